Context: an optimization exercise on an open-source flow, tuned for small area. The choices shown serve that exercise and are no tape-out recipe.
Only simulation tests tie the RTL to the original design; equivalence was not proved.
Runs are listed by start time; runs that overlapped did not see each other's results, and the first one shown may already differ from the original design.
The series may have gaps, and a smaller design here may also do less where the tests do not look.
Power is estimated from default activity; no workload was simulated.

**flow/run.sh**
```bash
#!/bin/bash
# synth_recipe.tcl (not shown) runs the flow's synth.tcl, then flattens the netlist and writes it again
# the make line also repeats each setting of config.mk as NAME=value (left out here)
make -C /OpenROAD-flow-scripts/flow DESIGN_CONFIG=/design/flow/config.mk WORK_HOME=/design/flow/orfs CLKGATE_MAP_FILE= SYNTH_SCRIPT=/design/flow/synth_recipe.tcl finish
```
**flow/config.mk**
```make
export PLATFORM = sky130hd
export DESIGN_NAME = wb_req_arbiter
export DESIGN_NICKNAME = wb_req_arbiter
export VERILOG_FILES = /design/flow/design.v
export SDC_FILE = /design/flow/constraint.sdc
export NUM_CORES = 4
export LEC_CHECK = 0
export CAP_MARGIN = 20
export CORE_MARGIN = 2
export CORE_UTILIZATION = 40
export SLEW_MARGIN = 20
```
**flow/constraint.sdc**
```tcl
create_clock -name core_clock -period 5.0 [get_ports {clock}]
set_input_delay 1.0000 -clock core_clock [delete_from_list [all_inputs] [get_ports {clock}]]
set_output_delay 1.0000 -clock core_clock [all_outputs]
set_load 0.01 [all_outputs]
```
**flow/design.v**
```verilog
module wb_req_arbiter #(
   parameter int DATA_W  = 96,
   parameter int THR_W   = 2,
   parameter int NUM_THR = 4,
   parameter int DEPTH   = 2
) (
   input  logic               clock,
   input  logic               reset,
   input  logic               alu_req_valid,
   input  logic [DATA_W-1:0]  alu_req_info,
   input  logic [THR_W-1:0]   alu_thread_id,
   output logic               alu_req_ready,
   input  logic               mul_req_valid,
   input  logic [DATA_W-1:0]  mul_req_info,
   input  logic [THR_W-1:0]   mul_thread_id,
   output logic               mul_req_ready,
   input  logic               cache_req_valid,
   input  logic [DATA_W-1:0]  cache_req_info,
   input  logic [THR_W-1:0]   cache_thread_id,
   output logic               cache_req_ready,
   input  logic [NUM_THR-1:0] flush,
   input  logic               rob_ready,
   output logic               out_valid,
   output logic [DATA_W-1:0]  out_info,
   output logic [THR_W-1:0]   out_thread_id,
   output logic [1:0]         out_source
);
   localparam int         NS      = 3;
   localparam logic [2:0] DEPTH_C = 3'(DEPTH);
   localparam logic [1:0] LAST_C  = 2'(DEPTH - 1);
   logic [NS-1:0][3:0][DATA_W-1:0] info_q;
   logic [NS-1:0][3:0][DATA_W-1:0] info_d;
   logic [NS-1:0][3:0][THR_W-1:0]  thr_q;
   logic [NS-1:0][3:0][THR_W-1:0]  thr_d;
   logic [NS-1:0][3:0]        live_q;
   logic [NS-1:0][3:0]        live_d;
   logic [NS-1:0][1:0]        rd_q;
   logic [NS-1:0][1:0]        rd_d;
   logic [NS-1:0][1:0]        wr_q;
   logic [NS-1:0][1:0]        wr_d;
   logic [NS-1:0][2:0]        cnt_q;
   logic [NS-1:0][2:0]        cnt_d;
   logic [1:0]        rr_q, rr_d;
   logic              out_valid_q, out_valid_d;
   logic [DATA_W-1:0] out_info_q, out_info_d;
   logic [THR_W-1:0]  out_thr_q, out_thr_d;
   logic [1:0]        out_src_q, out_src_d;
   logic [NS-1:0]     in_valid;
   logic [NS-1:0][DATA_W-1:0] in_info;
   logic [NS-1:0][THR_W-1:0]  in_thr;
   logic [NS-1:0]     ready, push, eligible, discard, take, pop;
   logic [NS-1:0][DATA_W-1:0] head_info;
   logic [NS-1:0][THR_W-1:0]  head_thr;
   logic              load, found;
   logic [1:0]        rr_eff, gnt_idx, idx_c;
   logic [2:0]        sum_c;
   assign in_valid   = {cache_req_valid, mul_req_valid, alu_req_valid};
   assign in_info[0] = alu_req_info;
   assign in_info[1] = mul_req_info;
   assign in_info[2] = cache_req_info;
   assign in_thr[0]  = alu_thread_id;
   assign in_thr[1]  = mul_thread_id;
   assign in_thr[2]  = cache_thread_id;
   assign alu_req_ready   = ready[0];
   assign mul_req_ready   = ready[1];
   assign cache_req_ready = ready[2];
   assign out_valid       = out_valid_q;
   assign out_info        = out_info_q;
   assign out_thread_id   = out_thr_q;
   assign out_source      = out_src_q;
   function automatic logic [1:0] next_ptr(input logic [1:0] p);
      next_ptr = (p == LAST_C) ? 2'd0 : p + 2'd1;
   endfunction
   always_comb begin
      for (int s = 0; s < NS; s++) begin
         ready[s]     = (cnt_q[s] < DEPTH_C);
         push[s]      = in_valid[s] && ready[s];
         head_info[s] = info_q[s][rd_q[s]];
         head_thr[s]  = thr_q[s][rd_q[s]];
         eligible[s]  = (cnt_q[s] != 3'd0) && live_q[s][rd_q[s]] && !flush[head_thr[s]];
         discard[s]   = (cnt_q[s] != 3'd0) && !live_q[s][rd_q[s]];
      end
   end
   always_comb begin
      load        = !out_valid_q || rob_ready;
      rr_eff      = (rr_q == 2'd3) ? 2'd0 : rr_q;
      found       = 1'b0;
      gnt_idx     = 2'd0;
      sum_c       = 3'd0;
      idx_c       = 2'd0;
      for (int i = 0; i < NS; i++) begin
         sum_c = {1'b0, rr_eff} + 3'(i);
         idx_c = (sum_c >= 3'd3) ? 2'(sum_c - 3'd3) : 2'(sum_c);
         if (!found && eligible[idx_c]) begin
            found   = 1'b1;
            gnt_idx = idx_c;
         end
      end
      for (int s = 0; s < NS; s++) begin
         take[s] = load && found && (gnt_idx == 2'(s));
         pop[s]  = take[s] || discard[s];
      end
      rr_d        = rr_eff;
      out_valid_d = out_valid_q;
      out_info_d  = out_info_q;
      out_thr_d   = out_thr_q;
      out_src_d   = out_src_q;
      if (load) begin
         if (found) begin
            out_valid_d = 1'b1;
            out_info_d  = head_info[gnt_idx];
            out_thr_d   = head_thr[gnt_idx];
            out_src_d   = gnt_idx;
            rr_d        = (gnt_idx == 2'd2) ? 2'd0 : gnt_idx + 2'd1;
         end else begin
            out_valid_d = 1'b0;
         end
      end else if (flush[out_thr_q]) begin
         out_valid_d = 1'b0;
      end
   end
   always_comb begin
      for (int s = 0; s < NS; s++) begin
         for (int e = 0; e < 4; e++) begin
            if (push[s] && (wr_q[s] == 2'(e))) begin
               info_d[s][e] = in_info[s];
               thr_d[s][e]  = in_thr[s];
               live_d[s][e] = !flush[in_thr[s]];
            end else begin
               info_d[s][e] = info_q[s][e];
               thr_d[s][e]  = thr_q[s][e];
               live_d[s][e] = live_q[s][e] && !flush[thr_q[s][e]];
            end
         end
         wr_d[s]  = push[s] ? next_ptr(wr_q[s]) : wr_q[s];
         rd_d[s]  = pop[s] ? next_ptr(rd_q[s]) : rd_q[s];
         cnt_d[s] = cnt_q[s] + 3'(push[s]) - 3'(pop[s]);
      end
   end
   always_ff @(posedge clock or posedge reset) begin
      if (reset) begin
         for (int s = 0; s < NS; s++) begin
            for (int e = 0; e < 4; e++) begin
               info_q[s][e] <= '0;
               thr_q[s][e]  <= '0;
            end
            live_q[s] <= '0;
            rd_q[s]   <= '0;
            wr_q[s]   <= '0;
            cnt_q[s]  <= '0;
         end
         rr_q        <= 2'd0;
         out_valid_q <= 1'b0;
         out_info_q  <= '0;
         out_thr_q   <= '0;
         out_src_q   <= 2'd0;
      end else begin
         info_q      <= info_d;
         thr_q       <= thr_d;
         live_q      <= live_d;
         rd_q        <= rd_d;
         wr_q        <= wr_d;
         cnt_q       <= cnt_d;
         rr_q        <= rr_d;
         out_valid_q <= out_valid_d;
         out_info_q  <= out_info_d;
         out_thr_q   <= out_thr_d;
         out_src_q   <= out_src_d;
      end
   end
endmodule
```
==> summary.txt, run 1 <==
----------------------------------------------------
[Setup path]
  Reg-to-reg critical path endpoint ... cnt_q[2]
  Depth of the most critical reg-to-reg path ... 12
  Startpoint Class ... flip-flop
  Worst reg2reg startpoint ... rd_q[4]
  Cells along the critical path ... mux4_2 -> and3_1 -> a22oi_4 -> o21ai_4 -> a221o_1 -> a41o_1 -> ha_1 -> inv_1 -> ha_1 -> inv_1 -> fa_1 -> xor2_1
  Worst endpoint data arrival time ... 4.57 ns
  Type of the setup path with the least slack ... flip-flop to flip-flop
  Maximum fanout count along the critical path ... 13
  Flop2flop setup slack ... 1.08 ns
  Worst setup EP type ... flip-flop
  Stage delay of the slowest cell on the critical path ... 0.66 ns
  Critical path required time ... 5.66 ns
  Capturing element of the worst setup path ... cnt_q[2]
  Critical Path Slowest Stage Cell ... dfrtp_4
  Worst setup path startpoint ... rd_q[4]

[Cells and area]
  Leading cell type in the layout, fill and taps excluded ... dfrtp_1
  Count of filler cells inserted in the layout ... 12800
  Commonest cells after routing, fill and taps aside ... 1306 x dfrtp_1, 1146 x mux2_2, 407 x clkdlybuf4s50_1
  Final-stage net count ... 4627
  Area growth from synthesis to final layout ... 19.6%
  Post-route standard cell area excluding fillers ... 70700 sq um
  Share of post-route cells with drive strength above 1 ... 40.6%

[Global routing]
  Largest net degree at the start of global routing ... 115
  Number of global-route vias before repair ... 37900
  Number of antenna violations at the first check in global routing ... 48
  Aggregate global-route resource usage ... 22.6%
  Congestion Overflow GR ... 0
  First-pass GRT wire length ... 254000 um

[Clock network]
  Root buffer cell ... clkbuf_16
  CTS Buf Count ... 151
  Register clock-pin slew on the reported worst setup and hold paths ... 0.06 ns
  Post-CTS setup buffers ... 0
  Clock latency at the later pin of the worst-skew pair ... 0.79 ns
  Number of buffers between clock root and the deepest sink ... 3
  Hold bufs inserted after CTS ... 0
  TritonCTS clock tree ... done
  Maximum level of the CTS H-tree ... 4
  Total clock sinks ... 1312
  Quantity of gates resized following cts ... 0

[Detailed routing]
  Initial detailed-routing violation count ... 1986
  Antenna viol nets, final ... 0
  Wirelength, routed ... 168000 um
  Routed length per instance ... 26.4 um
  Post-detailed-route via-to-cell ratio ... 5.59
  Via count ... 35600
  Iteration count of the initial detailed-routing pass ... 6
  DRC ... 0

[Synth]
  Fraction of the yosys area taken by sequential cells ... 55.5%
  Arithmetic-cell share of the synthesized area counting full adders, half adders and majority gates ... 0.377%
  Post-synthesis share of cell area spent on and, or, nand and nor gates ... 3.73%
  Yosys cell types ... 53
  Number of flops mapped to enable cells by yosys ... 0
  Post-synthesis async set-or-reset flop share ... 100%
  Share of the synthesized area in compound gates (AO/OA/AOI/OAI) ... 2.97%
  Count of warnings emitted by yosys ... 1
  Share of cell area taken by muxes after synthesis ... 34.6%
  Post-synth net total ... 4265
  XOR/XNOR share of the synthesized area ... 0.104%
  Average cell area after synthesis ... 15.0 sq um
  Syn Inst Count ... 3945
  Combinational family with the most area after synthesis ... multiplexers
  Main synth FF type ... dfrtp_1
  Cell area after synthesis ... 59100 sq um
  Number of flip-flops and latches in the synthesized netlist ... 1312

[Placed design]
  Final weighted congestion in routability-driven placement ... 0.799
  IO buf count ... 407
  Placed cell areas ... 65700 sq um
  Post-detail-place hpwl ... 105000 um

[Power and ir drop]
  Power density over the cells ... 558 nW/um^2
  Net Switching ... 12200 uW
  IR Drop Worst-Case VDD ... 420 uV
  Cell-internal power ... 27300 uW
  Clock power frac ... 28.0%
  Sw Ratio ... 30.9%
  Sequential power share ... 38.3%
  Leakage power of the design ... 0.0323 uW
  Combinational group share of total power ... 33.7%

[Floorplanning]
  Placeable core region ... 147000 sq um
  Number of cell rows ... 141
  Horizontal die dimension ... 389 um
  Height of the die ... 389 um
  I/O pin count ... 408
  Die area ... 151000 sq um
  Initial Util ... 40.1%

[STA]
  Final Skew ... 0.0263 ns
  Setup violators final ... 0
  Unrepaired setup endpoints after global routing ... false
  Number of hold violations in the final report ... 0
  Min cycle time layout ... 3.92 ns
  Worst max-slew margin expressed relative to the limit ... 22.7%
  Final-report max-slew violation count ... 0
  Ratio of final minimum period to clock period ... 78.3%
  Total Neg Setup Slack ... 0 ns
  Worst slew pin tran ... 1.16 ns
  Max Freq ... 255 MHz

[Run]
  Number of violations of the max-capacitance limit ... 0

[Hold path]
  Hold/Removal Path Class ... flip-flop to flip-flop

[Run status]
  Result of the run ... complete, no violations

----------------------------------------------------
final cells by class:
class / instances / area, sq um / share of cell area, %
sequential: 1312 / 32900 / 46.4
multi-input combinational: 2225 / 24800 / 35.1
timing repair buffer: 498 / 5190 / 7.34
clock buffer: 235 / 4420 / 6.24
tap: 1930 / 2410 / 3.41
clock inverter: 37 / 552 / 0.780
inverter: 119 / 450 / 0.637
antenna: 14 / 35.0 / 0.0495
cells by family after synthesis:
group	count (synthesis)
AO/OA/AOI/OAI	233
XOR/XNOR	7
adder cells (fa/ha/maj)	16
buffers and inverters	408
flip-flops	1312
multiplexers	1506
AND/OR/NAND/NOR	463
power by group through the flow:
| stage | Sequential [uW] | Combinational [uW] | Clock [uW] |
|---|---|---|---|
| 2_1_floorplan | 14900 | 9270 | 0 |
| 3_3_place_gp | 15200 | 13300 | 0 |
| 3_5_place_dp | 15300 | 13500 | 0 |
| 4_1_cts | 15100 | 13500 | 11400 |
| 5_1_grt | 15500 | 14300 | 11800 |
| 6_report | 15100 | 13300 | 11100 |
registers in the layout, indices dropped and copies added (netlist names), 2 cells and up:
name / cells
rd_q: 6
out_info_q: 96
cnt_q: 9
rr_q: 2
info_q: 1152
thr_q: 24
live_q: 12
wr_q: 6
out_src_q: 2
out_thr_q: 2
worst max-delay path: cells and delay by family, from the launching register on:
kind                     cells  cell delay (ns)
adder cells (fa/ha/maj)      3             0.81
AND/OR/NAND/NOR              1             0.26
multiplexers                 1             0.63
XOR/XNOR                     1             0.17
buffers and inverters        2             0.11
AO/OA/AOI/OAI                4             1.16
flip-flops                   1             0.66
stage by stage:
step                      worst slack, ns  hold slack (ns)  util [%]  cells  power, uW
after floorplan                    -14.14            0.441         -   3945      24200
after global placement              0.672            0.454      44.6   6083      28500
after detailed placement            0.647            0.461      44.6   6083      28700
after CTS                            1.06            0.474      48.0   6355      40000
after global routing                0.926            0.487      48.0   6366      41600
final                                1.08            0.468      48.0   6370      39500
routing by layer:
| metal | up-vias | part of all wire (%) | global-route usage [%] |
|---|---|---|---|
| met5 | - | 0.20 | 0 |
| met4 | 50 | 2.6 | 7.23 |
| met3 | 291 | 5.9 | 5.66 |
| met2 | 835 | 47 | 35.7 |
| met1 | 19100 | 44 | 30.5 |
| li1 | 15300 | - | - |
worst min-delay path by stage:
stage / startpoint / end / cells past startpoint
6_report: info_q[21] / info_q[21] / 2
3_5_place_dp: info_q[66] / info_q[66] / 2
2_1_floorplan: info_q[0] / info_q[0] / 2
4_1_cts: info_q[21] / info_q[21] / 2
3_3_place_gp: info_q[18] / info_q[18] / 2
5_1_grt: info_q[5] / info_q[5] / 2
cell usage after synthesis, drive strengths merged (2+ instances only):
library cell | n | area [sq um]
buf | 51 | 262
inv | 119 | 447
o21a | 2 | 15.0
xnor2 | 4 | 35.0
a221o | 2 | 20.0
nand2b | 4 | 25.0
mux2 | 1180 | 13300
and2 | 3 | 18.8
nand2 | 314 | 1180
nor4 | 2 | 18.8
a21oi | 3 | 15.0
xor2 | 3 | 26.3
a31oi | 98 | 613
o21ai | 6 | 33.8
o22ai | 11 | 68.8
a21o | 2 | 15.0
a211o | 97 | 850
nor3 | 12 | 65.1
nand3 | 7 | 35.0
mux4 | 313 | 7050
dfrtp | 1312 | 32800
nor3b | 98 | 741
mux2i | 13 | 130
nor2 | 9 | 33.8
ha | 13 | 163
fa | 3 | 60.1
or3 | 4 | 25.0
clkbuf | 238 | 893
a21boi | 2 | 18.8
nand4 | 4 | 25.0
or2 | 4 | 25.0
==> inputs of run 2 (changes only) <==
==> flow/design.v (replaced) <==
module wb_req_arbiter #(
   parameter int DATA_W  = 96,
   parameter int THR_W   = 2,
   parameter int NUM_THR = 4,
   parameter int DEPTH   = 2
) (
   input  logic               clock,
   input  logic               reset,
   input  logic               alu_req_valid,
   input  logic [DATA_W-1:0]  alu_req_info,
   input  logic [THR_W-1:0]   alu_thread_id,
   output logic               alu_req_ready,
   input  logic               mul_req_valid,
   input  logic [DATA_W-1:0]  mul_req_info,
   input  logic [THR_W-1:0]   mul_thread_id,
   output logic               mul_req_ready,
   input  logic               cache_req_valid,
   input  logic [DATA_W-1:0]  cache_req_info,
   input  logic [THR_W-1:0]   cache_thread_id,
   output logic               cache_req_ready,
   input  logic [NUM_THR-1:0] flush,
   input  logic               rob_ready,
   output logic               out_valid,
   output logic [DATA_W-1:0]  out_info,
   output logic [THR_W-1:0]   out_thread_id,
   output logic [1:0]         out_source
);
   localparam int NS = 3;
   localparam int W  = DATA_W + THR_W;    
   logic [NS-1:0]         in_valid;
   logic [NS*W-1:0]       in_word;
   logic [NS-1:0]         full, eligible, discard, take, push;
   logic [NS*W-1:0]       e0, e1;         
   logic [NS-1:0]         rd;             
   logic [NS-1:0]         rr_q;           
   logic                  out_valid_q;
   logic [W-1:0]          out_q;
   logic [1:0]            out_src_q;
   logic                  load, any_take;
   logic [NS-1:0]         g;
   assign in_valid = {cache_req_valid, mul_req_valid, alu_req_valid};
   assign in_word  = {cache_thread_id, cache_req_info,
                      mul_thread_id, mul_req_info,
                      alu_thread_id, alu_req_info};
   assign alu_req_ready   = !full[0];
   assign mul_req_ready   = !full[1];
   assign cache_req_ready = !full[2];
   assign out_valid       = out_valid_q;
   assign out_info        = out_q[DATA_W-1:0];
   assign out_thread_id   = out_q[W-1:DATA_W];
   assign out_source      = out_src_q;
   for (genvar s = 0; s < NS; s++) begin : g_src
      logic [W-1:0] m0, m1;
      logic         l0, l1;           
      logic         rd_q, ne_q, full_q;
      logic         wr, hlive, pop;
      logic [THR_W-1:0] hthr;
      logic [W-1:0] inw;
      assign inw   = in_word[s*W +: W];
      assign hlive = rd_q ? l1 : l0;
      assign hthr  = rd_q ? m1[W-1:DATA_W] : m0[W-1:DATA_W];
      assign eligible[s] = ne_q && hlive && !flush[hthr];
      assign discard[s]  = ne_q && !hlive;
      assign push[s]     = in_valid[s] && !full_q;
      assign wr          = rd_q ^ ne_q;
      assign pop         = take[s] || discard[s];
      assign full[s]     = full_q;
      assign rd[s]       = rd_q;
      assign e0[s*W +: W] = m0;
      assign e1[s*W +: W] = m1;
      logic we0, we1;
      assign we0 = push[s] && !wr;
      assign we1 = push[s] && wr;
      logic [W-1:0] m0_d, m1_d;
      wba_hold #(.W(W)) u_h0 (.we(we0), .web(!we0), .d(inw), .q(m0), .y(m0_d));
      wba_hold #(.W(W)) u_h1 (.we(we1), .web(!we1), .d(inw), .q(m1), .y(m1_d));
      always_ff @(posedge clock) begin
         m0 <= m0_d;
         m1 <= m1_d;
         l0 <= we0 ? !flush[inw[W-1:DATA_W]] : (l0 && !flush[m0[W-1:DATA_W]]);
         l1 <= we1 ? !flush[inw[W-1:DATA_W]] : (l1 && !flush[m1[W-1:DATA_W]]);
      end
      always_ff @(posedge clock or posedge reset) begin
         if (reset) begin
            rd_q   <= 1'b0;
            ne_q   <= 1'b0;
            full_q <= 1'b0;
         end else begin
            rd_q <= rd_q ^ pop;
            if (push[s] && !pop) begin
               ne_q   <= 1'b1;
               full_q <= ne_q;
            end else if (!push[s] && pop) begin
               ne_q   <= full_q;
               full_q <= 1'b0;
            end
         end
      end
   end
   assign load = !out_valid_q || rob_ready;
   assign g[0] = eligible[0] && (rr_q[0] || (rr_q[1] && !eligible[1] && !eligible[2]) || (rr_q[2] && !eligible[2]));
   assign g[1] = eligible[1] && (rr_q[1] || (rr_q[2] && !eligible[2] && !eligible[0]) || (rr_q[0] && !eligible[0]));
   assign g[2] = eligible[2] && (rr_q[2] || (rr_q[0] && !eligible[0] && !eligible[1]) || (rr_q[1] && !eligible[1]));
   assign take     = {NS{load}} & g;
   assign any_take = |take;
   logic [W-1:0] out_d;
   wba_omux #(.W(W)) u_omux (
      .s00(take[0] && !rd[0]), .s01(take[0] && rd[0]),
      .s10(take[1] && !rd[1]), .s11(take[1] && rd[1]),
      .s20(take[2] && !rd[2]), .s21(take[2] && rd[2]),
      .sh(!any_take),
      .d00(e0[0*W +: W]), .d01(e1[0*W +: W]),
      .d10(e0[1*W +: W]), .d11(e1[1*W +: W]),
      .d20(e0[2*W +: W]), .d21(e1[2*W +: W]),
      .dh(out_q), .y(out_d));
   always_ff @(posedge clock) begin
      out_q     <= out_d;
      out_src_q <= ({2{any_take}} & {take[2], take[1]}) | ({2{!any_take}} & out_src_q);
   end
   always_ff @(posedge clock or posedge reset) begin
      if (reset) begin
         rr_q        <= 3'b001;
         out_valid_q <= 1'b0;
      end else if (load) begin
         out_valid_q <= any_take;
         if (any_take) rr_q <= {take[1], take[0], take[2]};
      end else if (flush[out_q[W-1:DATA_W]]) begin
         out_valid_q <= 1'b0;
      end
   end
endmodule
module wba_hold #(
   parameter int W = 1
) (
   input  logic         we,
   input  logic         web,
   input  logic [W-1:0] d,
   input  logic [W-1:0] q,
   output logic [W-1:0] y
);
   assign y = ({W{we}} & d) | ({W{web}} & q);
endmodule
module wba_omux #(
   parameter int W = 1
) (
   input  logic         s00, s01, s10, s11, s20, s21, sh,
   input  logic [W-1:0] d00, d01, d10, d11, d20, d21, dh,
   output logic [W-1:0] y
);
   assign y = ({W{s00}} & d00) | ({W{s01}} & d01) | ({W{s10}} & d10) | ({W{s11}} & d11)
            | ({W{s20}} & d20) | ({W{s21}} & d21) | ({W{sh}} & dh);
endmodule
--- a/flow/config.mk
+++ b/flow/config.mk
@@ -11 +11,3 @@
 export SLEW_MARGIN = 20
+export SYNTH_HIERARCHICAL = 1
+export SYNTH_MINIMUM_KEEP_SIZE = 0
==> summary.txt, run 2 <==
----------------------------------------------------
[Cells and area]
  Core Util, Final ... 51.6%
  Post-route standard cell area excluding fillers ... 31700 sq um
  Leading cell type in the layout, fill and taps excluded ... dfxtp_1
  Final-stage net count ... 2669
  Commonest cells after routing, fill and taps aside ... 692 x dfxtp_1, 590 x a22o_1, 407 x clkdlybuf4s50_1
  Area growth from synthesis to final layout ... 27.8%
  Largest registers ranked by flip-flop count ... g_src.m0 x294, g_src.m1 x294, out_q x98
  Share of post-route cells with drive strength above 1 ... 8.63%
  Count of filler cells inserted in the layout ... 5297

[Placed design]
  Final weighted congestion in routability-driven placement ... 0.845
  IO buf count ... 407
  Post-placement setup slack ... 0.674 ns
  Placed cell areas ... 29200 sq um
  Post-detail-place hpwl ... 52300 um

[Floorplanning]
  Number of cell rows ... 91
  Placeable core region ... 61500 sq um
  Die area ... 64100 sq um
  I/O pin count ... 408
  Horizontal die dimension ... 253 um
  Height of the die ... 253 um
  Initial Util ... 40.4%

[STA]
  Min cycle time layout ... 3.93 ns
  Worst Hold Slack ... 0.470 ns
  Setup violators final ... 0
  Number of hold violations in the final report ... 0
  Final Skew ... 0.0219 ns
  Max Freq ... 254 MHz
  Unrepaired setup endpoints after global routing ... false
  Final-report max-slew violation count ... 0
  Total Neg Setup Slack ... 0 ns
  Worst max-slew margin expressed relative to the limit ... 36.5%
  Smallest setup slack after layout ... 1.07 ns
  Worst slew pin tran ... 0.953 ns
  Ratio of final minimum period to clock period ... 78.6%

[Synth]
  Post-synthesis async set-or-reset flop share ... 1.84%
  Top cells by area, synth ... dfxtp_1 56%, a22o_1 21%, a22oi_1 6.0%, a222oi_1 4.0%, buf_6 2.6%
  Area share of the leading cell type in the synthesized netlist ... 55.8%
  Average cell area after synthesis ... 12.1 sq um
  Post-synth net total ... 2359
  Main synth FF type ... dfxtp_1
  Most common cell in the synthesized netlist ... dfxtp_1
  Top cells by instance count after synthesis ... 692 x dfxtp_1, 590 x a22o_1, 197 x a22oi_1
  Yosys cell types ... 52
  Number of flip-flops and latches in the synthesized netlist ... 707
  Cell area after synthesis ... 24800 sq um
  Number of flops mapped to enable cells by yosys ... 2
  Count of warnings emitted by yosys ... 7
  Fraction of the yosys area taken by sequential cells ... 57.4%
  Cell type with the highest aggregate area in the netlist ... dfxtp_1
  Syn Inst Count ... 2052

[Detailed routing]
  DRC ... 0
  Iteration count of the initial detailed-routing pass ... 9
  Post-detailed-route via-to-cell ratio ... 6.26
  Wirelength, routed ... 89000 um
  Antenna viol nets, final ... 0
  Via count ... 20200
  Routed length per instance ... 27.6 um
  Initial detailed-routing violation count ... 2117

[Setup path]
  Type of the setup path with the least slack ... flip-flop to flip-flop
  Critical path required time ... 5.55 ns
  Number of buffer and inverter instances along the worst setup path ... 1
  Startpoint Class ... flip-flop
  Maximum fanout count along the critical path ... 34
  Worst setup EP type ... flip-flop
  Kind of cell adding the most delay to the critical path ... simple AND/OR/NAND/NOR gates
  Cells along the critical path ... mux2i_2 -> mux4_2 -> or4_1 -> a221oi_2 -> and2_4 -> buf_4 -> a22oi_1 -> nand3_1
  Stage delay of the slowest cell on the critical path ... 0.68 ns
  Worst endpoint data arrival time ... 4.48 ns
  Critical Path Slowest Stage Cell ... and2_4

[Power and ir drop]
  Clock power frac ... 23.5%
  IR Drop Worst-Case VDD ... 384 uV
  Sequential power share ... 41.7%
  Sw Ratio ... 35.1%
  Net Switching ... 8580 uW
  Combinational group share of total power ... 34.9%
  Power density over the cells ... 771 nW/um^2
  Leakage power of the design ... 0.0131 uW
  Cell-internal power ... 15900 uW

[Global routing]
  Largest net degree at the start of global routing ... 99
  Number of global-route vias before repair ... 20700
  Number of antenna violations at the first check in global routing ... 18
  Aggregate global-route resource usage ... 26.9%
  Congestion Overflow GR ... 0
  First-pass GRT wire length ... 131000 um

[Clock network]
  Post-CTS setup buffers ... 0
  Quantity of gates resized following cts ... 0
  TritonCTS clock tree ... done
  Hold bufs inserted after CTS ... 0
  Root buffer cell ... clkbuf_16
  Total clock sinks ... 707
  Number of buffers between clock root and the deepest sink ... 3
  Maximum level of the CTS H-tree ... 3
  Clock latency at the later pin of the worst-skew pair ... 0.61 ns
  CTS Buf Count ... 74
  Register clock-pin slew on the reported worst setup and hold paths ... 0.06 ns

[Run status]
  Result of the run ... complete, no violations

[Hold path]
  Hold/Removal Path Class ... flip-flop to flip-flop

[Run]
  Number of violations of the max-capacitance limit ... 0

----------------------------------------------------
run 2: area by class of cell:
| cell class | instances | area (sq um) | area share (%) |
|---|---|---|---|
| Tap cell | 790 | 988 | 3.11 |
| Multi-Input combinational cell | 1110 | 9220 | 29.1 |
| Sequential cell | 707 | 14200 | 44.9 |
| Antenna cell | 10 | 25.0 | 0.0788 |
| Inverter | 18 | 82.6 | 0.260 |
| Timing Repair Buffer | 451 | 4630 | 14.6 |
| Clock inverter | 31 | 334 | 1.05 |
| Clock buffer | 104 | 2220 | 6.99 |
run 2: layer usage:
| layer | share of wire (%) | vias up | global-route usage (%) |
|---|---|---|---|
| met4 | 3.1 | 16 | 10.9 |
| met5 | 0.11 | - | 0 |
| met2 | 47 | 973 | 43.5 |
| met3 | 7.8 | 203 | 5.78 |
| met1 | 42 | 10100 | 34.9 |
| li1 | - | 8898 | - |
run 2: power by group through the flow:
stage                     clock network, uW  registers [uW]  logic (uW)
after floorplan                           0            9850        5780
after global placement                    0           10100        8270
after detailed placement                  0           10200        8450
after CTS                              5820           10100        8510
after global routing                   6040           10500        9100
final                                  5740           10200        8530
run 2: path summary, 6_finish.rpt:
| check | start | end | slack [ns] | depth (start not counted) |
|---|---|---|---|---|
| worst min register to register | g_src[1].m0[70] | g_src[1].m0[70] | 0.47 | 1 |
| min in group asynchronous | reset | g_src[2].rd_q | 0.75 | 2 |
| worst max-delay path | g_src[1].rd_q | out_q[92] | 1.07 | 8 |
| worst min-delay path | g_src[1].m0[70] | g_src[1].m0[70] | 0.47 | 1 |
| worst max register to register | g_src[1].rd_q | out_q[92] | 1.07 | 8 |
| max in group asynchronous | reset | g_src[2].full_q | 3.88 | 2 |
run 2: cells by family after synthesis:
| logic type | synth area share (%) |
|---|---|
| compound gates | 32.0 |
| xor+xnor | 0.106 |
| fa+ha+maj | 0.151 |
| buf+inv | 5.81 |
| flops | 57.4 |
| mux | 1.46 |
| simple gates | 3.14 |
run 2: metrics by stage:
stage / instances / total power [uW]
6_report: 3221 / 24500
5_1_grt: 3219 / 25600
4_1_cts: 3211 / 24500
3_5_place_dp: 3076 / 18700
3_3_place_gp: 3076 / 18400
2_1_floorplan: 2052 / 15600
==> inputs of run 3 (changes only) <==
--- a/flow/design.v
+++ b/flow/design.v
@@ -149,4 +149,15 @@
 );
-   assign y = ({W{s00}} & d00) | ({W{s01}} & d01) | ({W{s10}} & d10) | ({W{s11}} & d11)
-            | ({W{s20}} & d20) | ({W{s21}} & d21) | ({W{sh}} & dh);
+   logic [W-1:0] na, nb;
+   wba_aoi3 #(.W(W)) u_a (.s0(s00), .s1(s01), .s2(s10), .d0(d00), .d1(d01), .d2(d10), .yn(na));
+   wba_aoi3 #(.W(W)) u_b (.s0(s11), .s1(s20), .s2(s21), .d0(d11), .d1(d20), .d2(d21), .yn(nb));
+   assign y = ~(na & nb) | ({W{sh}} & dh);
 endmodule
+module wba_aoi3 #(
+   parameter int W = 1
+) (
+   input  logic         s0, s1, s2,
+   input  logic [W-1:0] d0, d1, d2,
+   output logic [W-1:0] yn
+);
+   assign yn = ~(({W{s0}} & d0) | ({W{s1}} & d1) | ({W{s2}} & d2));
+endmodule
--- a/flow/config.mk
+++ b/flow/config.mk
@@ -9,3 +9,5 @@
 export CORE_MARGIN = 2
-export CORE_UTILIZATION = 40
+export CORE_UTILIZATION = 60
+export CTS_BUF_LIST = sky130_fd_sc_hd__clkbuf_4
+export CTS_CLUSTER_SIZE = 20
 export SLEW_MARGIN = 20
==> summary.txt, run 3 <==
----------------------------------------------------
[Detailed routing]
  Iteration count of the initial detailed-routing pass ... 9
  Wirelength, routed ... 80800 um
  Initial detailed-routing violation count ... 2832
  DRC ... 0
  Routed length per instance ... 25.9 um
  Antenna viol nets, final ... 0
  Post-detailed-route via-to-cell ratio ... 6.79
  Via count ... 21200

[Cells and area]
  Commonest cells after routing, fill and taps aside ... 692 x dfxtp_1, 590 x a22o_1, 407 x clkdlybuf4s50_1
  Leading cell type in the layout, fill and taps excluded ... dfxtp_1
  Share of post-route cells with drive strength above 1 ... 12.9%
  Area growth from synthesis to final layout ... 23.7%
  Largest registers ranked by flip-flop count ... g_src.m0 x294, g_src.m1 x294, out_q x98
  Final-stage net count ... 2761

[STA]
  Final Skew ... 0.0622 ns
  Worst max-slew margin expressed relative to the limit ... 28.3%
  Final-report max-slew violation count ... 0
  Unrepaired setup endpoints after global routing ... false
  Setup violators final ... 0
  Worst slew pin tran ... 1.08 ns
  Max Freq ... 267 MHz
  Number of hold violations in the final report ... 0
  Total Neg Setup Slack ... 0 ns
  Ratio of final minimum period to clock period ... 75.0%
  Worst Hold Slack ... 0.440 ns
  Min cycle time layout ... 3.75 ns

[Floorplanning]
  Initial Util ... 60.7%
  Height of the die ... 207 um
  Placeable core region ... 40800 sq um
  Die area ... 43000 sq um
  Number of cell rows ... 74
  Horizontal die dimension ... 207 um
  I/O pin count ... 408

[Power and ir drop]
  IR Drop Worst-Case VDD ... 542 uV
  Power density over the cells ... 750 nW/um^2
  Leakage power of the design ... 0.0131 uW

[Setup path]
  Worst reg2reg startpoint ... g_src[1].rd_q
  Type of the setup path with the least slack ... flip-flop to flip-flop
  Stage delay of the slowest cell on the critical path ... 0.62 ns
  Depth of the most critical reg-to-reg path ... 10
  Startpoint Class ... flip-flop
  Critical path required time ... 5.74 ns
  Reg-to-reg critical path endpoint ... out_q[5]
  Worst setup EP type ... flip-flop
  Critical Path Slowest Stage Cell ... dfrtp_1
  Cells along the critical path ... mux2i_2 -> mux4_2 -> or3_1 -> o2111a_1 -> a21oi_4 -> inv_2 -> and2_4 -> buf_4 -> a222oi_1 -> nand3_1
  Flop2flop setup slack ... 1.25 ns
  Worst endpoint data arrival time ... 4.49 ns
  Maximum fanout count along the critical path ... 42

[Run]
  Number of violations of the max-capacitance limit ... 0

[Placed design]
  Final weighted congestion in routability-driven placement ... 0.872
  Post-detail-place hpwl ... 47300 um
  IO buf count ... 407

[Global routing]
  First-pass GRT wire length ... 123000 um
  Largest net degree at the start of global routing ... 75
  Aggregate global-route resource usage ... 36.1%
  Congestion Overflow GR ... 0
  Number of antenna violations at the first check in global routing ... 15
  Number of global-route vias before repair ... 21400

[Synth]
  Number of flip-flops and latches in the synthesized netlist ... 707
  Syn Inst Count ... 2052
  Most common cell in the synthesized netlist ... dfxtp_1
  Post-synth net total ... 2359
  Number of flops mapped to enable cells by yosys ... 2
  Top cells by area, synth ... dfxtp_1 56%, a22o_1 21%, a222oi_1 8.0%, buf_6 3.2%, nand3_1 2.0%
  Average cell area after synthesis ... 12.1 sq um
  Cell area after synthesis ... 24800 sq um
  Count of warnings emitted by yosys ... 7
  Main synth FF type ... dfxtp_1
  Area share of the leading cell type in the synthesized netlist ... 55.9%
  Yosys cell types ... 52
  Fraction of the yosys area taken by sequential cells ... 57.4%
  Post-synthesis async set-or-reset flop share ... 1.84%
  Cell type with the highest aggregate area in the netlist ... dfxtp_1
  Top cells by instance count after synthesis ... 692 x dfxtp_1, 590 x a22o_1, 197 x a222oi_1

[Run status]
  Result of the run ... complete, no violations

[Clock network]
  Root buffer cell ... clkbuf_4
  Clock latency at the later pin of the worst-skew pair ... 0.92 ns
  Number of buffers between clock root and the deepest sink ... 3
  Hold bufs inserted after CTS ... 0
  Maximum level of the CTS H-tree ... 4
  Register clock-pin slew on the reported worst setup and hold paths ... 0.07 ns
  Post-CTS setup buffers ... 0
  CTS Buf Count ... 172
  Total clock sinks ... 707
  TritonCTS clock tree ... done
  Quantity of gates resized following cts ... 0

[Hold path]
  Hold/Removal Path Class ... input port to async pin

----------------------------------------------------
-- run 3: cell type report --
cell class,count,area [sq um]
antenna,15,37.5
multi-input combinational,1110,9100
tap,532,666
fill,2865,10200
clock inverter,40,151
timing repair buffer,445,4550
clock buffer,248,1860
sequential,707,14200
inverter,18,75.1
-- run 3: cells by family (layout without fill, tap and decap cells) --
logic type               Yosys count  count (layout)  share of synthesized area (%)
multiplexers                      22              22                           1.46
other                              0              15                              0
adder cells (fa/ha/maj)            3               3                          0.151
AO/OA/AOI/OAI                    829             829                           30.0
buffers and inverters            235             751                           6.18
XOR/XNOR                           3               3                          0.106
flip-flops                       707             707                           57.4
AND/OR/NAND/NOR                  253             253                           4.63
-- run 3: worst max-delay path by stage --
stage	slack (ns)	cells after the start	to	from
6_report	1.25	10	out_q[5]	g_src[1].rd_q
5_1_grt	1.16	10	out_q[35]	g_src[1].rd_q
4_1_cts	1.38	10	out_q[24]	g_src[1].rd_q
3_5_place_dp	0.75	10	out_q[96]	flush[1]
3_3_place_gp	0.82	10	out_q[96]	flush[1]
2_1_floorplan	1.84	11	out_q[76]	flush[1]
-- run 3: metal layers --
layer  share of wire [%]  GRT usage (%)  routed length (um)  up-vias
met1                  41           48.3               33300    10400
met5               0.046              0                  37        -
met3                  11           8.88                8500      167
met2                  45           56.4               36700     1403
li1                    -              -                   -     9161
met4                 2.8           14.8                2260        6
-- run 3: worst max-delay path: cells and delay by family (launching register included) --
kind | cells | cell delay (ns)
buffers and inverters | 2 | 0.44
AOI/OAI and AO/OA | 3 | 0.75
DFF | 1 | 0.62
and+or+nand+nor | 3 | 0.83
muxes | 2 | 0.95
-- run 3: through the flow --
stage / worst slack (ns) / instance area [sq um] / power (uW) / cells / util, %
6_report: 1.25 / 30700 / 23000 / 3115 / 75.1
2_1_floorplan: 1.84 / 24800 / 15700 / 2052 / -
3_5_place_dp: 0.749 / 28600 / 18400 / 2812 / 70.1
4_1_cts: 1.38 / 30600 / 22900 / 3100 / 75.0
5_1_grt: 1.16 / 30700 / 24100 / 3113 / 75.1
3_3_place_gp: 0.824 / 28600 / 18000 / 2812 / 70.1
-- run 3: power breakdown --
| part | total (uW) | leakage [uW] | internal [uW] | switching [uW] |
|---|---|---|---|---|
| Sequential | 10200 | 0.00598 | 8540 | 1710 |
| Clock | 4480 | 0.00122 | 2260 | 2230 |
| Combinational | 8280 | 0.00586 | 3910 | 4370 |
==> inputs of run 4 (changes only) <==
==> flow/flow/run.sh (new file) <==
#!/bin/bash
# Standard synthesis, then the standard layout with 1x port buffers.
set -euo pipefail
bash standard.sh synth > synth_step.log 2>&1
bash standard.sh BUFFER_PORTS_ARGS="-buffer_cell sky130_fd_sc_hd__buf_1" finish > layout_step.log 2>&1
==> flow/standard.sh (new file) <==
#!/bin/bash
# synth_recipe.tcl (not shown) runs the flow's synth.tcl, then flattens the netlist and writes it again
# the make line also repeats each setting of config.mk as NAME=value (left out here)
make -C /OpenROAD-flow-scripts/flow DESIGN_CONFIG=/design/flow/config.mk WORK_HOME=/design/flow/orfs CLKGATE_MAP_FILE= SYNTH_SCRIPT=/design/flow/synth_recipe.tcl "${@:-finish}"
removed: flow/run.sh
==> summary.txt, run 4 <==
----------------------------------------------------
[Synth]
  Yosys cell types ... 52
  Top cells by instance count after synthesis ... 692 x dfxtp_1, 590 x a22o_1, 197 x a222oi_1
  Count of warnings emitted by yosys ... 7
  Area share of the leading cell type in the synthesized netlist ... 55.9%
  Fraction of the yosys area taken by sequential cells ... 57.4%
  Cell type with the highest aggregate area in the netlist ... dfxtp_1
  Post-synthesis async set-or-reset flop share ... 1.84%
  Top cells by area, synth ... dfxtp_1 56%, a22o_1 21%, a222oi_1 8.0%, buf_6 3.2%, nand3_1 2.0%
  Most common cell in the synthesized netlist ... dfxtp_1
  Syn Inst Count ... 2052
  Number of flops mapped to enable cells by yosys ... 2
  Number of flip-flops and latches in the synthesized netlist ... 707
  Average cell area after synthesis ... 12.1 sq um
  Main synth FF type ... dfxtp_1
  Post-synth net total ... 2359
  Cell area after synthesis ... 24800 sq um

[Setup path]
  Critical Path Slowest Stage Cell ... dfrtp_1
  Kind of cell adding the most delay to the critical path ... multiplexers
  Worst endpoint data arrival time ... 4.49 ns
  Stage delay of the slowest cell on the critical path ... 0.62 ns
  Cells along the critical path ... mux2i_2 -> mux4_2 -> or3_1 -> o2111a_1 -> a21oi_4 -> inv_2 -> and2_4 -> buf_4 -> a222oi_1 -> nand3_1
  Number of buffer and inverter instances along the worst setup path ... 2
  Critical path required time ... 5.68 ns
  Maximum fanout count along the critical path ... 46
  Startpoint Class ... flip-flop
  Worst setup EP type ... flip-flop
  Type of the setup path with the least slack ... flip-flop to flip-flop

[Run status]
  Result of the run ... complete, no violations

[Floorplanning]
  I/O pin count ... 408
  Height of the die ... 207 um
  Horizontal die dimension ... 207 um
  Placeable core region ... 40800 sq um
  Number of cell rows ... 74
  Initial Util ... 60.7%
  Die area ... 43000 sq um

[STA]
  Setup violators final ... 0
  Final Skew ... 0.0407 ns
  Smallest setup slack after layout ... 1.19 ns
  Total Neg Setup Slack ... 0 ns
  Number of hold violations in the final report ... 0
  Unrepaired setup endpoints after global routing ... false
  Worst max-slew margin expressed relative to the limit ... 29.8%
  Final-report max-slew violation count ... 0
  Worst Hold Slack ... 0.157 ns
  Worst slew pin tran ... 1.05 ns
  Max Freq ... 263 MHz
  Ratio of final minimum period to clock period ... 76.2%
  Min cycle time layout ... 3.81 ns

[Power and ir drop]
  Power density over the cells ... 798 nW/um^2
  Leakage power of the design ... 0.0119 uW
  IR Drop Worst-Case VDD ... 540 uV
  Total chip power ... 22300 uW

[Clock network]
  Total clock sinks ... 707
  Register clock-pin slew on the reported worst setup and hold paths ... 0.07 ns
  Quantity of gates resized following cts ... 0
  CTS Buf Count ... 171
  TritonCTS clock tree ... done
  Post-CTS setup buffers ... 0
  Hold bufs inserted after CTS ... 0
  Maximum level of the CTS H-tree ... 4
  Number of buffers between clock root and the deepest sink ... 3
  Clock latency at the later pin of the worst-skew pair ... 0.87 ns
  Root buffer cell ... clkbuf_4

[Detailed routing]
  Iteration count of the initial detailed-routing pass ... 10
  Routed length per instance ... 25.9 um
  Antenna viol nets, final ... 0
  Post-detailed-route via-to-cell ratio ... 6.71
  Wirelength, routed ... 80500 um
  DRC ... 0
  Initial detailed-routing violation count ... 2918
  Via count ... 20900

[Run]
  Number of violations of the max-capacitance limit ... 0

[Global routing]
  Aggregate global-route resource usage ... 36.0%
  Largest net degree at the start of global routing ... 71
  Number of global-route vias before repair ... 20800
  First-pass GRT wire length ... 122000 um
  Congestion Overflow GR ... 0
  Number of antenna violations at the first check in global routing ... 24

[Placed design]
  Final weighted congestion in routability-driven placement ... 0.831
  IO buf count ... 407
  Post-detail-place hpwl ... 45900 um
  Placed cell areas ... 26000 sq um
  Post-placement setup slack ... 1.03 ns

[Cells and area]
  Commonest cells after routing, fill and taps aside ... 692 x dfxtp_1, 590 x a22o_1, 407 x buf_1
  Area growth from synthesis to final layout ... 12.9%
  Final-stage net count ... 2760
  Share of post-route cells with drive strength above 1 ... 12.5%
  Largest registers ranked by flip-flop count ... g_src.m0 x294, g_src.m1 x294, out_q x98
  Post-route standard cell area excluding fillers ... 28000 sq um
  Leading cell type in the layout, fill and taps excluded ... dfxtp_1
  Count of filler cells inserted in the layout ... 3268

[Hold path]
  Hold/Removal Path Class ... input port to async pin

----------------------------------------------------
## run 4: cell counts after synthesis
Identical to the previous run, type by type.
## run 4: cell type report
type                       count  area (sq um)  area share (%)
timing repair buffer         445          1880            6.70
clock buffer                 240          1800            6.44
multi-input combinational   1110          9100            32.5
antenna                       19          47.5           0.170
tap                          532           666            2.38
clock inverter                42           185           0.662
sequential                   707         14200            50.9
inverter                      18          75.1           0.268
## run 4: path summary, 6_finish.rpt
| path | startpoint | end | slack, ns | cells past startpoint |
|---|---|---|---|---|
| worst max-delay path | g_src[1].rd_q | out_q[38] | 1.19 | 10 |
| worst min-delay path | reset | g_src[1].full_q | 0.16 | 2 |
| worst max register to register | g_src[1].rd_q | out_q[38] | 1.19 | 10 |
| worst min register to register | g_src[1].m1[62] | g_src[1].m1[62] | 0.47 | 1 |
| max in group asynchronous | reset | rr_q[0] | 4.47 | 2 |
| min in group core_clock | mul_req_info[6] | g_src[1].m1[6] | 0.39 | 2 |
## run 4: report_power, final
group / internal, uW / total (uW) / switching, uW / leakage, uW
combinational: 3320 / 7730 / 4420 / 0.00474
clock: 2240 / 4450 / 2210 / 0.00119
sequential: 8530 / 10200 / 1630 / 0.00598
total: 14100 / 22300 / 8260 / 0.0119
## run 4: cell families (layout without fill, tap and decap cells)
family	after synthesis	after routing	share of synthesized area (%)
XOR/XNOR	3	3	0.106
multiplexers	22	22	1.46
buffers and inverters	235	745	6.18
flip-flops	707	707	57.4
AO/OA/AOI/OAI	829	829	30.0
other	0	19	0
AND/OR/NAND/NOR	253	253	4.63
adder cells (fa/ha/maj)	3	3	0.151
## run 4: through the flow
step | cells | util [%]
3_3_place_gp | 2812 | 63.6
3_5_place_dp | 2812 | 63.6
4_1_cts | 3094 | 68.4
5_1_grt | 3108 | 68.5
6_report | 3113 | 68.5
2_1_floorplan | 2052 | -
## run 4: routing by layer
layer / track usage (%) / routed length [um] / up-vias
li1: - / - / 9157
met1: 47.4 / 33300 / 10400
met2: 55.0 / 36000 / 1189
met3: 11.3 / 8620 / 164
met4: 14.9 / 2540 / 14
met5: 0 / 83 / -
==> inputs of run 5 (changes only) <==
==> flow/flow/run.sh (replaced) <==
#!/bin/bash
# Standard synthesis, then the standard layout with 1x port buffers and a
# clock tree of clkbuf_4 leaf clusters without dummy loads.
set -euo pipefail
bash standard.sh synth > synth_step.log 2>&1
bash standard.sh \
  BUFFER_PORTS_ARGS="-buffer_cell sky130_fd_sc_hd__buf_1" \
  CTS_ARGS="-sink_clustering_enable -repair_clock_nets -sink_clustering_size 10 -sink_clustering_max_diameter 40 -buf_list sky130_fd_sc_hd__clkbuf_4 -dont_use_dummy_load" \
  finish > layout_step.log 2>&1
--- a/flow/config.mk
+++ b/flow/config.mk
@@ -9,5 +9,3 @@
 export CORE_MARGIN = 2
-export CORE_UTILIZATION = 60
-export CTS_BUF_LIST = sky130_fd_sc_hd__clkbuf_4
-export CTS_CLUSTER_SIZE = 20
+export CORE_UTILIZATION = 70
 export SLEW_MARGIN = 20
==> summary.txt, run 5 <==
----------------------------------------------------
[Global routing]
  Number of global-route vias before repair ... 20300
  Congestion Overflow GR ... 0
  Aggregate global-route resource usage ... 39.6%
  First-pass GRT wire length ... 113000 um
  Number of antenna violations at the first check in global routing ... 19
  Largest net degree at the start of global routing ... 99

[Setup path]
  Worst setup EP type ... flip-flop
  Type of the setup path with the least slack ... flip-flop to flip-flop
  Startpoint Class ... flip-flop
  Maximum fanout count along the critical path ... 66
  Critical path required time ... 5.73 ns
  Worst endpoint data arrival time ... 4.84 ns

[Synth]
  Top cells by instance count after synthesis ... 692 x dfxtp_1, 590 x a22o_1, 197 x a222oi_1
  Count of warnings emitted by yosys ... 7
  Number of flops mapped to enable cells by yosys ... 2
  Post-synth net total ... 2359
  Yosys cell types ... 52
  Number of flip-flops and latches in the synthesized netlist ... 707
  Average cell area after synthesis ... 12.1 sq um
  Post-synthesis async set-or-reset flop share ... 1.84%
  Fraction of the yosys area taken by sequential cells ... 57.4%
  Cell type with the highest aggregate area in the netlist ... dfxtp_1
  Main synth FF type ... dfxtp_1
  Syn Inst Count ... 2052
  Top cells by area, synth ... dfxtp_1 56%, a22o_1 21%, a222oi_1 8.0%, buf_6 3.2%, nand3_1 2.0%
  Area share of the leading cell type in the synthesized netlist ... 55.9%
  Cell area after synthesis ... 24800 sq um
  Most common cell in the synthesized netlist ... dfxtp_1

[Clock network]
  Total clock sinks ... 707
  CTS Buf Count ... 85
  Clock latency at the later pin of the worst-skew pair ... 0.82 ns
  Number of buffers between clock root and the deepest sink ... 3
  Post-CTS setup buffers ... 0
  Root buffer cell ... clkbuf_4
  Maximum level of the CTS H-tree ... 3
  Quantity of gates resized following cts ... 0
  Hold bufs inserted after CTS ... 0
  Register clock-pin slew on the reported worst setup and hold paths ... 0.11 ns
  TritonCTS clock tree ... done

[Placed design]
  Post-placement setup slack ... 0.841 ns
  IO buf count ... 407
  Final weighted congestion in routability-driven placement ... 0.890
  Post-detail-place hpwl ... 44300 um
  Cell Count Post-Placement ... 2729

[STA]
  Ratio of final minimum period to clock period ... 82.3%
  Total Neg Setup Slack ... 0 ns
  Worst slew pin tran ... 1.13 ns
  Worst max-slew margin expressed relative to the limit ... 24.7%
  Unrepaired setup endpoints after global routing ... false
  Setup violators final ... 0
  Smallest setup slack after layout ... 0.887 ns
  Number of hold violations in the final report ... 0
  Min cycle time layout ... 4.11 ns
  Final Skew ... 0.0676 ns
  Worst Hold Slack ... 0.166 ns
  Final-report max-slew violation count ... 0
  Max Freq ... 243 MHz

[Cells and area]
  Largest registers ranked by flip-flop count ... g_src.m0 x294, g_src.m1 x294, out_q x98
  Final-stage net count ... 2668
  Layout Cells excl Fill ... 2829
  Count of filler cells inserted in the layout ... 2446
  Leading cell type in the layout, fill and taps excluded ... dfxtp_1
  Commonest cells after routing, fill and taps aside ... 692 x dfxtp_1, 590 x a22o_1, 407 x buf_1
  Area occupied by registers ... 14200 sq um
  Multi-input gate area ... 9100 sq um
  Area growth from synthesis to final layout ... 6.94%
  Share of post-route cells with drive strength above 1 ... 6.61%

[Detailed routing]
  Initial detailed-routing violation count ... 2835
  Antenna viol nets, final ... 0
  DRC ... 0
  Via count ... 20300
  Wirelength, routed ... 74500 um
  Iteration count of the initial detailed-routing pass ... 10
  Post-detailed-route via-to-cell ratio ... 7.19
  Routed length per instance ... 26.3 um

[Run status]
  Result of the run ... complete, no violations

[Run]
  Number of violations of the max-capacitance limit ... 0

[Floorplanning]
  Die area ... 36900 sq um
  Placeable core region ... 34700 sq um
  Height of the die ... 192 um
  Horizontal die dimension ... 192 um
  I/O pin count ... 408
  Initial Util ... 71.4%
  Number of cell rows ... 68

[Power and ir drop]
  Leakage power of the design ... 0.0111 uW
  Power density over the cells ... 765 nW/um^2
  Total chip power ... 20300 uW
  IR Drop Worst-Case VDD ... 557 uV

[Hold path]
  Hold/Removal Path Class ... input port to async pin

----------------------------------------------------
[run 5: final cells by class]
| cell class | count | area share, % |
|---|---|---|
| tap | 455 | 2.15 |
| multi-input combinational | 1110 | 34.3 |
| timing repair buffer | 439 | 7.00 |
| sequential | 707 | 53.7 |
| inverter | 18 | 0.283 |
| antenna | 15 | 0.142 |
| clock buffer | 85 | 2.41 |
[run 5: cells by family (layout without fill, tap and decap cells)]
family / count (synthesis) / in the layout / synth area share, %
muxes: 22 / 22 / 1.46
xor gates and xnor gates: 3 / 3 / 0.106
DFF: 707 / 707 / 57.4
other: 0 / 15 / 0
adders and majority gates: 3 / 3 / 0.151
AOI/OAI and AO/OA: 829 / 829 / 30.0
buffers and inverters: 235 / 542 / 6.18
and+or+nand+nor: 253 / 253 / 4.63
[run 5: path summary, 6_finish.rpt]
| check | start | to | slack [ns] | depth (start not counted) |
|---|---|---|---|---|
| worst max-delay path | g_src[1].rd_q | out_q[70] | 0.89 | 9 |
| worst min-delay path | reset | g_src[0].ne_q | 0.17 | 2 |
| worst max register to register | g_src[1].rd_q | out_q[70] | 0.89 | 9 |
| worst min register to register | g_src[1].m0[14] | g_src[1].m0[14] | 0.48 | 1 |
| max in group asynchronous | reset | g_src[2].rd_q | 4.42 | 2 |
| min in group core_clock | alu_req_info[82] | g_src[0].m1[82] | 0.43 | 2 |
[run 5: metrics by stage]
step	cell area, sq um	util [%]
after global routing	26500	76.4
after global placement	25800	74.4
after detailed placement	25800	74.4
final	26500	76.4
after floorplan	24800	-
after CTS	26500	76.3
[run 5: where the power goes]
group          switching, uW  leakage (uW)  total [uW]  internal, uW
sequential              1670       0.00598       10200          8520
clock                   1730      0.000391        2520           783
combinational           4250       0.00472        7570          3320
total                   7660        0.0111       20300         12600
[run 5: layer usage]
| metal | routed length (um) | GRT usage [%] | vias up | part of all wire [%] |
|---|---|---|---|---|
| met5 | 73 | 0 | - | 0.098 |
| met4 | 2850 | 18.5 | 12 | 3.8 |
| met3 | 8960 | 10.6 | 202 | 12 |
| met2 | 33900 | 62.6 | 1347 | 45 |
| met1 | 28700 | 50.6 | 9932 | 39 |
| li1 | - | - | 8850 | - |
[run 5: worst max-delay path, cell delays in order (launching register included)]
cell and delay [ns]:
dfrtp_1 0.64, mux2i_2 0.43, mux4_2 0.55, or4_1 0.46, a221oi_2 0.52, inv_1 0.23
nor2_4 0.46, buf_12 0.41, a222oi_1 0.14, nand3_1 0.16
==> inputs of run 6 (changes only) <==
==> flow/flow/run.sh (replaced) <==
#!/bin/bash
# Standard synthesis, then the standard layout with 1x port buffers and a
# clock tree of clkbuf_4 without dummy loads.
set -euo pipefail
bash standard.sh synth > synth_step.log 2>&1
bash standard.sh \
  BUFFER_PORTS_ARGS="-buffer_cell sky130_fd_sc_hd__buf_1" \
  CTS_ARGS="-sink_clustering_enable -repair_clock_nets -sink_clustering_size 8 -sink_clustering_max_diameter 40 -buf_list sky130_fd_sc_hd__clkbuf_4 -dont_use_dummy_load" \
  finish > layout_step.log 2>&1
--- a/flow/config.mk
+++ b/flow/config.mk
@@ -9,3 +9,3 @@
 export CORE_MARGIN = 2
-export CORE_UTILIZATION = 70
+export CORE_UTILIZATION = 80
 export SLEW_MARGIN = 20
==> summary.txt, run 6 <==
----------------------------------------------------
[Floorplanning]
  Placeable core region ... 30600 sq um
  I/O pin count ... 408
  Horizontal die dimension ... 180 um
  Number of cell rows ... 64
  Height of the die ... 180 um
  Initial Util ... 81.1%
  Die area ... 32400 sq um

[Synth]
  Syn Inst Count ... 2052
  Top cells by area, synth ... dfxtp_1 56%, a22o_1 21%, a222oi_1 8.0%, buf_6 3.2%, nand3_1 2.0%
  Main synth FF type ... dfxtp_1
  Post-synthesis async set-or-reset flop share ... 1.84%
  Cell area after synthesis ... 24800 sq um
  Fraction of the yosys area taken by sequential cells ... 57.4%
  Average cell area after synthesis ... 12.1 sq um
  Number of flip-flops and latches in the synthesized netlist ... 707
  Cell type with the highest aggregate area in the netlist ... dfxtp_1
  Post-synth net total ... 2359
  Yosys cell types ... 52
  Count of warnings emitted by yosys ... 7
  Area share of the leading cell type in the synthesized netlist ... 55.9%
  Top cells by instance count after synthesis ... 692 x dfxtp_1, 590 x a22o_1, 197 x a222oi_1
  Most common cell in the synthesized netlist ... dfxtp_1
  Number of flops mapped to enable cells by yosys ... 2

[Clock network]
  Register clock-pin slew on the reported worst setup and hold paths ... 0.10 ns
  Number of buffers between clock root and the deepest sink ... 3
  Hold bufs inserted after CTS ... 0
  Quantity of gates resized following cts ... 0
  TritonCTS clock tree ... done
  Post-CTS setup buffers ... 0
  Total clock sinks ... 707
  Clock latency at the later pin of the worst-skew pair ... 0.79 ns
  Maximum level of the CTS H-tree ... 3
  Root buffer cell ... clkbuf_4
  CTS Buf Count ... 98

[Power and ir drop]
  Sw Ratio ... 38.1%
  Combinational group share of total power ... 37.3%
  IR Drop Worst-Case VDD ... 680 uV
  Power density over the cells ... 775 nW/um^2
  Net Switching ... 7840 uW
  Cell-internal power ... 12700 uW
  Leakage power of the design ... 0.0111 uW
  Clock power frac ... 13.0%
  Sequential power share ... 49.7%

[Detailed routing]
  Initial detailed-routing violation count ... 3547
  Via count ... 21100
  Antenna viol nets, final ... 0
  DRC ... 0
  Iteration count of the initial detailed-routing pass ... 12
  Routed length per instance ... 27.0 um
  Wirelength, routed ... 75200 um
  Post-detailed-route via-to-cell ratio ... 7.58

[Setup path]
  Startpoint Class ... flip-flop
  Critical Path Most Common Cell ... a222oi_1
  Worst endpoint data arrival time ... 4.44 ns
  Number of buffer and inverter instances along the worst setup path ... 1
  Stage delay of the slowest cell on the critical path ... 0.75 ns
  Worst setup EP type ... flip-flop
  Type of the setup path with the least slack ... flip-flop to flip-flop
  Critical path required time ... 5.69 ns
  Maximum fanout count along the critical path ... 44
  Critical Path Slowest Stage Cell ... and2_4
  Kind of cell adding the most delay to the critical path ... simple AND/OR/NAND/NOR gates
  Cells along the critical path ... mux2_2 -> nor4b_1 -> a222oi_1 -> a21oi_1 -> nor2_1 -> and2_4 -> buf_4 -> a222oi_1 -> nand3_1

[Global routing]
  Congestion Overflow GR ... 0
  Number of antenna violations at the first check in global routing ... 24
  First-pass GRT wire length ... 116000 um
  Aggregate global-route resource usage ... 44.8%
  Largest net degree at the start of global routing ... 69
  Number of global-route vias before repair ... 21100

[STA]
  Unrepaired setup endpoints after global routing ... false
  Worst slew pin tran ... 0.937 ns
  Max Freq ... 267 MHz
  Final Skew ... 0.0558 ns
  Smallest setup slack after layout ... 1.25 ns
  Final-report max-slew violation count ... 0
  Number of hold violations in the final report ... 0
  Setup violators final ... 0
  Min cycle time layout ... 3.75 ns
  Ratio of final minimum period to clock period ... 75.0%
  Total Neg Setup Slack ... 0 ns
  Worst max-slew margin expressed relative to the limit ... 37.5%

[Cells and area]
  Core Util, Final ... 86.8%
  Multi-input gate area ... 9100 sq um
  Leading cell type in the layout, fill and taps excluded ... dfxtp_1
  Area growth from synthesis to final layout ... 7.13%
  Final-stage net count ... 2679
  Largest registers ranked by flip-flop count ... g_src.m0 x294, g_src.m1 x294, out_q x98
  Area occupied by registers ... 14200 sq um
  Share of post-route cells with drive strength above 1 ... 7.05%
  Post-route standard cell area excluding fillers ... 26600 sq um
  Commonest cells after routing, fill and taps aside ... 692 x dfxtp_1, 590 x a22o_1, 407 x buf_1
  Count of filler cells inserted in the layout ... 1592

[Placed design]
  Post-detail-place hpwl ... 44500 um
  Placed cell areas ... 25800 sq um
  IO buf count ... 407
  Post-placement setup slack ... 1.13 ns
  Final weighted congestion in routability-driven placement ... 0.920

[Hold path]
  Hold/Removal Path Class ... input port to async pin

[Run status]
  Result of the run ... complete, no violations

[Run]
  Number of violations of the max-capacitance limit ... 0

----------------------------------------------------
[run 6: cell counts after synthesis]
No cell type changed its count.
[run 6: path summary, 6_finish.rpt]
path / startpoint / endpoint / slack [ns] / cells after the start
worst max-delay path: g_src[1].rd_q / out_q[72] / 1.25 / 9
worst min-delay path: reset / g_src[0].full_q / 0.19 / 2
worst max register to register: g_src[1].rd_q / out_q[72] / 1.25 / 9
worst min register to register: g_src[2].m1[64] / out_q[64] / 0.47 / 2
max in group asynchronous: reset / g_src[1].rd_q / 4.45 / 2
min in group core_clock: alu_req_info[15] / g_src[0].m0[15] / 0.46 / 2
[run 6: routing by layer]
| metal | track usage (%) | vias up | share of wire (%) |
|---|---|---|---|
| met3 | 13.0 | 289 | 15 |
| met5 | 0 | - | 0.10 |
| li1 | - | 8868 | - |
| met1 | 58.2 | 10100 | 36 |
| met2 | 67.8 | 1852 | 45 |
| met4 | 24.8 | 12 | 4.8 |
[run 6: logic make-up (layout without fill, tap and decap cells)]
| kind of cell | after synthesis | count (layout) | share of synthesized area [%] |
|---|---|---|---|
| multiplexers | 22 | 22 | 1.46 |
| AO/OA/AOI/OAI | 829 | 829 | 30.0 |
| other | 0 | 20 | 0 |
| adder cells (fa/ha/maj) | 3 | 3 | 0.151 |
| XOR/XNOR | 3 | 3 | 0.106 |
| flip-flops | 707 | 707 | 57.4 |
| AND/OR/NAND/NOR | 253 | 253 | 4.63 |
| buffers and inverters | 235 | 553 | 6.18 |
[run 6: layout make-up]
type                       instances  area share [%]
sequential                       707            53.6
inverter                          18           0.283
tap                              396            1.87
multi-input combinational       1110            34.3
clock buffer                      98            2.77
antenna                           20           0.188
timing repair buffer             437            7.02
[run 6: worst reg2reg max path: stages (launching register included)]
cell	delay [ns]
dfrtp_1	0.64
mux2_2	0.43
nor4b_1	0.16
a222oi_1	0.32
a21oi_1	0.18
nor2_1	0.47
and2_4	0.75
buf_4	0.42
a222oi_1	0.16
nand3_1	0.15
[run 6: per-stage QoR]
| step | hold slack [ns] | power (uW) | cells |
|---|---|---|---|
| after floorplan | 0.439 | 15700 | 2052 |
| after global placement | 0.451 | 17200 | 2668 |
| after detailed placement | 0.452 | 17600 | 2668 |
| after CTS | 0.189 | 20300 | 2766 |
| after global routing | 0.215 | 21500 | 2782 |
| final | 0.193 | 20600 | 2786 |
[run 6: power by group through the flow]
stage	Sequential [uW]	Clock, uW	Combinational [uW]
2_1_floorplan	9870	0	5820
3_3_place_gp	10100	0	7080
3_5_place_dp	10200	0	7400
4_1_cts	10200	2660	7460
5_1_grt	10500	2890	8120
6_report	10200	2680	7670
==> inputs of run 7 (changes only) <==
==> flow/flow/run.sh (replaced) <==
#!/bin/bash
# Standard synthesis, then the standard layout with 1x port buffers and a
# clock tree of clkbuf_4 leaf clusters without dummy loads.
set -euo pipefail
bash standard.sh synth > synth_step.log 2>&1
bash standard.sh \
  BUFFER_PORTS_ARGS="-buffer_cell sky130_fd_sc_hd__buf_1" \
  CTS_ARGS="-sink_clustering_enable -repair_clock_nets -sink_clustering_size 10 -sink_clustering_max_diameter 40 -buf_list sky130_fd_sc_hd__clkbuf_4 -dont_use_dummy_load" \
  finish > layout_step.log 2>&1
--- a/flow/config.mk
+++ b/flow/config.mk
@@ -7,6 +7,6 @@
 export LEC_CHECK = 0
-export CAP_MARGIN = 20
+export CAP_MARGIN = 10
 export CORE_MARGIN = 2
 export CORE_UTILIZATION = 80
-export SLEW_MARGIN = 20
+export SLEW_MARGIN = 10
 export SYNTH_HIERARCHICAL = 1
==> summary.txt, run 7 <==
----------------------------------------------------
[STA]
  Final Skew ... 0.0994 ns
  Number of hold violations in the final report ... 0
  Ratio of final minimum period to clock period ... 74.7%
  Unrepaired setup endpoints after global routing ... false
  Setup violators final ... 0
  Total Neg Setup Slack ... 0 ns
  Worst slew pin tran ... 0.967 ns
  Worst max-slew margin expressed relative to the limit ... 35.5%
  Max Freq ... 268 MHz
  Final-report max-slew violation count ... 0
  Smallest setup slack after layout ... 1.26 ns
  Min cycle time layout ... 3.74 ns

[Setup path]
  Critical Path Slowest Stage Cell ... and2_4
  Stage delay of the slowest cell on the critical path ... 0.75 ns
  Worst setup EP type ... flip-flop
  Flop2flop setup slack ... 1.26 ns
  Depth of the most critical reg-to-reg path ... 9
  Maximum fanout count along the critical path ... 44
  Worst endpoint data arrival time ... 4.35 ns
  Critical path required time ... 5.62 ns
  Worst reg2reg startpoint ... g_src[1].rd_q
  Critical Path Stages ... 9
  Critical Path Most Common Cell ... a222oi_1
  Cells along the critical path ... mux2i_1 -> nor4b_1 -> a222oi_1 -> a21oi_1 -> nor2_1 -> and2_4 -> buf_12 -> a222oi_1 -> nand3_1
  Type of the setup path with the least slack ... flip-flop to flip-flop
  Worst setup path startpoint ... g_src[1].rd_q
  Capturing element of the worst setup path ... out_q[86]
  Number of buffer and inverter instances along the worst setup path ... 1
  Reg-to-reg critical path endpoint ... out_q[86]
  Kind of cell adding the most delay to the critical path ... simple AND/OR/NAND/NOR gates
  Startpoint Class ... flip-flop

[Synth]
  Yosys cell types ... 52
  Most common cell in the synthesized netlist ... dfxtp_1
  Top cells by area, synth ... dfxtp_1 56%, a22o_1 21%, a222oi_1 8.0%, buf_6 3.2%, nand3_1 2.0%
  Number of flip-flops and latches in the synthesized netlist ... 707
  Combinational family with the most area after synthesis ... compound AO/OA/AOI/OAI gates
  Share of cell area taken by muxes after synthesis ... 1.46%
  Main synth FF type ... dfxtp_1
  Syn Inst Count ... 2052
  Number of flops mapped to enable cells by yosys ... 2
  Top cells by instance count after synthesis ... 692 x dfxtp_1, 590 x a22o_1, 197 x a222oi_1
  Arithmetic-cell share of the synthesized area counting full adders, half adders and majority gates ... 0.151%
  Cell area after synthesis ... 24800 sq um
  Area share of the leading cell type in the synthesized netlist ... 55.9%
  Share of the synthesized area in compound gates (AO/OA/AOI/OAI) ... 30.0%
  XOR/XNOR share of the synthesized area ... 0.106%
  Post-synth net total ... 2359
  Cell type with the highest aggregate area in the netlist ... dfxtp_1
  Average cell area after synthesis ... 12.1 sq um
  Count of warnings emitted by yosys ... 7
  Post-synthesis share of cell area spent on and, or, nand and nor gates ... 4.63%
  Post-synthesis async set-or-reset flop share ... 1.84%
  Fraction of the yosys area taken by sequential cells ... 57.4%

[Floorplanning]
  Die area ... 32400 sq um
  Placeable core region ... 30600 sq um
  Initial Util ... 81.1%
  I/O pin count ... 408
  Number of cell rows ... 64
  Horizontal die dimension ... 180 um
  Height of the die ... 180 um

[Clock network]
  Post-CTS setup buffers ... 0
  Root buffer cell ... clkbuf_4
  Quantity of gates resized following cts ... 0
  Clock latency at the later pin of the worst-skew pair ... 0.77 ns
  Register clock-pin slew on the reported worst setup and hold paths ... 0.11 ns
  CTS Buf Count ... 81
  TritonCTS clock tree ... done
  Total clock sinks ... 707
  Maximum level of the CTS H-tree ... 3
  Number of buffers between clock root and the deepest sink ... 3
  Hold bufs inserted after CTS ... 0

[Global routing]
  First-pass GRT wire length ... 115000 um
  Congestion Overflow GR ... 0
  Number of global-route vias before repair ... 20700
  Number of antenna violations at the first check in global routing ... 22
  Aggregate global-route resource usage ... 44.1%
  Largest net degree at the start of global routing ... 69

[Placed design]
  Post-placement setup slack ... 1.13 ns
  Cell Count Post-Placement ... 2668
  IO buf count ... 407
  Post-detail-place hpwl ... 44500 um
  Final weighted congestion in routability-driven placement ... 0.920

[Cells and area]
  Area growth from synthesis to final layout ... 6.59%
  Leading cell type in the layout, fill and taps excluded ... dfxtp_1
  Largest registers ranked by flip-flop count ... g_src.m0 x294, g_src.m1 x294, out_q x98
  Count of filler cells inserted in the layout ... 1611
  Share of post-route cells with drive strength above 1 ... 6.37%
  Final-stage net count ... 2662
  Layout Cells excl Fill ... 2767
  Commonest cells after routing, fill and taps aside ... 692 x dfxtp_1, 590 x a22o_1, 407 x buf_1

[Detailed routing]
  Wirelength, routed ... 74600 um
  Via count ... 21000
  Initial detailed-routing violation count ... 3837
  Routed length per instance ... 27.0 um
  Iteration count of the initial detailed-routing pass ... 10
  Antenna viol nets, final ... 0
  DRC ... 0
  Post-detailed-route via-to-cell ratio ... 7.57

[Power and ir drop]
  IR Drop Worst-Case VDD ... 679 uV
  Power density over the cells ... 770 nW/um^2
  Leakage power of the design ... 0.0111 uW

[Run status]
  Result of the run ... complete, no violations

[Hold path]
  Hold/Removal Path Class ... input port to async pin

[Run]
  Number of violations of the max-capacitance limit ... 0

----------------------------------------------------
-- run 7: changes by cell type in the layout (fill, tap and decap cells not counted) --
cell and delta:
clkbuf_4 -17, diode_2 -2
-- run 7: per-layer routing --
| layer | up-vias | share of wire, % | GRT usage, % |
|---|---|---|---|
| met5 | - | 0.098 | 0 |
| met4 | 12 | 4.7 | 23.8 |
| met3 | 277 | 15 | 12.4 |
| met2 | 1767 | 45 | 67.4 |
| met1 | 10100 | 36 | 57.3 |
| li1 | 8824 | - | - |
-- run 7: how the worst min path moves through the flow --
| stage | startpoint | to | slack [ns] | cells past startpoint |
|---|---|---|---|---|
| finish | reset | out_valid_q | 0.25 | 2 |
| global route | reset | g_src[0].ne_q | 0.28 | 2 |
| CTS | reset | out_valid_q | 0.24 | 2 |
| detailed placement | g_src[0].m0[30] | g_src[0].m0[30] | 0.45 | 1 |
| global placement | g_src[1].m1[15] | g_src[1].m1[15] | 0.45 | 1 |
| floorplan | g_src[0].m1[0] | g_src[0].m1[0] | 0.44 | 1 |
-- run 7: power by group --
part           total (uW)  switching (uW)  internal [uW]
clock                2470            1720            748
combinational        7660            4340           3320
sequential          10200            1710           8520
-- run 7: metrics by stage --
step / utilization [%] / total power, uW / cell area, sq um / hold slack [ns]
after floorplan: - / 15700 / 24800 / 0.439
after global placement: 84.3 / 17200 / 25800 / 0.451
after detailed placement: 84.3 / 17600 / 25800 / 0.452
after CTS: 86.2 / 20000 / 26400 / 0.245
after global routing: 86.4 / 21200 / 26400 / 0.280
final: 86.4 / 20400 / 26400 / 0.246
-- run 7: cell type report --
class,count,area [sq um],share of cell area [%]
Clock buffer,81,608,2.30
Sequential cell,707,14200,53.9
Multi-Input combinational cell,1110,9100,34.4
Timing Repair Buffer,437,1870,7.06
Inverter,18,75.1,0.284
Antenna cell,18,45.0,0.170
Tap cell,396,495,1.87
-- run 7: cells by family (layout without fill, tap and decap cells) --
| family | count (synthesis) | count (layout) |
|---|---|---|
| mux | 22 | 22 |
| buf+inv | 235 | 536 |
| simple gates | 253 | 253 |
| xor+xnor | 3 | 3 |
| fa+ha+maj | 3 | 3 |
| flops | 707 | 707 |
| compound gates | 829 | 829 |
| other cells | 0 | 18 |
==> inputs of run 8 (changes only) <==
--- a/flow/design.v
+++ b/flow/design.v
@@ -55,12 +55,14 @@
       logic         rd_q, ne_q, full_q;
-      logic         wr, hlive, pop;
-      logic [THR_W-1:0] hthr;
-      logic [W-1:0] inw;
-      assign inw   = in_word[s*W +: W];
-      assign hlive = rd_q ? l1 : l0;
-      assign hthr  = rd_q ? m1[W-1:DATA_W] : m0[W-1:DATA_W];
-      assign eligible[s] = ne_q && hlive && !flush[hthr];
-      assign discard[s]  = ne_q && !hlive;
+      logic         wr, pop, ok0, ok1, lin, we0, we1;
+      logic [W-1:0] inw, m0_d, m1_d;
+      assign inw = in_word[s*W +: W];
+      assign ok0 = l0 && !flush[m0[W-1:DATA_W]];
+      assign ok1 = l1 && !flush[m1[W-1:DATA_W]];
+      assign lin = !flush[inw[W-1:DATA_W]];
+      assign eligible[s] = ne_q && (rd_q ? ok1 : ok0);
+      assign discard[s]  = ne_q && !(rd_q ? l1 : l0);
       assign push[s]     = in_valid[s] && !full_q;
       assign wr          = rd_q ^ ne_q;
+      assign we0         = push[s] && !wr;
+      assign we1         = push[s] && wr;
       assign pop         = take[s] || discard[s];
@@ -70,6 +72,2 @@
       assign e1[s*W +: W] = m1;
-      logic we0, we1;
-      assign we0 = push[s] && !wr;
-      assign we1 = push[s] && wr;
-      logic [W-1:0] m0_d, m1_d;
       wba_hold #(.W(W)) u_h0 (.we(we0), .web(!we0), .d(inw), .q(m0), .y(m0_d));
@@ -79,4 +77,4 @@
          m1 <= m1_d;
-         l0 <= we0 ? !flush[inw[W-1:DATA_W]] : (l0 && !flush[m0[W-1:DATA_W]]);
-         l1 <= we1 ? !flush[inw[W-1:DATA_W]] : (l1 && !flush[m1[W-1:DATA_W]]);
+         l0 <= we0 ? lin : ok0;
+         l1 <= we1 ? lin : ok1;
       end
@@ -89,8 +87,5 @@
             rd_q <= rd_q ^ pop;
-            if (push[s] && !pop) begin
-               ne_q   <= 1'b1;
-               full_q <= ne_q;
-            end else if (!push[s] && pop) begin
-               ne_q   <= full_q;
-               full_q <= 1'b0;
+            if (push[s] != pop) begin
+               ne_q   <= push[s] || full_q;
+               full_q <= push[s] && ne_q;
             end
--- a/flow/config.mk
+++ b/flow/config.mk
@@ -7,6 +7,6 @@
 export LEC_CHECK = 0
-export CAP_MARGIN = 10
+export CAP_MARGIN = 20
 export CORE_MARGIN = 2
-export CORE_UTILIZATION = 80
-export SLEW_MARGIN = 10
+export CORE_UTILIZATION = 70
+export SLEW_MARGIN = 20
 export SYNTH_HIERARCHICAL = 1
==> summary.txt, run 8 <==
----------------------------------------------------
[Setup path]
  Depth of the most critical reg-to-reg path ... 8
  Worst setup path startpoint ... g_src[2].m0[96]
  Startpoint Class ... flip-flop
  Maximum fanout count along the critical path ... 66
  Worst setup EP type ... flip-flop
  Critical path required time ... 5.71 ns
  Kind of cell adding the most delay to the critical path ... simple AND/OR/NAND/NOR gates
  Worst endpoint data arrival time ... 4.23 ns
  Flop2flop setup slack ... 1.48 ns
  Type of the setup path with the least slack ... flip-flop to flip-flop
  Reg-to-reg critical path endpoint ... out_q[36]
  Cells along the critical path ... mux4_1 -> nand2b_1 -> o22ai_1 -> o2111a_2 -> and2_4 -> buf_4 -> a222oi_1 -> nand3_1
  Critical Path Slowest Stage Cell ... and2_4
  Number of buffer and inverter instances along the worst setup path ... 1
  Worst reg2reg startpoint ... g_src[2].m0[96]
  Stage delay of the slowest cell on the critical path ... 0.84 ns

[Global routing]
  First-pass GRT wire length ... 115000 um
  Number of global-route vias before repair ... 20300
  Congestion Overflow GR ... 0
  Number of antenna violations at the first check in global routing ... 35
  Largest net degree at the start of global routing ... 78
  Aggregate global-route resource usage ... 40.6%

[Cells and area]
  Leading cell type in the layout, fill and taps excluded ... dfxtp_1
  Post-route standard cell area excluding fillers ... 26300 sq um
  Largest registers ranked by flip-flop count ... g_src.m0 x294, g_src.m1 x294, out_q x98
  Area growth from synthesis to final layout ... 7.07%
  Layout Cells excl Fill ... 2807
  Commonest cells after routing, fill and taps aside ... 692 x dfxtp_1, 589 x a22o_1, 407 x buf_1
  Share of post-route cells with drive strength above 1 ... 6.49%
  Final-stage net count ... 2633

[Placed design]
  Final weighted congestion in routability-driven placement ... 0.882
  Cell Count Post-Placement ... 2697
  Placed cell areas ... 25600 sq um
  Post-placement setup slack ... 0.826 ns
  IO buf count ... 407
  Post-detail-place hpwl ... 44500 um

[Detailed routing]
  Antenna viol nets, final ... 0
  DRC ... 0
  Iteration count of the initial detailed-routing pass ... 10
  Routed length per instance ... 27.1 um
  Initial detailed-routing violation count ... 2905
  Post-detailed-route via-to-cell ratio ... 7.27
  Via count ... 20400
  Wirelength, routed ... 76200 um

[Synth]
  XOR/XNOR share of the synthesized area ... 0.178%
  Syn Inst Count ... 2017
  Post-synthesis async set-or-reset flop share ... 1.84%
  Area share of the leading cell type in the synthesized netlist ... 56.3%
  Combinational family with the most area after synthesis ... compound AO/OA/AOI/OAI gates
  Cell area after synthesis ... 24600 sq um
  Post-synth net total ... 2321
  Share of cell area taken by muxes after synthesis ... 1.39%
  Post-synthesis share of cell area spent on and, or, nand and nor gates ... 4.79%
  Number of flops mapped to enable cells by yosys ... 2
  Average cell area after synthesis ... 12.2 sq um
  Number of flip-flops and latches in the synthesized netlist ... 707
  Top cells by area, synth ... dfxtp_1 56%, a22o_1 21%, a222oi_1 8.0%, buf_6 3.2%, nand3_1 2.0%
  Cell type with the highest aggregate area in the netlist ... dfxtp_1
  Count of warnings emitted by yosys ... 7
  Yosys cell types ... 48
  Main synth FF type ... dfxtp_1
  Arithmetic-cell share of the synthesized area counting full adders, half adders and majority gates ... 0%
  Fraction of the yosys area taken by sequential cells ... 57.9%
  Most common cell in the synthesized netlist ... dfxtp_1
  Share of the synthesized area in compound gates (AO/OA/AOI/OAI) ... 29.7%
  Top cells by instance count after synthesis ... 692 x dfxtp_1, 589 x a22o_1, 196 x a222oi_1

[Clock network]
  Root buffer cell ... clkbuf_4
  CTS Buf Count ... 85
  Register clock-pin slew on the reported worst setup and hold paths ... 0.10 ns
  Number of buffers between clock root and the deepest sink ... 3
  Post-CTS setup buffers ... 0
  Total clock sinks ... 707
  Quantity of gates resized following cts ... 0
  Hold bufs inserted after CTS ... 0
  Clock latency at the later pin of the worst-skew pair ... 0.83 ns
  Maximum level of the CTS H-tree ... 3
  TritonCTS clock tree ... done

[STA]
  Ratio of final minimum period to clock period ... 70.3%
  Min cycle time layout ... 3.52 ns
  Max Freq ... 284 MHz
  Number of hold violations in the final report ... 0
  Final Skew ... 0.0822 ns
  Final-report max-slew violation count ... 0
  Worst slew pin tran ... 1.13 ns
  Total Neg Setup Slack ... 0 ns
  Worst max-slew margin expressed relative to the limit ... 24.4%
  Smallest setup slack after layout ... 1.48 ns
  Unrepaired setup endpoints after global routing ... false
  Setup violators final ... 0

[Floorplanning]
  Die area ... 36600 sq um
  Horizontal die dimension ... 191 um
  Initial Util ... 71.2%
  Number of cell rows ... 68
  I/O pin count ... 408
  Height of the die ... 191 um
  Placeable core region ... 34500 sq um

[Power and ir drop]
  Total chip power ... 17600 uW
  IR Drop Worst-Case VDD ... 629 uV
  Leakage power of the design ... 0.0110 uW
  Power density over the cells ... 670 nW/um^2

[Run]
  Number of violations of the max-capacitance limit ... 0

[Run status]
  Result of the run ... complete, no violations

[Hold path]
  Hold/Removal Path Class ... input port to async pin

----------------------------------------------------
run 8: cell count changes after synthesis, sizes merged, moves of 3 or more:
cell    change
nand2b      +3
ha          -3
o21ai       -5
inv         -6
clkbuf      -3
nand2       -9
o22ai       -5
xor2        +4
a21oi       -3
run 8: per-layer routing:
| layer | wire length (um) | vias up | track usage, % |
|---|---|---|---|
| met2 | 33700 | 1524 | 61.9 |
| met4 | 3270 | 26 | 20.7 |
| met5 | 188 | - | 0 |
| met3 | 10700 | 246 | 13.0 |
| met1 | 28300 | 9877 | 51.7 |
| li1 | - | 8729 | - |
run 8: worst max-delay path by stage:
stage,slack (ns),depth (start not counted),to
global route,1.37,9,out_q[88]
finish,1.48,8,out_q[36]
CTS,1.59,10,out_q[1]
detailed placement,0.83,9,out_q[47]
global placement,0.90,9,out_q[41]
floorplan,1.55,10,out_q[76]
run 8: cell type report:
| type | count | area [sq um] |
|---|---|---|
| clock buffer | 85 | 638 |
| antenna | 25 | 62.6 |
| timing repair buffer | 438 | 1840 |
| fill | 2475 | 8220 |
| inverter | 12 | 60.1 |
| multi-input combinational | 1085 | 8920 |
| tap | 455 | 569 |
| sequential | 707 | 14200 |
run 8: cells by family (layout without fill, tap and decap cells):
family	count (synthesis)	in the layout
compound gates	808	808
flops	707	707
simple gates	252	252
buf+inv	225	535
mux	20	20
xor+xnor	5	5
other cells	0	25
run 8: metrics by stage:
stage / utilization, % / hold slack (ns)
floorplan: - / 0.439
global placement: 74.2 / 0.451
detailed placement: 74.2 / 0.452
CTS: 76.0 / 0.152
global route: 76.2 / 0.160
finish: 76.2 / 0.177
run 8: report_power, final:
group / total [uW] / internal (uW) / switching (uW)
clock network: 2530 / 783 / 1740
logic: 5560 / 2560 / 3000
registers: 9540 / 8130 / 1410
==> inputs of run 9 (changes only) <==
--- a/flow/design.v
+++ b/flow/design.v
@@ -105,3 +105,3 @@
       .s20(take[2] && !rd[2]), .s21(take[2] && rd[2]),
-      .sh(!any_take),
+      .sh(!load),
       .d00(e0[0*W +: W]), .d01(e1[0*W +: W]),
@@ -112,3 +112,3 @@
       out_q     <= out_d;
-      out_src_q <= ({2{any_take}} & {take[2], take[1]}) | ({2{!any_take}} & out_src_q);
+      out_src_q <= load ? {take[2], take[1]} : out_src_q;
    end
==> summary.txt, run 9 <==
----------------------------------------------------
[Placed design]
  Final weighted congestion in routability-driven placement ... 0.909
  IO buf count ... 407
  Post-placement setup slack ... 1.10 ns
  Post-detail-place hpwl ... 44400 um
  Placed cell areas ... 25600 sq um

[Global routing]
  Aggregate global-route resource usage ... 39.7%
  Number of global-route vias before repair ... 20200
  First-pass GRT wire length ... 114000 um
  Number of antenna violations at the first check in global routing ... 23
  Largest net degree at the start of global routing ... 73
  Congestion Overflow GR ... 0

[Synth]
  Syn Inst Count ... 2046
  Post-synthesis async set-or-reset flop share ... 1.84%
  Top cells by instance count after synthesis ... 692 x dfxtp_1, 588 x a22o_1, 196 x a222oi_1
  Number of flops mapped to enable cells by yosys ... 2
  Area share of the leading cell type in the synthesized netlist ... 56.2%
  Cell type with the highest aggregate area in the netlist ... dfxtp_1
  Number of flip-flops and latches in the synthesized netlist ... 707
  Cell area after synthesis ... 24700 sq um
  Fraction of the yosys area taken by sequential cells ... 57.8%
  Post-synth net total ... 2350
  Count of warnings emitted by yosys ... 7
  Main synth FF type ... dfxtp_1
  Average cell area after synthesis ... 12.1 sq um
  Most common cell in the synthesized netlist ... dfxtp_1
  Yosys cell types ... 48
  Top cells by area, synth ... dfxtp_1 56%, a22o_1 21%, a222oi_1 8.0%, buf_6 3.3%, buf_2 2.0%

[Cells and area]
  Post-route standard cell area excluding fillers ... 26300 sq um
  Share of post-route cells with drive strength above 1 ... 6.71%
  Area growth from synthesis to final layout ... 6.82%
  Largest registers ranked by flip-flop count ... g_src.m0 x294, g_src.m1 x294, out_q x98
  Commonest cells after routing, fill and taps aside ... 692 x dfxtp_1, 588 x a22o_1, 407 x buf_1
  Final-stage net count ... 2659
  Leading cell type in the layout, fill and taps excluded ... dfxtp_1
  Count of filler cells inserted in the layout ... 2461

[Floorplanning]
  Placeable core region ... 34600 sq um
  Horizontal die dimension ... 192 um
  Die area ... 36700 sq um
  Number of cell rows ... 68
  Height of the die ... 192 um
  Initial Util ... 71.2%
  I/O pin count ... 408

[STA]
  Worst Hold Slack ... 0.167 ns
  Final Skew ... 0.0605 ns
  Ratio of final minimum period to clock period ... 67.7%
  Number of hold violations in the final report ... 0
  Worst slew pin tran ... 1.06 ns
  Smallest setup slack after layout ... 1.62 ns
  Max Freq ... 296 MHz
  Setup violators final ... 0
  Min cycle time layout ... 3.38 ns
  Final-report max-slew violation count ... 0
  Total Neg Setup Slack ... 0 ns
  Worst max-slew margin expressed relative to the limit ... 29.6%
  Unrepaired setup endpoints after global routing ... false

[Setup path]
  Worst setup EP type ... flip-flop
  Critical Path Slowest Stage Cell ... and2_4
  Number of buffer and inverter instances along the worst setup path ... 1
  Maximum fanout count along the critical path ... 45
  Type of the setup path with the least slack ... flip-flop to flip-flop
  Critical path required time ... 5.73 ns
  Cells along the critical path ... mux2_2 -> a2bb2oi_1 -> o32ai_1 -> o2111ai_1 -> o21ai_1 -> and2_4 -> buf_12 -> a222oi_1 -> nand3_1
  Worst endpoint data arrival time ... 4.11 ns
  Startpoint Class ... flip-flop
  Stage delay of the slowest cell on the critical path ... 0.65 ns
  Kind of cell adding the most delay to the critical path ... compound AO/OA/AOI/OAI gates

[Clock network]
  Maximum level of the CTS H-tree ... 3
  Clock latency at the later pin of the worst-skew pair ... 0.83 ns
  Quantity of gates resized following cts ... 0
  CTS Buf Count ... 84
  Register clock-pin slew on the reported worst setup and hold paths ... 0.11 ns
  Total clock sinks ... 707
  Hold bufs inserted after CTS ... 0
  Post-CTS setup buffers ... 0
  TritonCTS clock tree ... done
  Root buffer cell ... clkbuf_4
  Number of buffers between clock root and the deepest sink ... 3

[Detailed routing]
  Antenna viol nets, final ... 0
  Via count ... 20300
  Post-detailed-route via-to-cell ratio ... 7.16
  Iteration count of the initial detailed-routing pass ... 9
  Routed length per instance ... 26.5 um
  DRC ... 0
  Wirelength, routed ... 75000 um
  Initial detailed-routing violation count ... 2857

[Hold path]
  Hold/Removal Path Class ... input port to async pin

[Run]
  Number of violations of the max-capacitance limit ... 0

[Run status]
  Result of the run ... complete, no violations

[Power and ir drop]
  Power density over the cells ... 761 nW/um^2
  Leakage power of the design ... 0.0109 uW
  IR Drop Worst-Case VDD ... 542 uV
  Total chip power ... 20000 uW

----------------------------------------------------
run 9: changes by cell type after synthesis, sizes merged, moves of 4 or more:
cell,delta
a21oi,+4
buf,+4
inv,+4
mux2,+7
mux4,-5
nand2,+8
o21ai,+4
run 9: final timing paths:
kind                            depth (start not counted)               to        startpoint  slack [ns]
min in group core_clock                                 2  g_src[0].m0[81]  alu_req_info[81]        0.42
worst min register to register                          2        out_q[41]   g_src[1].m0[41]        0.46
worst min-delay path                                    2          rr_q[1]             reset        0.17
worst max register to register                          9        out_q[96]   g_src[1].m0[97]        1.62
max in group asynchronous                               2    g_src[1].ne_q             reset        4.42
worst max-delay path                                    9        out_q[96]   g_src[1].m0[97]        1.62
run 9: final cells by class:
class | count | area, sq um | area share [%]
flip-flops and latches | 707 | 14200 | 54.1
diodes | 23 | 57.6 | 0.219
well taps | 455 | 569 | 2.16
inverters | 16 | 68.8 | 0.261
repair buffers | 440 | 1830 | 6.93
multi-input cells | 1106 | 8950 | 34.0
clock buffers | 84 | 631 | 2.39
run 9: kinds of logic (layout without fill, tap and decap cells):
| logic type | Yosys count | after routing | synth area share (%) |
|---|---|---|---|
| buffers and inverters | 233 | 540 | 6.25 |
| AOI/OAI and AO/OA | 824 | 824 | 30.1 |
| DFF | 707 | 707 | 57.8 |
| xor gates and xnor gates | 4 | 4 | 0.142 |
| and+or+nand+nor | 258 | 258 | 4.74 |
| other | 0 | 23 | 0 |
| muxes | 20 | 20 | 1.06 |
run 9: power breakdown:
part           internal, uW  leakage (uW)  switching [uW]  total [uW]
Clock                   775      0.000387            1750        2530
Sequential             8550       0.00596            1720       10300
Combinational          3150       0.00456            4090        7240
Total                 12500        0.0109            7560       20000
run 9: layer usage:
layer	up-vias	wire [um]	global-route usage, %
met5	-	86	0
met4	12	2970	20.3
met3	196	8920	9.78
met2	1390	33900	61.2
met1	9870	29100	52.1
li1	8806	-	-
run 9: worst register-to-register path, delay by kind of cell, from the launching register on:
| family | cells | cell delay [ns] |
|---|---|---|
| AOI/OAI and AO/OA | 5 | 1.42 |
| DFF | 1 | 0.42 |
| and+or+nand+nor | 2 | 0.78 |
| muxes | 1 | 0.35 |
| buffers and inverters | 1 | 0.34 |
run 9: stage by stage:
step / std cells / utilization [%]
5_1_grt: 2823 / 76.0
3_3_place_gp: 2724 / 74.1
2_1_floorplan: 2046 / -
4_1_cts: 2808 / 75.9
6_report: 2831 / 76.1
3_5_place_dp: 2724 / 74.1
==> inputs of run 10 (changes only) <==
--- a/flow/config.mk
+++ b/flow/config.mk
@@ -10,2 +10,3 @@
 export CORE_UTILIZATION = 70
+export GPL_TIMING_DRIVEN = 0
 export SLEW_MARGIN = 20
==> summary.txt, run 10 <==
----------------------------------------------------
[Run status]
  Result of the run ... complete, no violations

[Setup path]
  Type of the setup path with the least slack ... flip-flop to flip-flop
  Worst setup EP type ... flip-flop
  Flop2flop setup slack ... 1.56 ns
  Number of buffer and inverter instances along the worst setup path ... 2
  Depth of the most critical reg-to-reg path ... 10
  Kind of cell adding the most delay to the critical path ... compound AO/OA/AOI/OAI gates
  Stage delay of the slowest cell on the critical path ... 0.52 ns
  Critical Path Slowest Stage Cell ... clkbuf_1
  Startpoint Class ... flip-flop
  Critical Path Stages ... 10
  Critical path required time ... 5.77 ns
  Worst endpoint data arrival time ... 4.21 ns
  Cells along the critical path ... mux2_2 -> a2bb2oi_1 -> o32ai_1 -> o2111ai_1 -> o21ai_1 -> nor2b_1 -> buf_2 -> clkbuf_1 -> a222oi_1 -> nand3_1
  Maximum fanout count along the critical path ... 10

[STA]
  Total Neg Setup Slack ... 0 ns
  Final-report max-slew violation count ... 0
  Unrepaired setup endpoints after global routing ... false
  Setup violators final ... 0
  Worst slew pin tran ... 0.643 ns
  Ratio of final minimum period to clock period ... 68.7%
  Number of hold violations in the final report ... 0
  Max Freq ... 291 MHz
  Min cycle time layout ... 3.44 ns
  Final Skew ... 0.0712 ns
  Worst max-slew margin expressed relative to the limit ... 57.2%

[Clock network]
  Quantity of gates resized following cts ... 0
  Clock latency at the later pin of the worst-skew pair ... 0.82 ns
  Number of buffers between clock root and the deepest sink ... 3
  TritonCTS clock tree ... done
  CTS Buf Count ... 85
  Register clock-pin slew on the reported worst setup and hold paths ... 0.12 ns
  Total clock sinks ... 707
  Root buffer cell ... clkbuf_4
  Post-CTS setup buffers ... 0
  Maximum level of the CTS H-tree ... 3
  Hold bufs inserted after CTS ... 0

[Detailed routing]
  Initial detailed-routing violation count ... 2663
  Wirelength, routed ... 74200 um
  Post-detailed-route via-to-cell ratio ... 6.93
  DRC ... 0
  Via count ... 20900
  Routed length per instance ... 24.7 um
  Antenna viol nets, final ... 0
  Iteration count of the initial detailed-routing pass ... 7

[Power and ir drop]
  Leakage power of the design ... 0.0116 uW
  Total chip power ... 20700 uW
  IR Drop Worst-Case VDD ... 417 uV
  Power density over the cells ... 753 nW/um^2

[Cells and area]
  Area growth from synthesis to final layout ... 11.3%
  Largest registers ranked by flip-flop count ... g_src.m0 x294, g_src.m1 x294, out_q x98
  Share of post-route cells with drive strength above 1 ... 11.0%
  Commonest cells after routing, fill and taps aside ... 692 x dfxtp_1, 588 x a22o_1, 405 x buf_1
  Final-stage net count ... 2842
  Leading cell type in the layout, fill and taps excluded ... dfxtp_1

[Floorplanning]
  Placeable core region ... 34600 sq um
  Number of cell rows ... 68
  Horizontal die dimension ... 192 um
  Height of the die ... 192 um
  Initial Util ... 71.2%
  I/O pin count ... 408
  Die area ... 36700 sq um

[Synth]
  Most common cell in the synthesized netlist ... dfxtp_1
  Yosys cell types ... 48
  Main synth FF type ... dfxtp_1
  Count of warnings emitted by yosys ... 7
  Top cells by area, synth ... dfxtp_1 56%, a22o_1 21%, a222oi_1 8.0%, buf_6 3.3%, buf_2 2.0%
  Top cells by instance count after synthesis ... 692 x dfxtp_1, 588 x a22o_1, 196 x a222oi_1
  Cell type with the highest aggregate area in the netlist ... dfxtp_1
  Syn Inst Count ... 2046
  Area share of the leading cell type in the synthesized netlist ... 56.2%
  Average cell area after synthesis ... 12.1 sq um
  Cell area after synthesis ... 24700 sq um
  Number of flops mapped to enable cells by yosys ... 2
  Post-synth net total ... 2350
  Fraction of the yosys area taken by sequential cells ... 57.8%
  Post-synthesis async set-or-reset flop share ... 1.84%
  Number of flip-flops and latches in the synthesized netlist ... 707

[Global routing]
  Met3 track utilization from global routing ... 12.0%
  First-pass GRT wire length ... 111000 um
  Number of global-route vias before repair ... 20300
  Congestion Overflow GR ... 0
  Global routing's busiest layer ... met2
  Aggregate global-route resource usage ... 39.0%
  Largest net degree at the start of global routing ... 14
  Met2 layer usage reported by global route ... 59.3%
  Number of antenna violations at the first check in global routing ... 23
  Global routing met1 resource utilization ... 50.1%

[Placed design]
  IO buf count ... 405
  Final weighted congestion in routability-driven placement ... 0.908
  Post-detail-place hpwl ... 51900 um

[Run]
  Number of violations of the max-capacitance limit ... 0

[Hold path]
  Hold/Removal Path Class ... input port to async pin

----------------------------------------------------
-- run 10: stage by stage --
step                worst slack (ns)  utilization [%]  hold WS [ns]  std cells  cell area (sq um)
floorplan                       1.87                -         0.439       2046              24700
global placement               0.935             77.2         0.451       2906              26700
detailed placement             0.917             77.2         0.452       2906              26700
CTS                             1.66             79.1         0.161       2991              27400
global route                    1.31             79.2         0.166       3002              27400
finish                          1.56             79.2         0.168       3010              27400
-- run 10: path summary, 6_finish.rpt --
check / startpoint / end
min: reset / rr_q[1]
max in group asynchronous: reset / g_src[1].full_q
min reg2reg: g_src[1].m0[55] / g_src[1].m0[55]
min in group core_clock: cache_req_info[17] / g_src[2].m1[17]
max reg2reg: g_src[1].m0[97] / out_q[34]
max: g_src[1].m0[97] / out_q[34]
-- run 10: where the power goes --
part | total, uW | internal, uW | switching (uW)
clock | 2540 | 783 | 1760
combinational | 7880 | 3690 | 4200
sequential | 10200 | 8560 | 1690
-- run 10: cell families (layout without fill, tap and decap cells) --
family,count (synthesis),in the layout,share of synthesized area (%)
compound gates,824,824,30.1
flops,707,707,57.8
simple gates,258,258,4.74
buf+inv,233,723,6.25
mux,20,20,1.06
xor+xnor,4,4,0.142
other cells,0,19,0
-- run 10: routing by layer --
metal / part of all wire (%) / vias up
li1: - / 9183
met1: 38 / 9987
met2: 44 / 1400
met3: 13 / 272
met4: 5.0 / 12
met5: 0.10 / -
-- run 10: worst reg2reg max path, stage by stage (launching register included) --
cell and delay (ns):
dfxtp_1 0.42, mux2_2 0.35, a2bb2oi_1 0.17, o32ai_1 0.47
o2111ai_1 0.23, o21ai_1 0.35, nor2b_1 0.17, buf_2 0.39
clkbuf_1 0.52, a222oi_1 0.21, nand3_1 0.15
-- run 10: final cells by class --
type | instances | area, sq um
Multi-Input combinational cell | 1106 | 8880
Fill cell | 2285 | 7200
Inverter | 16 | 60.1
Buffer | 217 | 1480
Tap cell | 455 | 569
Timing Repair Buffer | 405 | 1520
Antenna cell | 19 | 47.5
Sequential cell | 707 | 14200
Clock buffer | 85 | 638
==> inputs of run 11 (changes only) <==
==> flow/flow/run.sh (replaced) <==
#!/bin/bash
# Standard synthesis, then the standard layout with 1x port buffers and a
# clock tree of clkbuf_8 leaf clusters without dummy loads.
set -euo pipefail
bash standard.sh synth > synth_step.log 2>&1
bash standard.sh \
  BUFFER_PORTS_ARGS="-buffer_cell sky130_fd_sc_hd__buf_1" \
  CTS_ARGS="-sink_clustering_enable -repair_clock_nets -sink_clustering_size 18 -sink_clustering_max_diameter 50 -buf_list sky130_fd_sc_hd__clkbuf_8 -dont_use_dummy_load" \
  finish > layout_step.log 2>&1
--- a/flow/config.mk
+++ b/flow/config.mk
@@ -10,3 +10,2 @@
 export CORE_UTILIZATION = 70
-export GPL_TIMING_DRIVEN = 0
 export SLEW_MARGIN = 20
==> summary.txt, run 11 <==
----------------------------------------------------
[Run status]
  Result of the run ... complete, no violations

[Synth]
  Cell area after synthesis ... 24700 sq um
  Average cell area after synthesis ... 12.1 sq um
  Yosys cell types ... 48
  Post-synth net total ... 2350
  Cell type with the highest aggregate area in the netlist ... dfxtp_1
  Post-synthesis async set-or-reset flop share ... 1.84%
  Number of flops mapped to enable cells by yosys ... 2
  Top cells by instance count after synthesis ... 692 x dfxtp_1, 588 x a22o_1, 196 x a222oi_1
  Syn Inst Count ... 2046
  Number of flip-flops and latches in the synthesized netlist ... 707
  Main synth FF type ... dfxtp_1
  Most common cell in the synthesized netlist ... dfxtp_1
  Fraction of the yosys area taken by sequential cells ... 57.8%
  Top cells by area, synth ... dfxtp_1 56%, a22o_1 21%, a222oi_1 8.0%, buf_6 3.3%, buf_2 2.0%
  Count of warnings emitted by yosys ... 7
  Area share of the leading cell type in the synthesized netlist ... 56.2%

[STA]
  Worst slew pin tran ... 1.06 ns
  Total Neg Setup Slack ... 0 ns
  Max Freq ... 296 MHz
  Ratio of final minimum period to clock period ... 67.6%
  Final-report max-slew violation count ... 0
  Min cycle time layout ... 3.38 ns
  Smallest setup slack after layout ... 1.62 ns
  Unrepaired setup endpoints after global routing ... false
  Final Skew ... 0.0572 ns
  Number of hold violations in the final report ... 0
  Worst max-slew margin expressed relative to the limit ... 29.6%
  Setup violators final ... 0

[Clock network]
  Register clock-pin slew on the reported worst setup and hold paths ... 0.10 ns
  Post-CTS setup buffers ... 0
  TritonCTS clock tree ... done
  Number of buffers between clock root and the deepest sink ... 3
  Clock latency at the later pin of the worst-skew pair ... 0.68 ns
  Root buffer cell ... clkbuf_8
  CTS Buf Count ... 49
  Total clock sinks ... 707
  Quantity of gates resized following cts ... 0
  Maximum level of the CTS H-tree ... 2
  Hold bufs inserted after CTS ... 0

[Detailed routing]
  Wirelength, routed ... 74700 um
  DRC ... 0
  Via count ... 20100
  Routed length per instance ... 26.7 um
  Initial detailed-routing violation count ... 2834
  Antenna viol nets, final ... 0
  Post-detailed-route via-to-cell ratio ... 7.19
  Iteration count of the initial detailed-routing pass ... 8

[Global routing]
  Number of antenna violations at the first check in global routing ... 22
  Congestion Overflow GR ... 0
  Largest net degree at the start of global routing ... 73
  First-pass GRT wire length ... 113000 um
  Aggregate global-route resource usage ... 39.3%
  Number of global-route vias before repair ... 20000

[Floorplanning]
  Height of the die ... 192 um
  I/O pin count ... 408
  Placeable core region ... 34600 sq um
  Number of cell rows ... 68
  Initial Util ... 71.2%
  Horizontal die dimension ... 192 um
  Die area ... 36700 sq um

[Run]
  Number of violations of the max-capacitance limit ... 0

[Setup path]
  Stage delay of the slowest cell on the critical path ... 0.63 ns
  Critical path required time ... 5.56 ns
  Cells along the critical path ... buf_1 -> mux2_2 -> a2bb2oi_1 -> o32ai_1 -> o2111ai_1 -> o21ai_1 -> and2_4 -> buf_12 -> a222oi_1 -> nand3_1
  Worst endpoint data arrival time ... 3.94 ns
  Type of the setup path with the least slack ... input port to flip-flop
  Critical Path Slowest Stage Cell ... and2_4
  Worst setup EP type ... flip-flop
  Maximum fanout count along the critical path ... 45
  Startpoint Class ... input port

[Power and ir drop]
  Leakage power of the design ... 0.0109 uW
  Power density over the cells ... 762 nW/um^2
  IR Drop Worst-Case VDD ... 525 uV

[Placed design]
  Cell Count Post-Placement ... 2724
  Final weighted congestion in routability-driven placement ... 0.909
  Post-detail-place hpwl ... 44400 um
  IO buf count ... 407
  Post-placement setup slack ... 1.10 ns

[Hold path]
  Hold/Removal Path Class ... input port to async pin

[Cells and area]
  Largest registers ranked by flip-flop count ... g_src.m0 x294, g_src.m1 x294, out_q x98
  Count of filler cells inserted in the layout ... 2437
  Share of post-route cells with drive strength above 1 ... 5.31%
  Layout Cells excl Fill ... 2794
  Final-stage net count ... 2624
  Commonest cells after routing, fill and taps aside ... 692 x dfxtp_1, 588 x a22o_1, 407 x buf_1
  Leading cell type in the layout, fill and taps excluded ... dfxtp_1
  Area growth from synthesis to final layout ... 6.98%

----------------------------------------------------
-- run 11: changes by cell type in the layout (fill, tap and decap cells not counted), sizes merged --
| cell | change |
|---|---|
| buf | -136 |
| clkbuf | -82 |
| clkinv | +5 |
| inv | -5 |
| diode | +2 |
-- run 11: final cells by class --
class / instances / area (sq um) / area share [%]
tap: 455 / 569 / 2.16
multi-input combinational: 1106 / 8950 / 33.9
timing repair buffer: 440 / 1830 / 6.92
clock buffer: 49 / 674 / 2.56
sequential: 707 / 14200 / 54.0
antenna: 21 / 52.6 / 0.199
inverter: 16 / 68.8 / 0.261
-- run 11: kinds of logic (layout without fill, tap and decap cells) --
family	count (synthesis)	count (layout)	share of synthesized area, %
AOI/OAI and AO/OA	824	824	30.1
and+or+nand+nor	258	258	4.74
DFF	707	707	57.8
other	0	21	0
xor gates and xnor gates	4	4	0.142
muxes	20	20	1.06
buffers and inverters	233	505	6.25
-- run 11: worst paths after layout --
kind	end	cells past startpoint	slack (ns)	startpoint
max	out_q[93]	10	1.62	flush[3]
min	g_src[0].rd_q	2	0.32	reset
max reg2reg	g_src[2].m1[70]	5	1.68	g_src[2].rd_q
min reg2reg	out_q[94]	2	0.47	g_src[1].m0[94]
max in group asynchronous	g_src[0].ne_q	2	4.31	reset
min in group core_clock	out_q[94]	2	0.47	g_src[1].m0[94]
-- run 11: worst max-delay path: cells and delay by family --
family / cells / cell delay [ns]
multiplexers: 1 / 0.31
AND/OR/NAND/NOR: 2 / 0.74
buffers and inverters: 2 / 0.48
AO/OA/AOI/OAI: 5 / 1.33
-- run 11: report_power, final --
part           switching, uW  internal, uW
clock network           1690           881
logic                   4100          3150
registers               1720          8550
total                   7510         12600
-- run 11: through the flow --
step / instance area (sq um) / hold WS [ns] / power, uW / util [%]
floorplan: 24700 / 0.439 / 15400 / -
global placement: 25600 / 0.451 / 17000 / 74.1
detailed placement: 25600 / 0.452 / 17400 / 74.1
finish: 26400 / 0.319 / 20100 / 76.2
global route: 26400 / 0.358 / 21000 / 76.1
CTS: 26300 / 0.310 / 19900 / 76.0
-- run 11: routing by layer --
layer / track usage (%) / share of wire (%) / up-vias
met3: 9.56 / 12 / 192
met1: 51.8 / 39 / 9839
met2: 60.8 / 45 / 1340
met5: 0 / 0.12 / -
li1: - / - / 8694
met4: 19.5 / 4.0 / 12

[port drivers added, routing unchanged]
The results above use ideal ports. As a check the final layouts listed here were re-extracted and re-timed, cells and wires unchanged. Step 1 assumes that a clkbuf_16 drives the clock port and a buf_2 every other input. Step 2 moves the port delays by t, midway between the first and last clock arrival at a register: inputs arrive t later, outputs are due t later. That takes back most of the time a late clock gives input paths. Three values: no drivers, after step 1, after step 2; two values: the first two.
run	shift t [ns]	setup WS [ns]	clock arrival spread, ns	worst slew at a driven data input, ns
run 1	0.849	1.085 / 1.085 / 0.576	0.029 / 0.029	0.19
run 2	0.665	1.069 / 1.069 / 0.553	0.022 / 0.023	0.14
run 3	0.951	1.251 / 1.251 / 0.556	0.063 / 0.063	0.11
run 4	0.907	1.192 / 1.192 / 0.825	0.046 / 0.046	0.10
run 5	0.845	0.887 / 0.887 / 0.705	0.068 / 0.068	0.11
run 6	0.820	1.252 / 1.252 / 0.890	0.059 / 0.059	0.15
run 7	0.772	1.265 / 1.265 / 0.876	0.103 / 0.103	0.11
run 8	0.844	1.483 / 1.483 / 0.680	0.085 / 0.085	0.12
run 9	0.848	1.616 / 1.616 / 0.832	0.061 / 0.060	0.09
run 10	0.843	1.565 / 1.565 / 0.753	0.082 / 0.082	0.11
run 11	0.706	1.622 / 1.617 / 0.911	0.064 / 0.064	0.10
After both steps every run listed still meets setup and hold. For run 10, which loses most, drivers alone change the setup slack by 0.000 ns; drivers and shift together by -0.812 ns.
